This design comes from an exercise in tuning for a short achievable clock period and few clock cycles on the open sky130 flow, not from production work. Function was checked by simulation only, so behaviour that the tests miss may differ from the original. Order is by start time. A run may have started before the one above it ended, and the first run may already hold edits. Some runs may be left out. An edit can pass the tests and still lose a function that they never use. No activity file was given, so power comes from the tool's default toggle rates.

==> design/flow/design.v <==
`default_nettype none
package rv_pkg;
    typedef logic [31:0] word_t;
    typedef logic [4:0]  reg_addr_t;
    typedef logic [3:0]  byte_mask_t;
    typedef enum logic [3:0] {
        alu_add,
        alu_sub,
        alu_sll,
        alu_slt,
        alu_sltu,
        alu_xor,
        alu_srl,
        alu_sra,
        alu_or,
        alu_and
    } alu_op_t;
    typedef enum logic {
        lsu_idle,
        lsu_wait
    } lsu_state_t;
    localparam logic [6:0] op_reg   = 7'b0110011;
    localparam logic [6:0] op_imm   = 7'b0010011;
    localparam logic [6:0] op_lui   = 7'b0110111;
    localparam logic [6:0] op_auipc = 7'b0010111;
    localparam logic [6:0] op_load  = 7'b0000011;
    localparam logic [6:0] op_store = 7'b0100011;
    localparam logic [2:0] f3_byte   = 3'b000;
    localparam logic [2:0] f3_half   = 3'b001;
    localparam logic [2:0] f3_word   = 3'b010;
    localparam logic [2:0] f3_byte_u = 3'b100;
    localparam logic [2:0] f3_half_u = 3'b101;
    localparam logic [2:0] f3_add_sub = 3'b000;
    localparam logic [2:0] f3_sll     = 3'b001;
    localparam logic [2:0] f3_slt     = 3'b010;
    localparam logic [2:0] f3_sltu    = 3'b011;
    localparam logic [2:0] f3_xor     = 3'b100;
    localparam logic [2:0] f3_shr     = 3'b101;
    localparam logic [2:0] f3_or      = 3'b110;
    localparam logic [2:0] f3_and     = 3'b111;
    localparam word_t RESET_PC_DEFAULT = 32'h1eceb000;
endpackage
`default_nettype wire
`timescale 1ns/1ps
`default_nettype none
module rv_decode (
    input  rv_pkg::word_t     inst,
    output rv_pkg::reg_addr_t rs1_s,
    output rv_pkg::reg_addr_t rs2_s,
    output rv_pkg::reg_addr_t rd_s,
    output rv_pkg::word_t     imm,
    output rv_pkg::alu_op_t   alu_op,
    output logic              use_imm,
    output logic              use_pc,
    output logic              is_load,
    output logic              is_store,
    output logic              regf_we,
    output logic [2:0]        funct3
);
    logic [6:0] opcode;
    function automatic rv_pkg::alu_op_t alu_map(
        input logic [2:0] f3,
        input logic       alt,
        input logic       reg_form
    );
        case (f3)
            rv_pkg::f3_add_sub: alu_map = (alt && reg_form) ? rv_pkg::alu_sub : rv_pkg::alu_add;
            rv_pkg::f3_sll:     alu_map = rv_pkg::alu_sll;
            rv_pkg::f3_slt:     alu_map = rv_pkg::alu_slt;
            rv_pkg::f3_sltu:    alu_map = rv_pkg::alu_sltu;
            rv_pkg::f3_xor:     alu_map = rv_pkg::alu_xor;
            rv_pkg::f3_shr:     alu_map = alt ? rv_pkg::alu_sra : rv_pkg::alu_srl;
            rv_pkg::f3_or:      alu_map = rv_pkg::alu_or;
            default:            alu_map = rv_pkg::alu_and;
        endcase
    endfunction
    assign opcode = inst[6:0];
    assign funct3 = inst[14:12];
    always_comb begin
        rs1_s    = '0;
        rs2_s    = '0;
        rd_s     = '0;
        imm      = '0;
        alu_op   = rv_pkg::alu_add;
        use_imm  = 1'b0;
        use_pc   = 1'b0;
        is_load  = 1'b0;
        is_store = 1'b0;
        regf_we  = 1'b0;
        case (opcode)
            rv_pkg::op_reg: begin
                rs1_s   = inst[19:15];
                rs2_s   = inst[24:20];
                rd_s    = inst[11:7];
                alu_op  = alu_map(funct3, inst[30], 1'b1);
                regf_we = 1'b1;
            end
            rv_pkg::op_imm: begin
                rs1_s   = inst[19:15];
                rd_s    = inst[11:7];
                imm     = {{20{inst[31]}}, inst[31:20]};
                alu_op  = alu_map(funct3, inst[30], 1'b0);
                use_imm = 1'b1;
                regf_we = 1'b1;
            end
            rv_pkg::op_lui, rv_pkg::op_auipc: begin
                rd_s    = inst[11:7];
                imm     = {inst[31:12], 12'b0};
                use_imm = 1'b1;
                use_pc  = (opcode == rv_pkg::op_auipc);
                regf_we = 1'b1;
            end
            rv_pkg::op_load: begin
                rs1_s   = inst[19:15];
                rd_s    = inst[11:7];
                imm     = {{20{inst[31]}}, inst[31:20]};
                use_imm = 1'b1;
                is_load = 1'b1;
                regf_we = 1'b1;
            end
            rv_pkg::op_store: begin
                if (funct3 == rv_pkg::f3_byte || funct3 == rv_pkg::f3_half ||
                    funct3 == rv_pkg::f3_word) begin
                    rs1_s    = inst[19:15];
                    rs2_s    = inst[24:20];
                    imm      = {{20{inst[31]}}, inst[31:25], inst[11:7]};
                    use_imm  = 1'b1;
                    is_store = 1'b1;
                end
            end
            default: ;
        endcase
    end
endmodule
`default_nettype wire
`timescale 1ns/1ps
`default_nettype none
module rv_regfile (
    input  logic              clk,
    input  logic              rst,
    input  logic              regf_we,
    input  rv_pkg::reg_addr_t rd_s,
    input  rv_pkg::word_t     rd_v,
    input  rv_pkg::reg_addr_t rs1_s,
    input  rv_pkg::reg_addr_t rs2_s,
    output rv_pkg::word_t     rs1_v,
    output rv_pkg::word_t     rs2_v
);
    rv_pkg::word_t regs [1:31];
    always_ff @(posedge clk) begin
        if (rst) begin
            for (int i = 1; i < 32; i++) begin
                regs[i] <= '0;
            end
        end else if (regf_we && (rd_s != '0)) begin
            regs[rd_s] <= rd_v;
        end
    end
    always_comb begin
        if (rs1_s == '0) begin
            rs1_v = '0;
        end else if (regf_we && (rs1_s == rd_s)) begin
            rs1_v = rd_v;
        end else begin
            rs1_v = regs[rs1_s];
        end
        if (rs2_s == '0) begin
            rs2_v = '0;
        end else if (regf_we && (rs2_s == rd_s)) begin
            rs2_v = rd_v;
        end else begin
            rs2_v = regs[rs2_s];
        end
    end
endmodule
`default_nettype wire
`timescale 1ns/1ps
`default_nettype none
module rv_execute (
    input  rv_pkg::word_t      pc,
    input  rv_pkg::word_t      rs1_v,
    input  rv_pkg::word_t      rs2_v,
    input  rv_pkg::word_t      imm,
    input  rv_pkg::reg_addr_t  rs1_s,
    input  rv_pkg::reg_addr_t  rs2_s,
    input  rv_pkg::alu_op_t    alu_op,
    input  logic               use_imm,
    input  logic               use_pc,
    input  logic               is_store,
    input  logic [2:0]         funct3,
    input  rv_pkg::reg_addr_t  ex_rd_s,
    input  rv_pkg::word_t      ex_rd_v,
    input  logic               ex_we,
    input  rv_pkg::reg_addr_t  wb_rd_s,
    input  rv_pkg::word_t      wb_rd_v,
    input  logic               wb_we,
    output rv_pkg::word_t      alu_out,
    output rv_pkg::word_t      store_data,
    output rv_pkg::byte_mask_t store_mask,
    output rv_pkg::word_t      rs2_fwd
);
    rv_pkg::word_t rs1_fwd;
    rv_pkg::word_t op_a;
    rv_pkg::word_t op_b;
    logic          ex_ok;
    logic          wb_ok;
    logic [4:0]    shamt;
    logic [1:0]    lane;
    assign ex_ok = ex_we && (ex_rd_s != '0);
    assign wb_ok = wb_we && (wb_rd_s != '0);
    always_comb begin
        if (ex_ok && (ex_rd_s == rs1_s)) begin
            rs1_fwd = ex_rd_v;
        end else if (wb_ok && (wb_rd_s == rs1_s)) begin
            rs1_fwd = wb_rd_v;
        end else begin
            rs1_fwd = rs1_v;
        end
        if (ex_ok && (ex_rd_s == rs2_s)) begin
            rs2_fwd = ex_rd_v;
        end else if (wb_ok && (wb_rd_s == rs2_s)) begin
            rs2_fwd = wb_rd_v;
        end else begin
            rs2_fwd = rs2_v;
        end
    end
    assign op_a  = use_pc ? pc : rs1_fwd;
    assign op_b  = use_imm ? imm : rs2_fwd;
    assign shamt = op_b[4:0];
    always_comb begin
        case (alu_op)
            rv_pkg::alu_sub:  alu_out = op_a - op_b;
            rv_pkg::alu_sll:  alu_out = op_a << shamt;
            rv_pkg::alu_slt:  alu_out = {31'b0, $signed(op_a) < $signed(op_b)};
            rv_pkg::alu_sltu: alu_out = {31'b0, op_a < op_b};
            rv_pkg::alu_xor:  alu_out = op_a ^ op_b;
            rv_pkg::alu_srl:  alu_out = op_a >> shamt;
            rv_pkg::alu_sra:  alu_out = $signed(op_a) >>> shamt;
            rv_pkg::alu_or:   alu_out = op_a | op_b;
            rv_pkg::alu_and:  alu_out = op_a & op_b;
            default:          alu_out = op_a + op_b;
        endcase
    end
    assign lane = alu_out[1:0];
    always_comb begin
        store_data = rs2_fwd;
        store_mask = '0;
        if (is_store) begin
            case (funct3)
                rv_pkg::f3_byte: begin
                    store_mask = 4'b0001 << lane;
                    store_data = rs2_fwd << {lane, 3'b000};
                end
                rv_pkg::f3_half: begin
                    store_mask = 4'b0011 << {lane[1], 1'b0};
                    store_data = rs2_fwd << {lane[1], 4'b0000};
                end
                rv_pkg::f3_word: store_mask = 4'b1111;
                default: ;
            endcase
        end
    end
endmodule
`default_nettype wire
`timescale 1ns/1ps
`default_nettype none
module rv_load_store (
    input  logic               clk,
    input  logic               rst,
    input  rv_pkg::word_t      addr,
    input  logic               is_load,
    input  logic               is_store,
    input  logic [2:0]         funct3,
    input  rv_pkg::word_t      store_data,
    input  rv_pkg::byte_mask_t store_mask,
    input  rv_pkg::word_t      dmem_rdata,
    input  logic               dmem_resp,
    output rv_pkg::word_t      dmem_addr,
    output rv_pkg::byte_mask_t dmem_rmask,
    output rv_pkg::byte_mask_t dmem_wmask,
    output rv_pkg::word_t      dmem_wdata,
    output logic               mem_busy,
    output rv_pkg::word_t      load_data
);
    rv_pkg::lsu_state_t state;
    rv_pkg::lsu_state_t state_next;
    logic               mem_op;
    logic               done;
    logic [1:0]         lane;
    logic [7:0]         ld_byte;
    logic [15:0]        ld_half;
    assign mem_op = is_load || is_store;
    assign done     = (state == rv_pkg::lsu_wait) && dmem_resp;
    assign mem_busy = mem_op && !done;
    assign dmem_addr  = {addr[31:2], 2'b00};
    assign dmem_rmask = is_load ? 4'b1111 : 4'b0000;
    assign dmem_wmask = is_store ? store_mask : 4'b0000;
    assign dmem_wdata = store_data;
    always_comb begin
        state_next = state;
        case (state)
            rv_pkg::lsu_idle: begin
                if (mem_op) begin
                    state_next = rv_pkg::lsu_wait;
                end
            end
            rv_pkg::lsu_wait: begin
                if (dmem_resp) begin
                    state_next = rv_pkg::lsu_idle;
                end
            end
            default: state_next = rv_pkg::lsu_idle;
        endcase
    end
    always_ff @(posedge clk) begin
        if (rst) begin
            state <= rv_pkg::lsu_idle;
        end else begin
            state <= state_next;
        end
    end
    assign lane    = addr[1:0];
    assign ld_byte = dmem_rdata[{lane, 3'b000} +: 8];
    assign ld_half = dmem_rdata[{lane[1], 4'b0000} +: 16];
    always_comb begin
        case (funct3)
            rv_pkg::f3_byte:   load_data = {{24{ld_byte[7]}}, ld_byte};
            rv_pkg::f3_byte_u: load_data = {24'b0, ld_byte};
            rv_pkg::f3_half:   load_data = {{16{ld_half[15]}}, ld_half};
            rv_pkg::f3_half_u: load_data = {16'b0, ld_half};
            default:           load_data = dmem_rdata;
        endcase
    end
endmodule
`default_nettype wire
`timescale 1ns/1ps
`default_nettype none
module rv_core #(
    parameter rv_pkg::word_t RESET_PC = rv_pkg::RESET_PC_DEFAULT
) (
    input  logic               clk,
    input  logic               rst,
    output rv_pkg::word_t      imem_addr,
    output rv_pkg::byte_mask_t imem_rmask,
    input  rv_pkg::word_t      imem_rdata,
    input  logic               imem_resp,
    output rv_pkg::word_t      dmem_addr,
    output rv_pkg::byte_mask_t dmem_rmask,
    output rv_pkg::byte_mask_t dmem_wmask,
    output rv_pkg::word_t      dmem_wdata,
    input  rv_pkg::word_t      dmem_rdata,
    input  logic               dmem_resp
);
    rv_pkg::word_t      pc;
    rv_pkg::word_t      pc_next;
    logic               fetch_en;
    logic               fetch_go;
    logic               load_use;
    logic               mem_busy;
    logic               wb_rs1_hit;
    logic               wb_rs2_hit;
    rv_pkg::word_t      ifid_inst;
    rv_pkg::word_t      ifid_pc;
    rv_pkg::reg_addr_t  dec_rs1_s;
    rv_pkg::reg_addr_t  dec_rs2_s;
    rv_pkg::reg_addr_t  dec_rd_s;
    rv_pkg::word_t      dec_imm;
    rv_pkg::alu_op_t    dec_alu_op;
    logic               dec_use_imm;
    logic               dec_use_pc;
    logic               dec_is_load;
    logic               dec_is_store;
    logic               dec_regf_we;
    logic [2:0]         dec_funct3;
    rv_pkg::word_t      rf_rs1_v;
    rv_pkg::word_t      rf_rs2_v;
    rv_pkg::word_t      idex_pc;
    rv_pkg::word_t      idex_rs1_v;
    rv_pkg::word_t      idex_rs2_v;
    rv_pkg::word_t      idex_imm;
    rv_pkg::reg_addr_t  idex_rs1_s;
    rv_pkg::reg_addr_t  idex_rs2_s;
    rv_pkg::reg_addr_t  idex_rd_s;
    rv_pkg::alu_op_t    idex_alu_op;
    logic               idex_use_imm;
    logic               idex_use_pc;
    logic               idex_is_load;
    logic               idex_is_store;
    logic               idex_regf_we;
    logic [2:0]         idex_funct3;
    rv_pkg::word_t      ex_alu_out;
    rv_pkg::word_t      ex_store_data;
    rv_pkg::byte_mask_t ex_store_mask;
    rv_pkg::word_t      exmem_alu;
    rv_pkg::word_t      exmem_store_data;
    rv_pkg::byte_mask_t exmem_store_mask;
    rv_pkg::reg_addr_t  exmem_rd_s;
    logic               exmem_is_load;
    logic               exmem_is_store;
    logic               exmem_regf_we;
    logic [2:0]         exmem_funct3;
    rv_pkg::word_t      load_data;
    rv_pkg::word_t      memwb_rd_v;
    rv_pkg::reg_addr_t  memwb_rd_s;
    logic               memwb_regf_we;
    assign load_use = exmem_is_load && (exmem_rd_s != '0) &&
                      ((exmem_rd_s == idex_rs1_s) || (exmem_rd_s == idex_rs2_s));
    assign fetch_go   = fetch_en && imem_resp && !mem_busy && !load_use;
    assign pc_next    = fetch_go ? pc + 32'd4 : pc;
    assign imem_addr  = pc_next;
    assign imem_rmask = 4'b1111;
    always_ff @(posedge clk) begin
        if (rst) begin
            pc       <= RESET_PC;
            fetch_en <= 1'b0;
        end else begin
            pc       <= pc_next;
            fetch_en <= 1'b1;
        end
    end
    assign wb_rs1_hit = memwb_regf_we && (memwb_rd_s != '0) && (memwb_rd_s == idex_rs1_s);
    assign wb_rs2_hit = memwb_regf_we && (memwb_rd_s != '0) && (memwb_rd_s == idex_rs2_s);
    always_ff @(posedge clk) begin
        if (rst) begin
            ifid_inst      <= '0;
            idex_rs1_s     <= '0;
            idex_rs2_s     <= '0;
            idex_rd_s      <= '0;
            idex_is_load   <= 1'b0;
            idex_is_store  <= 1'b0;
            idex_regf_we   <= 1'b0;
            exmem_rd_s     <= '0;
            exmem_is_load  <= 1'b0;
            exmem_is_store <= 1'b0;
            exmem_regf_we  <= 1'b0;
            memwb_rd_s     <= '0;
            memwb_regf_we  <= 1'b0;
        end else if (!mem_busy) begin
            memwb_rd_s    <= exmem_rd_s;
            memwb_regf_we <= exmem_regf_we;
            if (load_use) begin
                exmem_rd_s     <= '0;
                exmem_is_load  <= 1'b0;
                exmem_is_store <= 1'b0;
                exmem_regf_we  <= 1'b0;
            end else begin
                ifid_inst      <= fetch_go ? imem_rdata : '0;
                idex_rs1_s     <= dec_rs1_s;
                idex_rs2_s     <= dec_rs2_s;
                idex_rd_s      <= dec_rd_s;
                idex_is_load   <= dec_is_load;
                idex_is_store  <= dec_is_store;
                idex_regf_we   <= dec_regf_we;
                exmem_rd_s     <= idex_rd_s;
                exmem_is_load  <= idex_is_load;
                exmem_is_store <= idex_is_store;
                exmem_regf_we  <= idex_regf_we;
            end
        end
    end
    always_ff @(posedge clk) begin
        if (!mem_busy) begin
            memwb_rd_v <= exmem_is_load ? load_data : exmem_alu;
            if (load_use) begin
                if (wb_rs1_hit) begin
                    idex_rs1_v <= memwb_rd_v;
                end
                if (wb_rs2_hit) begin
                    idex_rs2_v <= memwb_rd_v;
                end
            end else begin
                ifid_pc          <= pc;
                idex_pc          <= ifid_pc;
                idex_rs1_v       <= rf_rs1_v;
                idex_rs2_v       <= rf_rs2_v;
                idex_imm         <= dec_imm;
                idex_alu_op      <= dec_alu_op;
                idex_use_imm     <= dec_use_imm;
                idex_use_pc      <= dec_use_pc;
                idex_funct3      <= dec_funct3;
                exmem_alu        <= ex_alu_out;
                exmem_store_data <= ex_store_data;
                exmem_store_mask <= ex_store_mask;
                exmem_funct3     <= idex_funct3;
            end
        end
    end
    rv_decode u_rv_decode (
        .inst     (ifid_inst),
        .rs1_s    (dec_rs1_s),
        .rs2_s    (dec_rs2_s),
        .rd_s     (dec_rd_s),
        .imm      (dec_imm),
        .alu_op   (dec_alu_op),
        .use_imm  (dec_use_imm),
        .use_pc   (dec_use_pc),
        .is_load  (dec_is_load),
        .is_store (dec_is_store),
        .regf_we  (dec_regf_we),
        .funct3   (dec_funct3)
    );
    rv_regfile u_rv_regfile (
        .clk     (clk),
        .rst     (rst),
        .regf_we (memwb_regf_we),
        .rd_s    (memwb_rd_s),
        .rd_v    (memwb_rd_v),
        .rs1_s   (dec_rs1_s),
        .rs2_s   (dec_rs2_s),
        .rs1_v   (rf_rs1_v),
        .rs2_v   (rf_rs2_v)
    );
    rv_execute u_rv_execute (
        .pc         (idex_pc),
        .rs1_v      (idex_rs1_v),
        .rs2_v      (idex_rs2_v),
        .imm        (idex_imm),
        .rs1_s      (idex_rs1_s),
        .rs2_s      (idex_rs2_s),
        .alu_op     (idex_alu_op),
        .use_imm    (idex_use_imm),
        .use_pc     (idex_use_pc),
        .is_store   (idex_is_store),
        .funct3     (idex_funct3),
        .ex_rd_s    (exmem_rd_s),
        .ex_rd_v    (exmem_alu),
        .ex_we      (exmem_regf_we),
        .wb_rd_s    (memwb_rd_s),
        .wb_rd_v    (memwb_rd_v),
        .wb_we      (memwb_regf_we),
        .alu_out    (ex_alu_out),
        .store_data (ex_store_data),
        .store_mask (ex_store_mask),
        .rs2_fwd    ()
    );
    rv_load_store u_rv_load_store (
        .clk        (clk),
        .rst        (rst),
        .addr       (exmem_alu),
        .is_load    (exmem_is_load),
        .is_store   (exmem_is_store),
        .funct3     (exmem_funct3),
        .store_data (exmem_store_data),
        .store_mask (exmem_store_mask),
        .dmem_rdata (dmem_rdata),
        .dmem_resp  (dmem_resp),
        .dmem_addr  (dmem_addr),
        .dmem_rmask (dmem_rmask),
        .dmem_wmask (dmem_wmask),
        .dmem_wdata (dmem_wdata),
        .mem_busy   (mem_busy),
        .load_data  (load_data)
    );
endmodule
`default_nettype wire
==> design/flow/run.sh <==
#!/bin/bash
# synth_recipe.tcl (not shown) runs the flow's synth.tcl, then flattens the netlist and writes it again
# the make line also repeats each setting of config.mk as NAME=value (left out here)
make -C /OpenROAD-flow-scripts/flow DESIGN_CONFIG=/design/flow/config.mk WORK_HOME=/design/flow/orfs CLKGATE_MAP_FILE= SYNTH_SCRIPT=/design/flow/synth_recipe.tcl finish
==> design/flow/config.mk <==
export PLATFORM = sky130hd
export DESIGN_NAME = rv_core
export DESIGN_NICKNAME = rv_core
export VERILOG_FILES = /design/flow/design.v
export SDC_FILE = /design/flow/constraint.sdc
export NUM_CORES = 4
export LEC_CHECK = 0
export CAP_MARGIN = 20
export CORE_MARGIN = 2
export CORE_UTILIZATION = 40
export SETUP_SLACK_MARGIN = 0.4
export SLEW_MARGIN = 20
==> design/flow/constraint.sdc <==
create_clock -name core_clock -period 7.0 [get_ports {clk}]
set_input_delay 1.4000 -clock core_clock [delete_from_list [all_inputs] [get_ports {clk}]]
set_output_delay 1.4000 -clock core_clock [all_outputs]
set_load 0.01 [all_outputs]
==> flow_summary.ini, run 1 <==
[synth]
ys.warnings.count = 5
synth_top_area_share_pct = 48.1
synth_cells = 7582
synthTopCellsByArea = edfxtp_1 (48%), mux2i_1 (9.6%), and2_1 (8.3%)
ys_types = 92
synth_flop_cell = edfxtp_1
syn_avg_cell_area_um2 = 10.6
synth-async-reset-ratio_pct = 0
syn_area_um2 = 80700
ys_ff_latch = 1388
synth-edff-count = 1292
yosys.area.top_type = edfxtp_1
yosysSeqAreaShare_pct = 50.5

[critical_path]
cp-start-kind = flop
crit_fanout = 34
end_kind = flop
r2r-start = exmem_rd_s[0]$_SDFFE_PP0N_
reg2reg_slack_ns = 0.51
path_class = flop to flop
worst_r2r_endpoint = exmem_store_data[19]$_DFFE_PP_
r2r_cells = 22
setup.worst_path.start = exmem_rd_s[0]$_SDFFE_PP0N_
worstPathArrival_ns = 7.08
required_ns = 7.59
crit_end = exmem_store_data[19]$_DFFE_PP_

[cells_and_area]
final_nets = 7765
layout_commonest_cell = edfxtp_1
final_cell_mix = edfxtp_1 (1,292), and2_1 (1,060), mux2i_1 (769)
area_growth_pct = 14.1
drive_gt1_share_pct = 11.7
final_area_um2 = 92000

[clock_tree]
clock_sinks = 1388
cts_buffers = 161
cts_tree = built
root_buffer = clkbuf_16
htree_num_levels = 4
cts_max_path_buffers = 3
clk_latency_ns = 0.88
cts_hold_buf = 0
cts.clk_slew.worst_paths_ns = 0.07

[die]
ios = 176
rows = 164
design.core.area_um2 = 200000
die_area_um2 = 205000
die_h_um = 453
die_w_um = 453
start_util_pct = 40.3

[place]
dp_hpwl_um = 249000
dp_slack_ns = 0.383
gp_congestion = 1.00
io_buffers = 167
dpl-instance-area_um2 = 86700

[detailed_routing]
vias = 68900
first_pass_iters = 8
ant_nets = 0
vias_per_cell = 6.62
post-route-drc-count = 0
wl_per_cell_um = 36.3
drt_iter0_markers = 10900
routed_wl_um = 377000

[sta]
worst_slack_ns = 0.508
whs_ns = 0.376
final_hold_viol_count = 0
fin_tns_setup_ns = 0
rsz0062_at_grt = true
fmax_mhz = 154
setup_viol = 0
worst_clock_skew_ns = 0.0616
slew_headroom_pct = 8.89
timing.final.crit_share_pct = 92.7
tightest_slew_ns = 1.35
period_minus_slack_ns = 6.49
finalMaxSlewViolations = 0

[flow_run]
max_cap_violations = 0

[global_routing]
grt_max_degree = 105
grt_pass1_vias = 64900
grt_use_total_pct = 35.6
grt_pass1_wl_um = 516000
antenna_found_initial = 53
gr-total-overflow = 0

[pwr]
cellLeakagePower_nw = 31.7
p_per_area_nw_per_um2 = 202
ir_drop_mv = 0.286

[worst_hold_path]
hp-class = flop to flop
holdCritStartpoint = ifid_pc[23]$_DFFE_PP_

[run_status]
outcome = finished clean
-- kinds of logic (layout without fill, tap and decap cells) --
kind of cell	after synthesis	after routing	share of synthesized area, %
buffers and inverters	889	995	4.42
AOI/OAI and AO/OA	1867	1867	16.1
and+or+nand+nor	2392	2392	15.6
adders and majority gates	100	100	1.57
other	2	54	0.00931
DFF	1388	1388	50.5
xor gates and xnor gates	77	77	0.836
muxes	867	867	11.0
-- synthesized netlist by cell type, drive strengths merged (7+ instances only) --
cell and instances:
edfxtp 1292, and2 1068, mux2i 772, clkbuf 621, nand2 454, o21ai 408
a221oi 389, nor2 377, a21oi 332, nor3 198, o22ai 152, buf 150
inv 114, ha 98, dfxtp 96, a221o 94, mux2 90, a211oi 75
nand3 73, o311ai 68, a31oi 63, xnor2 63, a22oi 46, nand4 43
nor2b 37, a21o 36, o211ai 35, and3 33, a211o 31, nand2b 27
nor4 27, o221ai 22, o21bai 20, a311oi 16, xor2 14, or2 11
or3 11, nand3b 10, o31ai 8, o21a 7
-- what timing repair did --
item,4_1_cts,5_1_grt
setup buffers,2,13
setup endpoints to repair,8,41
hold endpoints to repair,0,0
gates resized for setup,2,25
pin swaps,1,6
-- worst min path at each step --
stage	slack, ns	to	cells past startpoint
after CTS	0.38	idex_pc[23]$_DFFE_PP_	0
after detailed placement	0.40	idex_pc[25]$_DFFE_PP_	0
after global routing	0.41	idex_pc[31]$_DFFE_PP_	0
after floorplan	0.40	idex_pc[10]$_DFFE_PP_	0
final	0.38	idex_pc[23]$_DFFE_PP_	0
after global placement	0.40	idex_pc[26]$_DFFE_PP_	0
-- final cells by class --
cell class	count	area (µm²)
sequential	1388	40700
antenna	14	35.0
clock inverter	79	649
multi-input combinational	5343	37300
tap	2656	3320
inverter	118	457
clock buffer	213	4300
fill	18400	108000
timing repair buffer	585	5200
-- worst max-delay path, stage by stage (launching register included) --
cell and delay [ns]:
dfxtp_1 0.38, or4_4 0.58, o21ai_4 0.21, or3_1 0.18
buf_12 0.24, and2b_4 0.28, buf_4 0.15, a211o_2 0.24
inv_1 0.10, ha_1 0.40, a21oi_2 0.18, o21ai_2 0.13
o211ai_1 0.39, o21ai_0 0.17, buf_4 0.19, a211o_1 0.30
a31oi_2 0.28, a211oi_1 0.16, or3_1 0.40, o211ai_1 0.56
buf_12 0.23, nor2_1 0.13, a221o_1 0.32
-- sequential cells by signal (all words and copies together) (netlist names), 32 cells and up --
signal / count
u_rv_regfile.regs: 1024
exmem_store_data: 32
idex_rs2_v: 32
idex_imm: 32
memwb_rd_v: 32
exmem_alu: 32
idex_rs1_v: 32
ifid_inst: 32
-- per-layer routing --
| metal | vias to the layer above | share of wire, % | track usage [%] |
|---|---|---|---|
| li1 | 28500 | - | - |
| met2 | 4795 | 42 | 51.4 |
| met4 | 34 | 6.9 | 21.4 |
| met5 | - | 0.058 | 0.117 |
| met1 | 34600 | 39 | 47.3 |
| met3 | 900 | 12 | 9.92 |
-- metrics by stage --
| stage | instances | util, % | power [mW] |
|---|---|---|---|
| final | 10400 | 46.0 | 18.6 |
| after global routing | 10400 | 46.0 | 19.0 |
| after CTS | 10400 | 45.8 | 18.6 |
| after detailed placement | 10100 | 43.3 | 10.5 |
| after global placement | 10100 | 43.3 | 10.5 |
| after floorplan | 7620 | - | 10.1 |
-- power by group --
group | total [mW] | internal, mW | switching, mW | leakage, nW
Sequential | 9.50 | 9.31 | 0.188 | 14.0
Combinational | 0.916 | 0.295 | 0.621 | 15.3
Clock | 8.21 | 4.58 | 3.63 | 2.40
Testbench counts, summed over its fixed seeds: cycles 16,993.
==> run 2, diff against run 1 <==
==> design/flow/design.v (replaced) <==
`default_nettype none
package rv_pkg;
    typedef logic [31:0] word_t;
    typedef logic [4:0]  reg_addr_t;
    typedef logic [3:0]  byte_mask_t;
    localparam int ALU_ADD  = 0;
    localparam int ALU_SUB  = 1;
    localparam int ALU_SLL  = 2;
    localparam int ALU_SLT  = 3;
    localparam int ALU_SLTU = 4;
    localparam int ALU_XOR  = 5;
    localparam int ALU_SRL  = 6;
    localparam int ALU_SRA  = 7;
    localparam int ALU_OR   = 8;
    localparam int ALU_AND  = 9;
    localparam int ALU_N    = 10;
    typedef logic [ALU_N-1:0] alu_oh_t;
    localparam logic [6:0] op_reg   = 7'b0110011;
    localparam logic [6:0] op_imm   = 7'b0010011;
    localparam logic [6:0] op_lui   = 7'b0110111;
    localparam logic [6:0] op_auipc = 7'b0010111;
    localparam logic [6:0] op_load  = 7'b0000011;
    localparam logic [6:0] op_store = 7'b0100011;
    localparam logic [2:0] f3_byte   = 3'b000;
    localparam logic [2:0] f3_half   = 3'b001;
    localparam logic [2:0] f3_word   = 3'b010;
    localparam logic [2:0] f3_byte_u = 3'b100;
    localparam logic [2:0] f3_half_u = 3'b101;
    localparam word_t RESET_PC_DEFAULT = 32'h1eceb000;
endpackage
`default_nettype wire
`timescale 1ns/1ps
`default_nettype none
module rv_decode (
    input  rv_pkg::word_t     inst,
    output logic              is_alu,
    output logic              is_load,
    output logic              is_store,
    output rv_pkg::reg_addr_t rs1_s,
    output rv_pkg::reg_addr_t rs2_s,
    output rv_pkg::reg_addr_t rd_s,
    output logic              use_pc,
    output logic              use_imm,
    output rv_pkg::word_t     imm,
    output rv_pkg::alu_oh_t   alu_oh,
    output logic [2:0]        funct3
);
    logic [6:0] opcode;
    logic       is_op;
    logic       is_opi;
    logic       is_lui;
    logic       is_auipc;
    logic       alt;
    assign opcode   = inst[6:0];
    assign funct3   = inst[14:12];
    assign alt      = inst[30];
    assign is_op    = (opcode == rv_pkg::op_reg);
    assign is_opi   = (opcode == rv_pkg::op_imm);
    assign is_lui   = (opcode == rv_pkg::op_lui);
    assign is_auipc = (opcode == rv_pkg::op_auipc);
    assign is_load  = (opcode == rv_pkg::op_load);
    assign is_store = (opcode == rv_pkg::op_store) && (funct3[2] == 1'b0) && (funct3[1:0] != 2'b11);
    assign is_alu   = (is_op || is_opi || is_lui || is_auipc) && (inst[11:7] != 5'd0);
    assign rs1_s    = (is_op || is_opi || is_load || is_store) ? inst[19:15] : 5'd0;
    assign rs2_s    = (is_op || is_store) ? inst[24:20] : 5'd0;
    assign rd_s     = (is_alu || is_load) ? inst[11:7] : 5'd0;
    assign use_pc   = is_auipc;
    assign use_imm  = !is_op;
    always_comb begin
        if (is_lui || is_auipc) begin
            imm = {inst[31:12], 12'b0};
        end else if (opcode == rv_pkg::op_store) begin
            imm = {{20{inst[31]}}, inst[31:25], inst[11:7]};
        end else begin
            imm = {{20{inst[31]}}, inst[31:20]};
        end
    end
    always_comb begin
        alu_oh = '0;
        if (is_lui || is_auipc) begin
            alu_oh[rv_pkg::ALU_ADD] = 1'b1;
        end else begin
            case (funct3)
                3'b000: begin
                    alu_oh[rv_pkg::ALU_SUB] = is_op && alt;
                    alu_oh[rv_pkg::ALU_ADD] = !(is_op && alt);
                end
                3'b001: alu_oh[rv_pkg::ALU_SLL]  = 1'b1;
                3'b010: alu_oh[rv_pkg::ALU_SLT]  = 1'b1;
                3'b011: alu_oh[rv_pkg::ALU_SLTU] = 1'b1;
                3'b100: alu_oh[rv_pkg::ALU_XOR]  = 1'b1;
                3'b101: begin
                    alu_oh[rv_pkg::ALU_SRA] = alt;
                    alu_oh[rv_pkg::ALU_SRL] = !alt;
                end
                3'b110: alu_oh[rv_pkg::ALU_OR]   = 1'b1;
                default: alu_oh[rv_pkg::ALU_AND] = 1'b1;
            endcase
        end
    end
endmodule
`default_nettype wire
`timescale 1ns/1ps
`default_nettype none
module rv_regfile (
    input  logic              clk,
    input  logic              rst,
    input  logic              wa_en,
    input  rv_pkg::reg_addr_t wa_s,
    input  rv_pkg::word_t     wa_v,
    input  logic              wb_en,
    input  rv_pkg::reg_addr_t wb_s,
    input  rv_pkg::word_t     wb_v,
    input  rv_pkg::reg_addr_t rs1_s,
    input  rv_pkg::reg_addr_t rs2_s,
    output rv_pkg::word_t     rs1_v,
    output rv_pkg::word_t     rs2_v
);
    rv_pkg::word_t regs [1:31];
    always_ff @(posedge clk) begin
        for (int i = 1; i < 32; i++) begin
            if (rst) begin
                regs[i] <= '0;
            end else if (wa_en && (wa_s == 5'(i))) begin
                regs[i] <= wa_v;
            end else if (wb_en && (wb_s == 5'(i))) begin
                regs[i] <= wb_v;
            end
        end
    end
    function automatic rv_pkg::word_t rd_port(input rv_pkg::reg_addr_t s);
        if (s == 5'd0) begin
            rd_port = '0;
        end else if (wa_en && (wa_s == s)) begin
            rd_port = wa_v;
        end else if (wb_en && (wb_s == s)) begin
            rd_port = wb_v;
        end else begin
            rd_port = regs[s];
        end
    endfunction
    assign rs1_v = rd_port(rs1_s);
    assign rs2_v = rd_port(rs2_s);
endmodule
`default_nettype wire
`timescale 1ns/1ps
`default_nettype none
module rv_execute (
    input  rv_pkg::word_t   x_val,
    input  rv_pkg::word_t   e_a,
    input  rv_pkg::word_t   e_b,
    input  logic            e_xa,
    input  logic            e_xb,
    input  rv_pkg::alu_oh_t alu_oh,
    output rv_pkg::word_t   alu_out
);
    rv_pkg::word_t op_a;
    rv_pkg::word_t op_b;
    assign op_a = e_xa ? x_val : e_a;
    assign op_b = e_xb ? x_val : e_b;
    rv_pkg::word_t sum;
    rv_pkg::word_t dif;
    logic          lt;
    logic          ltu;
    logic [4:0]    shamt;
    rv_pkg::word_t sll_v;
    rv_pkg::word_t srl_v;
    rv_pkg::word_t sra_v;
    logic unused_c;
    logic unused_c2;
    rv_add u_add (.a(op_a), .b(op_b), .cin(1'b0), .sum(sum), .cout(unused_c));
    rv_add u_sub (.a(op_a), .b(~op_b), .cin(1'b1), .sum(dif), .cout(unused_c2));
    assign ltu          = (op_a[31] ^ op_b[31]) ? op_b[31] : dif[31];
    assign lt           = (op_a[31] ^ op_b[31]) ? op_a[31] : dif[31];
    assign shamt        = op_b[4:0];
    assign sll_v        = op_a << shamt;
    assign srl_v        = op_a >> shamt;
    assign sra_v        = $signed(op_a) >>> shamt;
    assign alu_out = ({32{alu_oh[rv_pkg::ALU_ADD]}}  & sum)
                   | ({32{alu_oh[rv_pkg::ALU_SUB]}}  & dif)
                   | ({32{alu_oh[rv_pkg::ALU_SLL]}}  & sll_v)
                   | ({32{alu_oh[rv_pkg::ALU_SLT]}}  & {31'b0, lt})
                   | ({32{alu_oh[rv_pkg::ALU_SLTU]}} & {31'b0, ltu})
                   | ({32{alu_oh[rv_pkg::ALU_XOR]}}  & (op_a ^ op_b))
                   | ({32{alu_oh[rv_pkg::ALU_SRL]}}  & srl_v)
                   | ({32{alu_oh[rv_pkg::ALU_SRA]}}  & sra_v)
                   | ({32{alu_oh[rv_pkg::ALU_OR]}}   & (op_a | op_b))
                   | ({32{alu_oh[rv_pkg::ALU_AND]}}  & (op_a & op_b));
endmodule
`default_nettype wire
`default_nettype none
module rv_add (
    input  rv_pkg::word_t a,
    input  rv_pkg::word_t b,
    input  logic          cin,
    output rv_pkg::word_t sum,
    output logic          cout
);
    logic [31:0] g [0:5];
    logic [31:0] p [0:5];
    logic [31:0] hp;
    logic [32:0] c;
    assign hp   = a ^ b;
    assign g[0] = (a & b) | {31'b0, hp[0] & cin};
    assign p[0] = hp;
    for (genvar l = 0; l < 5; l++) begin : g_lvl
        for (genvar i = 0; i < 32; i++) begin : g_bit
            if (i >= (1 << l)) begin : g_op
                assign g[l+1][i] = g[l][i] | (p[l][i] & g[l][i-(1<<l)]);
                assign p[l+1][i] = p[l][i] & p[l][i-(1<<l)];
            end else begin : g_pass
                assign g[l+1][i] = g[l][i];
                assign p[l+1][i] = p[l][i];
            end
        end
    end
    assign c    = {g[5], cin};
    assign sum  = hp ^ c[31:0];
    assign cout = c[32];
endmodule
`default_nettype wire
`timescale 1ns/1ps
`default_nettype none
module rv_store_enc (
    input  logic               is_store,
    input  logic [2:0]         funct3,
    input  logic [1:0]         lane,
    input  rv_pkg::word_t      store_v,
    output rv_pkg::byte_mask_t store_mask,
    output rv_pkg::word_t      store_data
);
    always_comb begin
        store_mask = '0;
        store_data = store_v;
        if (is_store) begin
            case (funct3[1:0])
                2'b00: begin
                    store_mask = 4'b0001 << lane;
                    store_data = {4{store_v[7:0]}};
                end
                2'b01: begin
                    store_mask = lane[1] ? 4'b1100 : 4'b0011;
                    store_data = {2{store_v[15:0]}};
                end
                default: store_mask = 4'b1111;
            endcase
        end
    end
endmodule
module rv_agen (
    input  logic          sel_x,
    input  logic          sel_l,
    input  rv_pkg::word_t x_val,
    input  rv_pkg::word_t l_val,
    input  rv_pkg::word_t base,
    input  rv_pkg::word_t imm,
    output rv_pkg::word_t base_cur,
    output rv_pkg::word_t addr
);
    logic unused_c;
    assign base_cur = sel_x ? x_val : (sel_l ? l_val : base);
    rv_add u_add (.a(base_cur), .b(imm), .cin(1'b0), .sum(addr), .cout(unused_c));
endmodule
module rv_load_store (
    input  logic [2:0]         ld_funct3,
    input  logic [1:0]         ld_lane,
    input  rv_pkg::word_t      dmem_rdata,
    output rv_pkg::word_t      load_data
);
    logic [7:0]  ld_byte;
    logic [15:0] ld_half;
    assign ld_byte = dmem_rdata[{ld_lane, 3'b000} +: 8];
    assign ld_half = dmem_rdata[{ld_lane[1], 4'b0000} +: 16];
    always_comb begin
        case (ld_funct3)
            rv_pkg::f3_byte:   load_data = {{24{ld_byte[7]}}, ld_byte};
            rv_pkg::f3_byte_u: load_data = {24'b0, ld_byte};
            rv_pkg::f3_half:   load_data = {{16{ld_half[15]}}, ld_half};
            rv_pkg::f3_half_u: load_data = {16'b0, ld_half};
            default:           load_data = dmem_rdata;
        endcase
    end
endmodule
`default_nettype wire
`timescale 1ns/1ps
`default_nettype none
module rv_core #(
    parameter rv_pkg::word_t RESET_PC = rv_pkg::RESET_PC_DEFAULT
) (
    input  logic               clk,
    input  logic               rst,
    output rv_pkg::word_t      imem_addr,
    output rv_pkg::byte_mask_t imem_rmask,
    input  rv_pkg::word_t      imem_rdata,
    input  logic               imem_resp,
    output rv_pkg::word_t      dmem_addr,
    output rv_pkg::byte_mask_t dmem_rmask,
    output rv_pkg::byte_mask_t dmem_wmask,
    output rv_pkg::word_t      dmem_wdata,
    input  rv_pkg::word_t      dmem_rdata,
    input  logic               dmem_resp
);
    rv_pkg::word_t f_req;
    rv_pkg::word_t f_prev;
    logic          f_ok;       
    logic          f_acc;      
    logic [2:0]    fq_cnt;
    rv_pkg::word_t fq [0:3];
    rv_pkg::word_t pc_d1;
    logic          f_push;
    logic          f_fail;
    logic          f_acc_n;
    logic          fq_pop;
    assign imem_addr  = f_req;
    assign imem_rmask = 4'b1111;
    assign f_push  = f_acc && imem_resp;
    assign f_fail  = f_acc && !imem_resp;
    assign f_acc_n = f_ok && !f_fail;
    always_ff @(posedge clk) begin
        if (rst) begin
            f_req  <= RESET_PC;
            f_ok   <= 1'b1;
            f_acc  <= 1'b0;
            fq_cnt <= '0;
            pc_d1  <= RESET_PC;
        end else begin
            f_req  <= f_fail ? f_prev : (f_ok ? f_req + 32'd4 : f_req);
            f_acc  <= f_acc_n;
            f_ok   <= ({1'b0, fq_cnt} + {3'b0, f_push} + {3'b0, f_acc_n}) <= 4'd3;
            fq_cnt <= fq_cnt + {2'b0, f_push} - {2'b0, fq_pop};
            if (fq_pop) begin
                pc_d1 <= pc_d1 + 32'd4;
            end
        end
        f_prev <= f_req;
    end
    always_ff @(posedge clk) begin
        for (int i = 0; i < 4; i++) begin
            if (fq_pop) begin
                if (f_push && (fq_cnt == 3'(i + 1))) begin
                    fq[i] <= imem_rdata;
                end else begin
                    fq[i] <= fq[(i + 1) % 4];
                end
            end else if (f_push && (fq_cnt == 3'(i))) begin
                fq[i] <= imem_rdata;
            end
        end
    end
    rv_pkg::word_t     d1_inst;
    logic              d1_valid;
    logic              d1_alu;
    logic              d1_load;
    logic              d1_store;
    rv_pkg::reg_addr_t d1_rs1;
    rv_pkg::reg_addr_t d1_rs2;
    rv_pkg::reg_addr_t d1_rd;
    logic              d1_use_pc;
    logic              d1_use_imm;
    rv_pkg::word_t     d1_imm;
    rv_pkg::alu_oh_t   d1_oh;
    logic [2:0]        d1_f3;
    rv_pkg::word_t     rf_rs1_v;
    rv_pkg::word_t     rf_rs2_v;
    assign d1_inst  = fq[0];
    assign d1_valid = (fq_cnt != 3'd0);
    rv_decode u_rv_decode (
        .inst     (d1_inst),
        .is_alu   (d1_alu),
        .is_load  (d1_load),
        .is_store (d1_store),
        .rs1_s    (d1_rs1),
        .rs2_s    (d1_rs2),
        .rd_s     (d1_rd),
        .use_pc   (d1_use_pc),
        .use_imm  (d1_use_imm),
        .imm      (d1_imm),
        .alu_oh   (d1_oh),
        .funct3   (d1_f3)
    );
    rv_pkg::word_t     x_val;
    rv_pkg::reg_addr_t x_rd;
    logic              x_wen;
    rv_pkg::word_t     l_val;
    rv_pkg::reg_addr_t l_rd;
    logic              l_wen;
    rv_regfile u_rv_regfile (
        .clk   (clk),
        .rst   (rst),
        .wa_en (x_wen),
        .wa_s  (x_rd),
        .wa_v  (x_val),
        .wb_en (l_wen),
        .wb_s  (l_rd),
        .wb_v  (l_val),
        .rs1_s (d1_inst[19:15]),
        .rs2_s (d1_inst[24:20]),
        .rs1_v (rf_rs1_v),
        .rs2_v (rf_rs2_v)
    );
    logic              d2_valid;
    logic              d2_alu;
    logic              d2_load;
    logic              d2_store;
    rv_pkg::reg_addr_t d2_rs1;
    rv_pkg::reg_addr_t d2_rs2;
    rv_pkg::reg_addr_t d2_rd;
    rv_pkg::word_t     d2_a;
    rv_pkg::word_t     d2_b;
    rv_pkg::word_t     d2_imm;
    rv_pkg::alu_oh_t   d2_oh;
    logic [2:0]        d2_f3;
    logic              d2_free;
    logic              d2_go;
    logic              d2_mem_go;
    rv_pkg::word_t     a_cur;
    rv_pkg::word_t     b_cur;
    logic              e_valid;
    rv_pkg::reg_addr_t e_rd;
    rv_pkg::alu_oh_t   e_oh;
    rv_pkg::word_t     e_a;
    rv_pkg::word_t     e_b;
    logic              e_xa;
    logic              e_xb;
    logic              req_valid;
    logic              req_shown;
    rv_pkg::word_t     req_addr;
    rv_pkg::byte_mask_t req_rmask;
    rv_pkg::byte_mask_t req_wmask;
    rv_pkg::word_t     req_wdata;
    logic              req_ldw;
    rv_pkg::reg_addr_t req_rd;
    logic [2:0]        req_f3;
    logic              q_valid;
    logic              q_load;
    logic              q_store;
    logic              q_ldw;
    rv_pkg::reg_addr_t q_rd;
    logic [2:0]        q_f3;
    rv_pkg::word_t     q_imm;
    rv_pkg::word_t     q_base;
    rv_pkg::word_t     q_data;
    logic              q_bx, q_bl, q_blv;
    logic              q_dx, q_dl, q_dlv;
    logic              q_ready;
    logic              q_move;
    logic              resp_now;
    logic              req_free_n;
    logic s_xa, s_la, s_xb, s_lb;
    assign a_cur = s_xa ? x_val : (s_la ? l_val : d2_a);
    assign b_cur = s_xb ? x_val : (s_lb ? l_val : d2_b);
    logic he1, he2, hr1, hr2, hq1, hq2, hrd, hqd;
    assign resp_now   = req_valid && req_shown && dmem_resp;
    assign req_free_n = !req_valid || resp_now;
    logic d2_direct;
    logic q_take;
    assign q_ready = !q_bl && !q_dl;
    assign q_move  = q_valid && q_ready && req_free_n;
    logic alu_ok;
    logic mem_ok;
    logic mem_wait;
    assign alu_ok = !hq1 && !hq2 && !hqd &&
                    (resp_now || (!hr1 && !hr2 && !hrd));
    assign mem_ok   = !q_valid || q_move;
    assign mem_wait = he1 || hq1 || hr1 || (d2_store && (he2 || hq2 || hr2));
    assign d2_go     = d2_valid && (d2_alu ? alu_ok : mem_ok);
    assign d2_mem_go = d2_valid && !d2_alu && mem_ok;
    assign d2_free   = !d2_valid || d2_go;
    assign fq_pop    = d1_valid && (d2_free || !(d1_alu || d1_load || d1_store));
    rv_pkg::word_t      m_addr;
    rv_pkg::byte_mask_t m_wmask;
    rv_pkg::word_t      m_wdata;
    rv_pkg::word_t      qb_cur;
    rv_pkg::word_t      qd_cur;
    rv_pkg::word_t      qm_addr;
    rv_pkg::byte_mask_t qm_wmask;
    rv_pkg::word_t      qm_wdata;
    rv_pkg::word_t      ld_data;
    rv_pkg::word_t      unused_a;
    rv_agen u_agen_d2 (
        .sel_x    (s_xa),
        .sel_l    (s_la),
        .x_val    (x_val),
        .l_val    (l_val),
        .base     (d2_a),
        .imm      (d2_imm),
        .base_cur (unused_a),
        .addr     (m_addr)
    );
    rv_agen u_agen_q (
        .sel_x    (q_bx),
        .sel_l    (q_blv),
        .x_val    (x_val),
        .l_val    (l_val),
        .base     (q_base),
        .imm      (q_imm),
        .base_cur (qb_cur),
        .addr     (qm_addr)
    );
    assign qd_cur  = q_dx ? x_val : (q_dlv ? l_val : q_data);
    rv_store_enc u_enc_d2 (
        .is_store   (d2_store),
        .funct3     (d2_f3),
        .lane       (m_addr[1:0]),
        .store_v    (b_cur),
        .store_mask (m_wmask),
        .store_data (m_wdata)
    );
    rv_store_enc u_enc_q (
        .is_store   (q_store),
        .funct3     (q_f3),
        .lane       (qm_addr[1:0]),
        .store_v    (qd_cur),
        .store_mask (qm_wmask),
        .store_data (qm_wdata)
    );
    rv_load_store u_rv_load_store (
        .ld_funct3  (req_f3),
        .ld_lane    (req_addr[1:0]),
        .dmem_rdata (dmem_rdata),
        .load_data  (ld_data)
    );
    always_ff @(posedge clk) begin
        if (rst) begin
            d2_valid <= 1'b0;
        end else if (d2_free) begin
            d2_valid <= d1_valid && (d1_alu || d1_load || d1_store);
        end
    end
    logic l_wen_n;
    logic alu_go;
    logic d2_ldw;
    assign l_wen_n = resp_now && req_ldw;
    assign alu_go  = d2_valid && d2_alu && alu_ok;
    assign d2_ldw  = d2_load && (d2_rd != 5'd0);
    function automatic logic [2:0] haz_n(
        input rv_pkg::reg_addr_t r1,     
        input rv_pkg::reg_addr_t r2      
    );
        logic c_q1, c_q2, c_r1, c_r2, c_d1, c_e1;
        logic n_e, n_r, n_q;
        c_q1 = q_ldw && (q_rd == r1) && (r1 != 5'd0);
        c_q2 = q_ldw && (q_rd == r2) && (r2 != 5'd0);
        c_r1 = req_ldw && (req_rd == r1) && (r1 != 5'd0);
        c_r2 = req_ldw && (req_rd == r2) && (r2 != 5'd0);
        c_d1 = d2_ldw && (d2_rd == r1) && (r1 != 5'd0);
        c_e1 = (d2_rd == r1) && (r1 != 5'd0);
        n_e = alu_go && c_e1;
        if (q_take) begin
            n_q = c_d1;
        end else if (q_move) begin
            n_q = 1'b0;
        end else begin
            n_q = q_valid && (d2_free ? c_q1 : c_q2);
        end
        if (req_free_n) begin
            if (q_move) begin
                n_r = d2_free ? c_q1 : c_q2;
            end else begin
                n_r = d2_direct && c_d1;
            end
        end else begin
            n_r = req_valid && (d2_free ? c_r1 : c_r2);
        end
        haz_n = {n_e, n_r, n_q};
    endfunction
    logic unused_hde;
    always_ff @(posedge clk) begin
        {he1, hr1, hq1}        <= haz_n(d1_rs1, d2_rs1);
        {he2, hr2, hq2}        <= haz_n(d1_rs2, d2_rs2);
        {unused_hde, hrd, hqd} <= haz_n(d1_rd, d2_rd);
    end
    always_ff @(posedge clk) begin
        if (d2_free) begin
            s_xa <= e_valid && (e_rd == d1_rs1);
            s_xb <= e_valid && (e_rd == d1_rs2);
            s_la <= l_wen_n && (req_rd == d1_rs1);
            s_lb <= l_wen_n && (req_rd == d1_rs2);
        end else begin
            s_xa <= e_valid && (e_rd == d2_rs1);
            s_xb <= e_valid && (e_rd == d2_rs2);
            s_la <= l_wen_n && (req_rd == d2_rs1);
            s_lb <= l_wen_n && (req_rd == d2_rs2);
        end
    end
    always_ff @(posedge clk) begin
        if (d2_free) begin
            d2_alu   <= d1_alu;
            d2_load  <= d1_load;
            d2_store <= d1_store;
            d2_rs1   <= d1_rs1;
            d2_rs2   <= d1_rs2;
            d2_rd    <= d1_rd;
            d2_imm   <= d1_imm;
            d2_oh    <= d1_oh;
            d2_f3    <= d1_f3;
            d2_a     <= d1_use_pc ? pc_d1 : ((d1_rs1 != 5'd0) ? rf_rs1_v : '0);
            d2_b     <= (d1_alu && d1_use_imm) ? d1_imm : ((d1_rs2 != 5'd0) ? rf_rs2_v : '0);
        end else begin
            d2_a     <= a_cur;
            d2_b     <= b_cur;
        end
    end
    always_ff @(posedge clk) begin
        if (rst) begin
            e_valid <= 1'b0;
        end else begin
            e_valid <= d2_valid && d2_alu && alu_ok;
        end
        e_rd  <= d2_rd;
        e_oh  <= d2_oh;
        e_a   <= (!he1 && hr1) ? ld_data : a_cur;
        e_b   <= (!he2 && hr2) ? ld_data : b_cur;
        e_xa  <= he1;
        e_xb  <= he2;
    end
    rv_pkg::word_t alu_out;
    rv_execute u_rv_execute (
        .x_val   (x_val),
        .e_a     (e_a),
        .e_b     (e_b),
        .e_xa    (e_xa),
        .e_xb    (e_xb),
        .alu_oh  (e_oh),
        .alu_out (alu_out)
    );
    always_ff @(posedge clk) begin
        if (rst) begin
            x_wen <= 1'b0;
        end else begin
            x_wen <= e_valid;
        end
        x_rd  <= e_rd;
        x_val <= alu_out;
    end
    assign dmem_addr  = {req_addr[31:2], 2'b00};
    assign dmem_rmask = req_rmask;
    assign dmem_wmask = req_wmask;
    assign dmem_wdata = req_wdata;
    assign d2_direct = d2_mem_go && !q_valid && req_free_n && !mem_wait;
    assign q_take    = d2_mem_go && !d2_direct;
    always_ff @(posedge clk) begin
        if (rst) begin
            req_valid <= 1'b0;
            req_shown <= 1'b0;
            req_rmask <= '0;
            req_wmask <= '0;
            q_valid   <= 1'b0;
        end else begin
            if (req_free_n) begin
                req_shown <= 1'b0;
                if (q_move) begin
                    req_valid <= 1'b1;
                    req_rmask <= q_load ? 4'b1111 : 4'b0000;
                    req_wmask <= qm_wmask;
                end else if (d2_direct) begin
                    req_valid <= 1'b1;
                    req_rmask <= d2_load ? 4'b1111 : 4'b0000;
                    req_wmask <= m_wmask;
                end else begin
                    req_valid <= 1'b0;
                    req_rmask <= '0;
                    req_wmask <= '0;
                end
            end else begin
                req_shown <= 1'b1;
            end
            if (q_take) begin
                q_valid <= 1'b1;
            end else if (q_move) begin
                q_valid <= 1'b0;
            end
        end
    end
    always_ff @(posedge clk) begin
        if (req_free_n) begin
            if (q_move) begin
                req_addr  <= qm_addr;
                req_wdata <= qm_wdata;
                req_ldw   <= q_ldw;
                req_rd    <= q_rd;
                req_f3    <= q_f3;
            end else begin
                req_addr  <= m_addr;
                req_wdata <= m_wdata;
                req_ldw   <= d2_load && (d2_rd != 5'd0);
                req_rd    <= d2_rd;
                req_f3    <= d2_f3;
            end
        end
        if (q_take) begin
            q_load  <= d2_load;
            q_store <= d2_store;
            q_ldw   <= d2_load && (d2_rd != 5'd0);
            q_rd    <= d2_rd;
            q_f3    <= d2_f3;
            q_imm   <= d2_imm;
            q_base  <= a_cur;
            q_data  <= b_cur;
            q_bx    <= he1;
            q_bl    <= !he1 && (hq1 || (hr1 && !resp_now));
            q_blv   <= !he1 && !hq1 && hr1 && resp_now;
            q_dx    <= d2_store && he2;
            q_dl    <= d2_store && !he2 && (hq2 || (hr2 && !resp_now));
            q_dlv   <= d2_store && !he2 && !hq2 && hr2 && resp_now;
        end else begin
            q_base  <= qb_cur;
            q_data  <= qd_cur;
            q_bx    <= 1'b0;
            q_dx    <= 1'b0;
            q_blv   <= q_bl && resp_now;
            q_dlv   <= q_dl && resp_now;
            q_bl    <= q_bl && !resp_now;
            q_dl    <= q_dl && !resp_now;
        end
    end
    always_ff @(posedge clk) begin
        if (rst) begin
            l_wen <= 1'b0;
        end else begin
            l_wen <= l_wen_n;
        end
        l_rd  <= req_rd;
        l_val <= ld_data;
    end
endmodule
`default_nettype wire
--- a/design/flow/config.mk
+++ b/design/flow/config.mk
@@ -9,4 +9,5 @@
 export CORE_MARGIN = 2
-export CORE_UTILIZATION = 40
-export SETUP_SLACK_MARGIN = 0.4
+export CORE_UTILIZATION = 30
+export SETUP_SLACK_MARGIN = 4
 export SLEW_MARGIN = 20
+export SYNTH_HIERARCHICAL = 1
==> flow_summary.ini, run 2 <==
[global_routing]
grt_max_degree = 180
gr-total-overflow = 6
grt_use_total_pct = 38.2

[die]
start_util_pct = 30.2
die_w_um = 603
rows = 219
die_h_um = 603
ios = 176

[clock_tree]
clock_sinks = 1711
htree_num_levels = 4
cts_hold_buf = 0
cts_buffers = 188
root_buffer = clkbuf_16
cts_max_path_buffers = 4

[run_status]
first-error = [ERROR GRT-0232] Routing congestion too high. Check the congestion heatmap in the GUI.
stop_stage = 5_1_grt
outcome = stopped before the end

[synth]
syn_avg_cell_area_um2 = 8.42
ys.warnings.count = 48
synth_cells = 12800
syn_area_um2 = 108000

[place]
io_buffers = 169
gp_congestion = 1.18
dp_slack_ns = 1.73
dp_hpwl_um = 427000
-- run 2: how the worst min path moves through the flow --
stage	endpoint	slack, ns	cells after the start
floorplan	e_oh[0]$_DFF_P_	0.32	0
global placement	e_oh[2]$_DFF_P_	0.32	0
detailed placement	e_oh[5]$_DFF_P_	0.33	0
CTS	e_oh[6]$_DFF_P_	0.34	0
-- run 2: stage by stage --
stage | instance area [µm²] | utilization [%] | std cells
after global placement | 113000 | 31.8 | 16700
after detailed placement | 113000 | 31.8 | 16700
after floorplan | 108000 | - | 12800
after CTS | 132000 | 36.9 | 17600
-- run 2: routing by layer --
metal	track usage (%)	overflow
met2	49.5	0
met3	25.9	6
met4	30.4	0
met5	14.7	0
met1	41.4	0
-- run 2: power groups by stage --
stage	registers (mW)	clock network, mW	logic (mW)
detailed placement	12.6	0	15.1
global placement	12.6	0	15.1
CTS	12.2	10.2	19.0
floorplan	11.9	0	8.38
-- run 2: timing repair --
item,CTS
pin swaps,424
gates resized for setup,1548
setup buffers,564
gates cloned,40
endpoints found under the setup margin,1361
Testbench counts for the RTL of run 2, summed over its fixed seeds: cycles 13,828.
==> run 3, diff against run 2 <==
--- a/design/flow/design.v
+++ b/design/flow/design.v
@@ -115,2 +115,4 @@
     input  rv_pkg::reg_addr_t rs2_s,
+    input  logic [31:0]       rs1_oh,
+    input  logic [31:0]       rs2_oh,
     output rv_pkg::word_t     rs1_v,
@@ -130,3 +132,8 @@
     end
-    function automatic rv_pkg::word_t rd_port(input rv_pkg::reg_addr_t s);
+    function automatic rv_pkg::word_t rd_port(input rv_pkg::reg_addr_t s, input logic [31:0] oh);
+        rv_pkg::word_t v;
+        v = '0;
+        for (int i = 1; i < 32; i++) begin
+            v = v | ({32{oh[i]}} & regs[i]);
+        end
         if (s == 5'd0) begin
@@ -138,7 +145,7 @@
         end else begin
-            rd_port = regs[s];
+            rd_port = v;
         end
     endfunction
-    assign rs1_v = rd_port(rs1_s);
-    assign rs2_v = rd_port(rs2_s);
+    assign rs1_v = rd_port(rs1_s, rs1_oh);
+    assign rs2_v = rd_port(rs2_s, rs2_oh);
 endmodule
@@ -148,7 +155,6 @@
 module rv_execute (
-    input  rv_pkg::word_t   x_val,
+    input  rv_pkg::word_t   x_fa,
+    input  rv_pkg::word_t   x_fb,
     input  rv_pkg::word_t   e_a,
     input  rv_pkg::word_t   e_b,
-    input  logic            e_xa,
-    input  logic            e_xb,
     input  rv_pkg::alu_oh_t alu_oh,
@@ -158,4 +164,4 @@
     rv_pkg::word_t op_b;
-    assign op_a = e_xa ? x_val : e_a;
-    assign op_b = e_xb ? x_val : e_b;
+    assign op_a = x_fa | e_a;
+    assign op_b = x_fb | e_b;
     rv_pkg::word_t sum;
@@ -168,6 +174,4 @@
     rv_pkg::word_t sra_v;
-    logic unused_c;
-    logic unused_c2;
-    rv_add u_add (.a(op_a), .b(op_b), .cin(1'b0), .sum(sum), .cout(unused_c));
-    rv_add u_sub (.a(op_a), .b(~op_b), .cin(1'b1), .sum(dif), .cout(unused_c2));
+    assign sum          = op_a + op_b;
+    assign dif          = op_a - op_b;
     assign ltu          = (op_a[31] ^ op_b[31]) ? op_b[31] : dif[31];
@@ -190,33 +194,2 @@
 `default_nettype wire
-`default_nettype none
-module rv_add (
-    input  rv_pkg::word_t a,
-    input  rv_pkg::word_t b,
-    input  logic          cin,
-    output rv_pkg::word_t sum,
-    output logic          cout
-);
-    logic [31:0] g [0:5];
-    logic [31:0] p [0:5];
-    logic [31:0] hp;
-    logic [32:0] c;
-    assign hp   = a ^ b;
-    assign g[0] = (a & b) | {31'b0, hp[0] & cin};
-    assign p[0] = hp;
-    for (genvar l = 0; l < 5; l++) begin : g_lvl
-        for (genvar i = 0; i < 32; i++) begin : g_bit
-            if (i >= (1 << l)) begin : g_op
-                assign g[l+1][i] = g[l][i] | (p[l][i] & g[l][i-(1<<l)]);
-                assign p[l+1][i] = p[l][i] & p[l][i-(1<<l)];
-            end else begin : g_pass
-                assign g[l+1][i] = g[l][i];
-                assign p[l+1][i] = p[l][i];
-            end
-        end
-    end
-    assign c    = {g[5], cin};
-    assign sum  = hp ^ c[31:0];
-    assign cout = c[32];
-endmodule
-`default_nettype wire
 `timescale 1ns/1ps
@@ -250,7 +223,5 @@
 module rv_agen (
-    input  logic          sel_x,
-    input  logic          sel_l,
-    input  rv_pkg::word_t x_val,
-    input  rv_pkg::word_t l_val,
-    input  rv_pkg::word_t base,
+    input  rv_pkg::word_t b_x,
+    input  rv_pkg::word_t b_l,
+    input  rv_pkg::word_t b_r,
     input  rv_pkg::word_t imm,
@@ -259,5 +230,4 @@
 );
-    logic unused_c;
-    assign base_cur = sel_x ? x_val : (sel_l ? l_val : base);
-    rv_add u_add (.a(base_cur), .b(imm), .cin(1'b0), .sum(addr), .cout(unused_c));
+    assign base_cur = b_x | b_l | b_r;
+    assign addr     = base_cur + imm;
 endmodule
@@ -336,2 +306,18 @@
     end
+    logic [31:0] d1_oh1;
+    logic [31:0] d1_oh2;
+    always_ff @(posedge clk) begin
+        if (fq_pop) begin
+            if (f_push && (fq_cnt == 3'd1)) begin
+                d1_oh1 <= 32'd1 << imem_rdata[19:15];
+                d1_oh2 <= 32'd1 << imem_rdata[24:20];
+            end else begin
+                d1_oh1 <= 32'd1 << fq[1][19:15];
+                d1_oh2 <= 32'd1 << fq[1][24:20];
+            end
+        end else if (f_push && (fq_cnt == 3'd0)) begin
+            d1_oh1 <= 32'd1 << imem_rdata[19:15];
+            d1_oh2 <= 32'd1 << imem_rdata[24:20];
+        end
+    end
     always_ff @(posedge clk) begin
@@ -397,2 +383,4 @@
         .rs2_s (d1_inst[24:20]),
+        .rs1_oh (d1_oh1),
+        .rs2_oh (d1_oh2),
         .rs1_v (rf_rs1_v),
@@ -422,4 +410,4 @@
     rv_pkg::word_t     e_b;
-    logic              e_xa;
-    logic              e_xb;
+    rv_pkg::word_t     x_fa;
+    rv_pkg::word_t     x_fb;
     logic              req_valid;
@@ -442,4 +430,4 @@
     rv_pkg::word_t     q_data;
-    logic              q_bx, q_bl, q_blv;
-    logic              q_dx, q_dl, q_dlv;
+    logic              q_bl, q_dl;
+    rv_pkg::word_t     x_qb, x_qd, l_qb, l_qd;
     logic              q_ready;
@@ -448,5 +436,5 @@
     logic              req_free_n;
-    logic s_xa, s_la, s_xb, s_lb;
-    assign a_cur = s_xa ? x_val : (s_la ? l_val : d2_a);
-    assign b_cur = s_xb ? x_val : (s_lb ? l_val : d2_b);
+    rv_pkg::word_t x_da, x_db, l_da, l_db;
+    assign a_cur = x_da | l_da | d2_a;
+    assign b_cur = x_db | l_db | d2_b;
     logic he1, he2, hr1, hr2, hq1, hq2, hrd, hqd;
@@ -480,7 +468,5 @@
     rv_agen u_agen_d2 (
-        .sel_x    (s_xa),
-        .sel_l    (s_la),
-        .x_val    (x_val),
-        .l_val    (l_val),
-        .base     (d2_a),
+        .b_x      (x_da),
+        .b_l      (l_da),
+        .b_r      (d2_a),
         .imm      (d2_imm),
@@ -490,7 +476,5 @@
     rv_agen u_agen_q (
-        .sel_x    (q_bx),
-        .sel_l    (q_blv),
-        .x_val    (x_val),
-        .l_val    (l_val),
-        .base     (q_base),
+        .b_x      (x_qb),
+        .b_l      (l_qb),
+        .b_r      (q_base),
         .imm      (q_imm),
@@ -499,3 +483,3 @@
     );
-    assign qd_cur  = q_dx ? x_val : (q_dlv ? l_val : q_data);
+    assign qd_cur  = x_qd | l_qd | q_data;
     rv_store_enc u_enc_d2 (
@@ -572,14 +556,12 @@
     end
-    always_ff @(posedge clk) begin
-        if (d2_free) begin
-            s_xa <= e_valid && (e_rd == d1_rs1);
-            s_xb <= e_valid && (e_rd == d1_rs2);
-            s_la <= l_wen_n && (req_rd == d1_rs1);
-            s_lb <= l_wen_n && (req_rd == d1_rs2);
-        end else begin
-            s_xa <= e_valid && (e_rd == d2_rs1);
-            s_xb <= e_valid && (e_rd == d2_rs2);
-            s_la <= l_wen_n && (req_rd == d2_rs1);
-            s_lb <= l_wen_n && (req_rd == d2_rs2);
-        end
+    logic s_xa_n, s_la_n, s_xb_n, s_lb_n;
+    assign s_xa_n = e_valid && (e_rd == (d2_free ? d1_rs1 : d2_rs1));
+    assign s_xb_n = e_valid && (e_rd == (d2_free ? d1_rs2 : d2_rs2));
+    assign s_la_n = l_wen_n && (req_rd == (d2_free ? d1_rs1 : d2_rs1));
+    assign s_lb_n = l_wen_n && (req_rd == (d2_free ? d1_rs2 : d2_rs2));
+    always_ff @(posedge clk) begin
+        x_da <= s_xa_n ? alu_out : '0;
+        x_db <= s_xb_n ? alu_out : '0;
+        l_da <= (s_la_n && !s_xa_n) ? ld_data : '0;
+        l_db <= (s_lb_n && !s_xb_n) ? ld_data : '0;
     end
@@ -596,7 +578,16 @@
             d2_f3    <= d1_f3;
-            d2_a     <= d1_use_pc ? pc_d1 : ((d1_rs1 != 5'd0) ? rf_rs1_v : '0);
-            d2_b     <= (d1_alu && d1_use_imm) ? d1_imm : ((d1_rs2 != 5'd0) ? rf_rs2_v : '0);
+        end
+        if (s_xa_n || s_la_n) begin
+            d2_a <= '0;
+        end else if (d2_free) begin
+            d2_a <= d1_use_pc ? pc_d1 : ((d1_rs1 != 5'd0) ? rf_rs1_v : '0);
+        end else begin
+            d2_a <= a_cur;
+        end
+        if (s_xb_n || s_lb_n) begin
+            d2_b <= '0;
+        end else if (d2_free) begin
+            d2_b <= (d1_alu && d1_use_imm) ? d1_imm : ((d1_rs2 != 5'd0) ? rf_rs2_v : '0);
         end else begin
-            d2_a     <= a_cur;
-            d2_b     <= b_cur;
+            d2_b <= b_cur;
         end
@@ -611,6 +602,4 @@
         e_oh  <= d2_oh;
-        e_a   <= (!he1 && hr1) ? ld_data : a_cur;
-        e_b   <= (!he2 && hr2) ? ld_data : b_cur;
-        e_xa  <= he1;
-        e_xb  <= he2;
+        e_a   <= he1 ? '0 : (hr1 ? ld_data : a_cur);
+        e_b   <= he2 ? '0 : (hr2 ? ld_data : b_cur);
     end
@@ -618,7 +607,6 @@
     rv_execute u_rv_execute (
-        .x_val   (x_val),
+        .x_fa    (x_fa),
+        .x_fb    (x_fb),
         .e_a     (e_a),
         .e_b     (e_b),
-        .e_xa    (e_xa),
-        .e_xb    (e_xb),
         .alu_oh  (e_oh),
@@ -634,2 +622,4 @@
         x_val <= alu_out;
+        x_fa  <= he1 ? alu_out : '0;
+        x_fb  <= he2 ? alu_out : '0;
     end
@@ -697,10 +687,6 @@
             q_imm   <= d2_imm;
-            q_base  <= a_cur;
-            q_data  <= b_cur;
-            q_bx    <= he1;
+            q_base  <= (he1 || hq1 || hr1) ? '0 : a_cur;
+            q_data  <= (d2_store && (he2 || hq2 || hr2)) ? '0 : b_cur;
             q_bl    <= !he1 && (hq1 || (hr1 && !resp_now));
-            q_blv   <= !he1 && !hq1 && hr1 && resp_now;
-            q_dx    <= d2_store && he2;
             q_dl    <= d2_store && !he2 && (hq2 || (hr2 && !resp_now));
-            q_dlv   <= d2_store && !he2 && !hq2 && hr2 && resp_now;
         end else begin
@@ -708,6 +694,2 @@
             q_data  <= qd_cur;
-            q_bx    <= 1'b0;
-            q_dx    <= 1'b0;
-            q_blv   <= q_bl && resp_now;
-            q_dlv   <= q_dl && resp_now;
             q_bl    <= q_bl && !resp_now;
@@ -715,2 +697,6 @@
         end
+        x_qb <= (q_take && he1) ? alu_out : '0;
+        x_qd <= (q_take && d2_store && he2) ? alu_out : '0;
+        l_qb <= (q_take ? (!he1 && !hq1 && hr1 && resp_now) : (q_bl && resp_now)) ? ld_data : '0;
+        l_qd <= (q_take ? (d2_store && !he2 && !hq2 && hr2 && resp_now) : (q_dl && resp_now)) ? ld_data : '0;
     end
==> design/flow/flow/run.sh (new file) <==
#!/bin/bash
# The standard layout, except that synthesis leaves adders to ABC instead of
# extracting full and half adder cells first (ADDER_MAP_FILE empty). Registers
# are untouched by that step, so they match the standard synthesis.
set -euo pipefail
bash standard.sh ADDER_MAP_FILE= finish > standard_flow.log 2>&1
==> design/flow/standard.sh (new file) <==
#!/bin/bash
# synth_recipe.tcl (not shown) runs the flow's synth.tcl, then flattens the netlist and writes it again
# the make line also repeats each setting of config.mk as NAME=value (left out here)
make -C /OpenROAD-flow-scripts/flow DESIGN_CONFIG=/design/flow/config.mk WORK_HOME=/design/flow/orfs CLKGATE_MAP_FILE= SYNTH_SCRIPT=/design/flow/synth_recipe.tcl "${@:-finish}"
--- a/design/flow/config.mk
+++ b/design/flow/config.mk
@@ -10,2 +10,4 @@
 export CORE_UTILIZATION = 30
+export GPL_ROUTABILITY_DRIVEN = 1
+export PLACE_DENSITY = 0.45
 export SETUP_SLACK_MARGIN = 4
removed: design/flow/run.sh
==> flow_summary.ini, run 3 <==
[detailed_routing]
vias_per_cell = 6.68
first_pass_iters = 15
routed_wl_um = 679000
ant_nets = 0
drt_iter0_markers = 22700
vias = 119000
wl_per_cell_um = 38.3
post-route-drc-count = 0

[critical_path]
cp-start-kind = flop
worstPathArrival_ns = 4.28
r2r-start = x_da[6]$_SDFF_PN0_
reg2reg_slack_ns = 3.42
end_kind = flop
crit_fanout = 4
required_ns = 7.70
r2r_cells = 16
path_class = flop to flop
worst_r2r_endpoint = req_addr[29]$_DFFE_PN_

[place]
post-place-cells = 16700
dp_slack_ns = 1.40
gp_congestion = 0.969
dp_hpwl_um = 397000
io_buffers = 169

[cells_and_area]
final_nets = 12700
largest_reg_flops = 992
regMostFlops = u_rv_regfile.regs
drive_gt1_share_pct = 20.6
finalNonFillerCells = 17800
reg.largest.list = u_rv_regfile.regs (992), fq (128)
final_cell_mix = dfxtp_1 (1,738), nor2_1 (1,627), nand2_1 (1,045)
layout_commonest_cell = dfxtp_1
area_growth_pct = 25.2

[die]
design.core.area_um2 = 365000
rows = 222
ios = 176
start_util_pct = 30.1
die_area_um2 = 370000
die_h_um = 609
die_w_um = 609

[global_routing]
antenna_found_initial = 69
grt_pass1_wl_um = 903000
grt_use_total_pct = 34.4
grt_pass1_vias = 107000
gr-total-overflow = 0
grt_max_degree = 172

[clock_tree]
clock_sinks = 2083
cts_tree = built
clk_latency_ns = 0.99
cts_max_path_buffers = 4
cts_buffers = 264
cts_hold_buf = 0
cts.clk_slew.worst_paths_ns = 0.06
htree_num_levels = 5
root_buffer = clkbuf_16

[sta]
fin_tns_setup_ns = 0
rsz0062_at_grt = true
worst_slack_ns = 3.42
fmax_mhz = 279
setup_viol = 0
finalMaxSlewViolations = 0
tightest_slew_ns = 1.36
period_minus_slack_ns = 3.58
slew_headroom_pct = 9.31
worst_clock_skew_ns = 0.0715
timing.final.crit_share_pct = 51.2
final_hold_viol_count = 0

[synth]
syn_avg_cell_area_um2 = 8.64
synth_cells = 12700
syn_area_um2 = 110000
ys.warnings.count = 13

[pwr]
finalPower_mw = 35.1
ir_drop_mv = 0.184
cellLeakagePower_nw = 52.6
p_per_area_nw_per_um2 = 255

[worst_hold_path]
hp-class = flop to flop
hold_depth = 0
holdCritStartpoint = d2_oh[9]$_DFFE_PN_
hold_end = e_oh[9]$_DFF_P_

[run_status]
outcome = finished clean

[flow_run]
max_cap_violations = 0
## run 3: worst max-delay path by stage
| stage | from | end | slack (ns) |
|---|---|---|---|
| after floorplan | dmem_resp | d1_oh1[10]$_DFFE_PP_ | 3.53 |
| after global placement | dmem_resp | l_da[0]$_SDFF_PN0_ | 1.51 |
| after detailed placement | dmem_resp | l_db[20]$_SDFF_PN0_ | 1.40 |
| after CTS | x_qb[3]$_SDFF_PN0_ | req_addr[24]$_DFFE_PN_ | 3.27 |
| after global routing | d2_a[1]$_SDFF_PP0_ | req_addr[29]$_DFFE_PN_ | 3.28 |
| final | x_da[6]$_SDFF_PN0_ | req_addr[29]$_DFFE_PN_ | 3.42 |
## run 3: final cells by class
cell class,count,area (µm²)
clock inverter,92,1140
clock buffer,377,7620
timing repair inverter,2,17.5
inverter,56,283
timing repair buffer,1112,12100
tap,4816,6030
sequential,2083,44500
multi-input combinational,9152,65500
fill,36300,227000
antenna,63,158
## run 3: through the flow
| step | cell area (µm²) | util, % | hold WS, ns |
|---|---|---|---|
| after floorplan | 110000 | - | 0.323 |
| after global placement | 116000 | 31.7 | 0.333 |
| after detailed placement | 116000 | 31.7 | 0.328 |
| after CTS | 131000 | 36.0 | 0.348 |
| after global routing | 137000 | 37.6 | 0.347 |
| final | 137000 | 37.7 | 0.349 |
## run 3: repair_timing
item	4_1_cts	5_1_grt
endpoints found under the setup margin	1734	798
resized for setup	1193	800
setup buffers	243	221
cloned	35	30
endpoints found under the hold margin	0	0
pin swaps	171	296
## run 3: metal layers
metal	GRT usage [%]	routed length, µm
met5	0.878	550
met2	47.1	264000
met1	43.9	262000
met3	14.2	95500
met4	22.3	56900
## run 3: report_power, final
group          total (mW)  switching, mW  leakage [nW]  internal [mW]
combinational        7.36           5.24          30.9           2.13
clock                14.3           5.90          4.30           8.38
sequential           13.4          0.646          17.5           12.8
## run 3: critical path, stage by stage, from the launching register on
cell and delay (ns):
dfxtp_1 0.31, or3_4 0.45, maj3_2 0.33, a31oi_2 0.17, o211ai_1 0.12, buf_4 0.18, buf_6 0.12, a21oi_4 0.18
o21bai_4 0.09, o221ai_4 0.30, buf_6 0.18, o21ai_4 0.08, o21ai_1 0.27, o31a_1 0.21, o311ai_4 0.11, nand2_1 0.09
nand2_1 0.11
Testbench counts for the RTL of run 3, summed over its fixed seeds: cycles 13,828.

[what the ideal ports hide]
No port has a modelled driver above. Below, the same layouts with a new extraction and two added sets of constraints. Step 1 (the two cells are an assumption about what drives the block):
set clk [get_ports {clk}]
set_driving_cell -lib_cell sky130_fd_sc_hd__clkbuf_16 $clk
set_driving_cell -lib_cell sky130_fd_sc_hd__buf_2 [delete_from_list [all_inputs] $clk]
Step 2, shift: input delay + t, output delay - t, t = (earliest + latest rising clock arrival at the registers) / 2. This alone moves slack from input paths to output paths. Three values: ideal, step 1, step 2; two values: the first two.
run | t, ns | setup WS [ns] | worst register clock-pin slew, ns
run 1 | 0.944 | 0.508 / 0.508 / 0.508 | 0.07 / 0.07
run 3 | 1.069 | 3.417 / 3.417 / 2.975 | 0.08 / 0.08
After both steps setup and hold are still met in every run listed. The setup slack of run 3, which loses most, moves by 0.000 ns with the drivers and by -0.442 ns with both steps.
